From an optimization exercise on the open Yosys and OpenROAD flow, aimed at small area; shortcuts taken in it are not production practice. The RTL was checked by simulation tests, not by an equivalence proof against the original design. Order is by start time. A run may have started before the one above it ended, and the first run may already hold edits. Some runs may be left out. An edit can pass the tests and still lose a function that they never use. No activity file was given, so power comes from the tool's default toggle rates.

## design/flow/run.sh

```bash
#!/bin/bash
# synth_recipe.tcl (not shown) runs the flow's synth.tcl, then flattens the netlist and writes it again
# the make line also repeats each setting of config.mk as NAME=value (left out here)
make -C /OpenROAD-flow-scripts/flow DESIGN_CONFIG=/design/flow/config.mk WORK_HOME=/design/flow/orfs CLKGATE_MAP_FILE= SYNTH_SCRIPT=/design/flow/synth_recipe.tcl finish
```

## design/flow/config.mk

```make
export PLATFORM = sky130hd
export DESIGN_NAME = filter_coef_loader
export DESIGN_NICKNAME = filter_coef_loader
export VERILOG_FILES = /design/flow/design.v
export SDC_FILE = /design/flow/constraint.sdc
export NUM_CORES = 4
export LEC_CHECK = 0
export CAP_MARGIN = 20
export CORE_MARGIN = 2
export CORE_UTILIZATION = 40
export SLEW_MARGIN = 20
```

## design/flow/constraint.sdc

```tcl
create_clock -name core_clock -period 8.0 [get_ports {clk}]
set_input_delay 1.6000 -clock core_clock [delete_from_list [all_inputs] [get_ports {clk}]]
set_output_delay 1.6000 -clock core_clock [all_outputs]
set_load 0.01 [all_outputs]
```

## design/flow/design.v

```verilog
module filter_coef_loader #(
    parameter int TAPS      = 32,
    parameter int IDX_W     = 5,
    parameter int DW        = 16,
    parameter int NBANK     = 4,
    parameter int BANK_W    = 2,
    parameter int FLUSH_CYC = 38
) (
    input  logic              clk,
    input  logic              reset,
    input  logic              cfg_we,
    input  logic [BANK_W-1:0] cfg_bank,
    input  logic [IDX_W-1:0]  cfg_idx,
    input  logic [DW-1:0]     cfg_data,
    output logic              cfg_err,
    input  logic              load_req,
    input  logic [BANK_W-1:0] load_bank,
    output logic              load_ack,
    output logic              busy,
    output logic              done,
    output logic              coef_valid,
    output logic              h_write,
    output logic [IDX_W-1:0]  h_idx,
    output logic [DW-1:0]     h_data,
    input  logic [DW-1:0]     x_in_src,
    output logic [DW-1:0]     x_in_flt
);
    localparam int CNT_W = $clog2(FLUSH_CYC + 1);
    localparam logic [IDX_W:0]   TAPS_L   = TAPS[IDX_W:0];
    localparam logic [IDX_W-1:0] LAST_IDX = IDX_W'(TAPS - 1);
    localparam logic [CNT_W-1:0] FLUSH_L  = CNT_W'(FLUSH_CYC);
    typedef enum logic [1:0] {S_IDLE, S_LOAD, S_FLUSH} state_t;
    state_t             state_q, state_d;
    logic [BANK_W-1:0]  bank_q, bank_d;
    logic [CNT_W-1:0]   cnt_q, cnt_d;
    logic               load_ack_q, load_ack_d;
    logic               cfg_err_q, cfg_err_d;
    logic               done_q, done_d;
    logic               busy_q, busy_d;
    logic               coef_valid_q, coef_valid_d;
    logic               h_write_q, h_write_d;
    logic [IDX_W-1:0]   h_idx_q, h_idx_d;
    logic [DW-1:0]      h_data_q, h_data_d;
    logic [DW-1:0]      mem_q [NBANK][TAPS];
    logic idx_ok, wr_ok, fwd0;
    assign idx_ok = ({1'b0, cfg_idx} < TAPS_L);
    assign wr_ok  = cfg_we && idx_ok && !(state_q == S_LOAD && cfg_bank == bank_q);
    assign fwd0   = cfg_we && (cfg_bank == load_bank) && (cfg_idx == '0);
    always_ff @(posedge clk or posedge reset) begin
        if (reset) begin
            for (int b = 0; b < NBANK; b++)
                for (int t = 0; t < TAPS; t++)
                    mem_q[b][t] <= '0;
        end else if (wr_ok) begin
            mem_q[cfg_bank][cfg_idx] <= cfg_data;
        end
    end
    always_ff @(posedge clk or posedge reset) begin
        if (reset) begin
            state_q      <= S_IDLE;
            bank_q       <= '0;
            cnt_q        <= '0;
            load_ack_q   <= 1'b0;
            cfg_err_q    <= 1'b0;
            done_q       <= 1'b0;
            busy_q       <= 1'b0;
            coef_valid_q <= 1'b0;
            h_write_q    <= 1'b0;
            h_idx_q      <= '0;
            h_data_q     <= '0;
        end else begin
            state_q      <= state_d;
            bank_q       <= bank_d;
            cnt_q        <= cnt_d;
            load_ack_q   <= load_ack_d;
            cfg_err_q    <= cfg_err_d;
            done_q       <= done_d;
            busy_q       <= busy_d;
            coef_valid_q <= coef_valid_d;
            h_write_q    <= h_write_d;
            h_idx_q      <= h_idx_d;
            h_data_q     <= h_data_d;
        end
    end
    always_comb begin
        state_d      = state_q;
        bank_d       = bank_q;
        cnt_d        = cnt_q;
        load_ack_d   = 1'b0;
        done_d       = 1'b0;
        coef_valid_d = coef_valid_q;
        h_write_d    = 1'b0;
        h_idx_d      = h_idx_q;
        h_data_d     = h_data_q;
        cfg_err_d    = cfg_we && !wr_ok;
        case (state_q)
            S_IDLE: begin
                if (load_req) begin
                    state_d      = S_LOAD;
                    bank_d       = load_bank;
                    load_ack_d   = 1'b1;
                    coef_valid_d = 1'b0;
                    h_write_d    = 1'b1;
                    h_idx_d      = '0;
                    h_data_d     = fwd0 ? cfg_data : mem_q[load_bank][0];
                end
            end
            S_LOAD: begin
                if (h_idx_q == LAST_IDX) begin
                    state_d = S_FLUSH;
                    cnt_d   = '0;
                end else begin
                    h_write_d = 1'b1;
                    h_idx_d   = h_idx_q + 1'b1;
                    h_data_d  = mem_q[bank_q][h_idx_q + 1'b1];
                end
            end
            S_FLUSH: begin
                if (cnt_q == FLUSH_L) begin
                    state_d      = S_IDLE;
                    done_d       = 1'b1;
                    coef_valid_d = 1'b1;
                end else begin
                    cnt_d = cnt_q + 1'b1;
                end
            end
            default: state_d = S_IDLE;
        endcase
        busy_d = (state_d != S_IDLE);
    end
    assign cfg_err    = cfg_err_q;
    assign load_ack   = load_ack_q;
    assign busy       = busy_q;
    assign done       = done_q;
    assign coef_valid = coef_valid_q;
    assign h_write    = h_write_q;
    assign h_idx      = h_idx_q;
    assign h_data     = h_data_q;
    assign x_in_flt   = (state_q == S_IDLE && coef_valid_q) ? x_in_src : '0;
endmodule
```

==> metrics.md, run 1 <==
| Metric | Value |
|---|---|
| Combined buffer and inverter count along the critical path | `5` |
| Floorplan die area | `236,100 µm²` |
| Largest net degree at the start of global routing | `186` |
| Worst IR drop on VDD | `256.0 µV` |
| Reg-to-reg setup timing slack | `1030 ps` |
| Post-Synthesis Cell Area | `92,900 µm²` |
| Antenna violations before repair | `74` |
| GR Overflow Total | `0` |
| Cell type group with the largest total delay on the critical path | `simple AND/OR/NAND/NOR gates` |
| Vias/cell | `just over 7` |
| Worst Hold End | `mem_q[59][14]` |
| Final-layout fill cell count | `20.35k` |
| Reg2Reg Capture Point | `h_data_q[8]` |
| Worst Path Arrival | `7780 ps` |
| Buffers inserted by post-CTS timing repair | `0` |
| Measured slew at the worst slew-check pin | `1372 ps` |
| Count of flip-flops with a built-in enable after synthesis | `0` |
| Power consumption | `about 28 mW` |
| Startpoint of the lowest-slack register-to-register path | `h_idx_q[0]` |
| Clock Tree Buf Depth | `3` |
| Outcome | `complete, no violations` |
| Maximum fanout encountered on the critical timing path | `27` |
| Top cells by area, synth | `dfrtp_1 56%, mux2_2 25%, a22oi_1 4.0%` |
| Distinct cell type count after synthesis | `86` |
| PD cells | `261.6 nW/µm²` |
| Final weighted congestion of routability-driven global placement | `1.079` |
| Clock H-tree levels | `4` |
| Syn-to-layout area delta | `15.93%` |
| DIE WIDTH | `485.9 µm` |
| All-Layer GR Usage | `44.52%` |
| Average wire per standard cell | `between 50 and 60 µm` |
| HPWL reported at the end of detailed placement | `345.6 mm` |
| Final number of max-transition violations | `0` |
| Layout cell share with drive strength beyond 1 | `42.89%` |
| RSZ-0062 raised after global routing | `no` |
| Critical Path, Cell by Cell | `ha_1 > buf_4 > and3_1 > ha_1 > clkinv_1 > nand2_1 > nor3_2 > buf_4 > a2111oi_0 > buf_4 > and3_1 > nand4_1 > nor4_2 > buf_4 > nand4_1 > a221o_1` |
| Static Leakage | `50.32 nW` |
| Synthesized Nets | `7,080` |
| DRC Markers | `0` |
| Routed met3 length | `77.84 mm` |
| Worst setup SP type | `flip-flop` |
| Register bit total from synthesis | `around 2.1k` |
| Highest attainable clock frequency | `between 100 and 150 MHz` |
| Flip-flop cell with the highest count after synthesis | `dfrtp_1` |
| Critical path capture point type | `flip-flop` |
| Total met2 wirelength after detailed routing | `211.6 mm` |
| Depth of the worst register-to-register path | `16` |
| Final Hold Vio Count | `0` |
| Total wirelength of the detailed-routed design | `535.3 mm` |
| Worst hold path class | `reg2reg` |
| Post-layout minimum cycle time | `roughly 7000 ps` |
| Ys async rst share | `100.0%` |
| Global-route wire length before repair | `~690 mm` |
| Worst-Skew Late Latency | `slightly above 900 ps` |
| Slowest library cell on the worst path | `nand2_1` |
| Start point of the worst min-delay path | `mem_q[59][14]` |
| Clock skew | `approximately 60 ps` |
| Die boundary height | `485.9 µm` |
| Routed length on met1 | `192.1 mm` |
| Clk pin slew, worst setup/hold paths | `60 ps` |
| Floorplan row count | `176` |
| Library cell appearing most often on the critical path | `buf_4` |
| Number of nets in the final layout | `around 7.2k` |
| Cts-stage hold buffer count | `0` |
| Maximum capacitance violations | `0` |
| Worst setup path category | `reg2reg` |
| CORE AREA | `230,600 µm²` |
| Iteration count of the initial detailed-routing pass | `9` |
| Number of instances in the synthesized netlist | `7,022` |
| Setup TNS | `0 ps` |
| Post_cts resized | `0` |
| Hold Crit Depth | `1` |
| Required time of the critical path | `between 8000 and 9000 ps` |
| Total of warnings raised by yosys | `2` |
| Drt initial violations | `11.45k` |
| Setup violations, final | `0` |
| Cell type with the highest aggregate area in the netlist | `dfrtp_1` |
| Sequential-to-total area share from yosys stat | `between 50% and 60%` |
| CTS Buf Count | `219` |
| Count of buffers from port buffering | `87` |
| Number of clock sinks seen by CTS | `2,085` |
| DRT antenna net count | `0` |
| Highest routing layer actually used | `met5` |
| Syn avg cell area | `between 10 and 15 µm²` |
| Starting density of the core | `40.29%` |
| Worst slew slack as a fraction of its limit | `~8.4%` |
| Portion of synthesized cell area occupied by the leading cell type | `a little under three fifths` |
| Via count of the routed design | `around 76k` |
| Clock tree from TritonCTS | `done` |
| Top Ports | `88` |
| Maximum cell stage delay along the critical path | `1040 ps` |
| Portion of the clock cycle consumed by the worst path in the final layout | `87.14%` |
| Via count of the first global-routing pass | `70.36k` |
| Root buffer cell | `clkbuf_16` |
power by group:
| group | internal [mW] | switching (mW) | total, mW |
|---|---|---|---|
| logic | 1.50 | 3.46 | 4.96 |
| registers | 11.6 | 0.764 | 12.4 |
| clock network | 6.09 | 4.71 | 10.8 |
per-layer routing:
metal  vias to the layer above  track usage, %
met4                        30           36.39
met1                     40160           53.63
met3                      2017           21.57
li1                      26830               -
met5                         -           1.041
met2                      6705           59.54
worst max path at each step:
stage                     startpoint          end  slack [ps]  cells past startpoint
final                     h_idx_q[0]  h_data_q[8]        1030                     16
after global routing      h_idx_q[0]  h_data_q[8]         920                     16
after CTS                 h_idx_q[0]  h_data_q[0]        1460                     13
after detailed placement  h_idx_q[0]  h_data_q[0]        1480                     13
after global placement    h_idx_q[0]  h_data_q[8]        1330                     16
after floorplan                reset    bank_q[0]      -22550                      1
Yosys cell counts (7+ instances only):
cell type  instances
buf_2             22
nand2b_1           9
a2111oi_0         10
a22o_1           165
nor3_1            94
nor4_1            44
and4_1             8
ha_1              13
nand4_1          116
clkbuf_1         562
mux2_2          2053
a221o_1           21
nor2b_1           16
o21ai_1            7
mux2i_1           19
nand2_1          263
and2_1            12
inv_1             16
o211ai_1          12
a32oi_1           28
a221oi_1         158
nor2_1           197
dfrtp_1         2085
a31oi_1           20
a222oi_1          53
o31ai_1            7
and3_1            50
a211oi_1          20
or4_1             20
a21oi_1           74
nand3_1          124
o22ai_1           13
a22oi_1          498
o21ai_0           60
mux4_2            16
a32o_1            11
cell families (layout without fill, tap and decap cells):
family / Yosys count / in the layout / synth area share, %
flops: 2085 / 2085 / 56.16
mux: 2088 / 2088 / 25.48
xor+xnor: 10 / 10 / 0.09427
simple gates: 1003 / 1003 / 5.382
other cells: 0 / 63 / 0
fa+ha+maj: 13 / 13 / 0.1751
buf+inv: 613 / 933 / 2.535
compound gates: 1210 / 1210 / 10.18
state kept, by name, summed over array words and instances (netlist names), 2 cells and up:
register,cells
state_q,2
h_data_q,16
bank_q,2
cnt_q,6
mem_q,2048
h_idx_q,5
area by class of cell:
class	count	area (µm²)	share of cell area, %
sequential	2085	52180	48.45
multi-input combinational	4324	39590	36.76
clock buffer	324	6415	5.956
timing repair buffer	511	4409	4.094
tap	3026	3786	3.516
clock inverter	79	1092	1.014
antenna	63	157.7	0.1464
inverter	19	75.07	0.06971
placed cells by master, fill, tap and decap left out, types with 19 or more instances in the layout:
cell type | netlist | routed
dfrtp_1 | 2085 | 2085
mux2i_1 | 19 | 19
clkdlybuf4s50_1 | 0 | 70
nor2_1 | 197 | 79
nand4_1 | 116 | 116
nor2_4 | 1 | 44
o21ai_0 | 60 | 57
a22oi_1 | 498 | 496
nor2_2 | 6 | 81
clkinv_2 | 0 | 42
a221oi_1 | 158 | 152
nand2_2 | 1 | 27
a221o_1 | 21 | 21
nor3_2 | 2 | 58
a32oi_1 | 28 | 28
nand3_1 | 124 | 124
a222oi_1 | 53 | 53
or4_1 | 20 | 20
diode_2 | 0 | 63
clkbuf_16 | 0 | 219
nor4_1 | 44 | 38
mux2_2 | 2053 | 2053
nand2_1 | 263 | 230
buf_12 | 0 | 22
nor3_1 | 94 | 34
a21oi_1 | 74 | 71
a22o_1 | 165 | 165
buf_4 | 5 | 403
clkbuf_1 | 562 | 51
clkbuf_8 | 0 | 54
a31oi_1 | 20 | 19
and3_1 | 50 | 50
per-stage QoR:
| stage | setup slack [ps] | hold WS, ps | cell area, µm² | util [%] | instances |
|---|---|---|---|---|---|
| 4_1_cts | 1459 | 499.9 | 107400 | 46.57 | 10360 |
| 3_5_place_dp | 1476 | 486.7 | 99870 | 43.32 | 9960 |
| 2_1_floorplan | -22550 | 470.6 | 92910 | - | 7022 |
| 3_3_place_gp | 1334 | 482.2 | 99610 | 43.20 | 9948 |
| 5_1_grt | 923.1 | 511.2 | 107600 | 46.65 | 10380 |
| 6_report | 1029 | 498.5 | 107700 | 46.71 | 10430 |
==> run 2, diff against run 1 <==
==> design/flow/design.v (replaced) <==
module filter_coef_loader #(
    parameter int TAPS      = 32,
    parameter int IDX_W     = 5,
    parameter int DW        = 16,
    parameter int NBANK     = 4,
    parameter int BANK_W    = 2,
    parameter int FLUSH_CYC = 38
) (
    input  logic              clk,
    input  logic              reset,
    input  logic              cfg_we,
    input  logic [BANK_W-1:0] cfg_bank,
    input  logic [IDX_W-1:0]  cfg_idx,
    input  logic [DW-1:0]     cfg_data,
    output logic              cfg_err,
    input  logic              load_req,
    input  logic [BANK_W-1:0] load_bank,
    output logic              load_ack,
    output logic              busy,
    output logic              done,
    output logic              coef_valid,
    output logic              h_write,
    output logic [IDX_W-1:0]  h_idx,
    output logic [DW-1:0]     h_data,
    input  logic [DW-1:0]     x_in_src,
    output logic [DW-1:0]     x_in_flt
);
    localparam int NW    = NBANK * TAPS;
    localparam int CNT_W = 7;
    localparam logic [CNT_W-1:0] LAST_BUSY = CNT_W'(TAPS + FLUSH_CYC);      
    localparam logic [CNT_W-1:0] DONE_CNT  = CNT_W'(TAPS + FLUSH_CYC + 1);  
    localparam logic [CNT_W-1:0] IDLE_CNT  = '1;
    logic [CNT_W-1:0]  cnt_q;
    logic [BANK_W-1:0] bank_q;
    logic              cfg_err_q;
    logic              coef_valid_q;
    logic [DW-1:0]     h_data_q;
    logic [IDX_W-1:0]  ph_q;
    logic [NW*DW-1:0]  ring_q;            
    wire  [NW*DW-1:0]  ring_d;
    logic [NW-1:0]     wrt_q;
    logic              busy_w, hw_w, accept, wr_ok, fwd0;
    logic [IDX_W-1:0]  wpos, rpos;
    logic [BANK_W-1:0] rbank;
    logic [NW-1:0]     we_w, sel_w, wrt_rot;
    logic [DW-1:0]     rdata;
    assign busy_w = (cnt_q <= LAST_BUSY);
    assign hw_w   = (cnt_q < CNT_W'(TAPS));
    assign accept = load_req && !busy_w;
    assign wr_ok  = cfg_we && !(hw_w && cfg_bank == bank_q);
    assign fwd0   = cfg_we && (cfg_bank == load_bank) && (cfg_idx == '0);
    assign wpos   = cfg_idx - ph_q - 1'b1;
    assign rpos   = busy_w ? (cnt_q[IDX_W-1:0] + 1'b1 - ph_q) : (IDX_W'(0) - ph_q);
    assign rbank  = busy_w ? bank_q : load_bank;
    always_comb begin
        for (int b = 0; b < NBANK; b++)
            for (int p = 0; p < TAPS; p++)
                wrt_rot[b * TAPS + p] = wrt_q[b * TAPS + (p + 1) % TAPS];
        for (int w = 0; w < NW; w++) begin
            we_w[w]  = wr_ok && ({cfg_bank, wpos} == 7'(w));
            sel_w[w] = ({rbank, rpos} == 7'(w)) && wrt_q[w];
        end
    end
    wire [DW-1:0] wdn [2];
    assign wdn[0] = ~cfg_data;
    assign wdn[1] = cfg_data;
    for (genvar b = 0; b < NBANK; b++) begin : g_bank
        for (genvar p = 0; p < TAPS; p++) begin : g_pos
            localparam int W = b * TAPS + p;
            localparam int N = b * TAPS + (p + 1) % TAPS;
            fcl_ring_stage #(.DW(DW)) u_stage (
                .we  (we_w[W]),
                .wdn (wdn[p % 2]),
                .nxt (ring_q[N*DW +: DW]),
                .d   (ring_d[W*DW +: DW])
            );
        end
    end
    always_ff @(posedge clk) ring_q <= ring_d;
    always_ff @(posedge clk or posedge reset) begin
        if (reset) wrt_q <= '0;
        else       wrt_q <= we_w | wrt_rot;
    end
    always_ff @(posedge clk or posedge reset) begin
        if (reset) ph_q <= '0;
        else       ph_q <= ph_q + 1'b1;
    end
    always_comb begin
        rdata = '0;
        for (int w = 0; w < NW; w++)
            rdata = rdata | ((w % 2 == 1 ? ~ring_q[w*DW +: DW] : ring_q[w*DW +: DW]) & {DW{sel_w[w]}});
    end
    always_ff @(posedge clk) begin
        h_data_q <= (accept && fwd0) ? cfg_data : rdata;
    end
    always_ff @(posedge clk or posedge reset) begin
        if (reset) begin
            cnt_q        <= IDLE_CNT;
            bank_q       <= '0;
            cfg_err_q    <= 1'b0;
            coef_valid_q <= 1'b0;
        end else begin
            cfg_err_q <= cfg_we && !wr_ok;
            if (accept) begin
                cnt_q        <= '0;
                bank_q       <= load_bank;
                coef_valid_q <= 1'b0;
            end else if (cnt_q != IDLE_CNT) begin
                cnt_q <= (cnt_q == DONE_CNT) ? IDLE_CNT : cnt_q + 1'b1;
                if (cnt_q == LAST_BUSY) coef_valid_q <= 1'b1;
            end
        end
    end
    assign cfg_err    = cfg_err_q;
    assign load_ack   = (cnt_q == '0);
    assign busy       = busy_w;
    assign done       = (cnt_q == DONE_CNT);
    assign coef_valid = coef_valid_q;
    assign h_write    = hw_w;
    assign h_idx      = cnt_q[IDX_W-1:0];
    assign h_data     = h_data_q;
    assign x_in_flt   = coef_valid_q ? x_in_src : '0;
endmodule
module fcl_ring_stage #(
    parameter int DW = 16
) (
    input  logic          we,
    input  logic [DW-1:0] wdn,
    input  logic [DW-1:0] nxt,
    output logic [DW-1:0] d
);
    wire wen;
    sky130_fd_sc_hd__inv_2 u_inv (.A(we), .Y(wen));
    for (genvar i = 0; i < DW; i++) begin : g_bit
        sky130_fd_sc_hd__o22ai_1 u_o22 (.A1(we), .A2(nxt[i]), .B1(wen), .B2(wdn[i]), .Y(d[i]));
    end
endmodule
==> design/flow/flow/run.sh (new file) <==
#!/bin/bash
# Own layout flow: the standard flow, with
#  - the ring-stage submodule (fcl_ring_stage) mapped by hand to o22ai cells
#    (flow/map_stage.py) before synthesis; the registers are untouched;
#  - an area-oriented ABC mapping script for the rest of the logic;
#  - clock tree synthesis without dummy loads and with larger sink clusters.
set -euo pipefail
W=$(pwd)
python3 flow/map_stage.py design.v design.v > map_stage.log 2>&1
rm -rf scripts_area
cp -r "$FLOW_HOME/scripts" scripts_area
cp flow/abc_area.script scripts_area/abc_speed.script
SCRIPTS_DIR=$W/scripts_area bash standard.sh synth > synth.log 2>&1
export CTS_ARGS="-sink_clustering_enable -repair_clock_nets -dont_use_dummy_load -sink_clustering_size 30 -sink_clustering_max_diameter 60"
bash standard.sh > layout.log 2>&1
==> design/flow/flow/abc_area.script (new file) <==
&get -n
&st
&syn2
&dch -f
&nf -a
&put
buffer -c
topo
stime -c
upsize -c
dnsize -c
==> design/flow/flow/map_stage.py (new file) <==
#!/usr/bin/env python3
"""Replace the body of fcl_ring_stage in a design file with sky130 cells:
one inverter for the write enable and one o22ai per bit,
d = !((we | nxt) & (!we | wdn)) = we ? ~wdn : ~nxt."""
import re, sys
src, dst = sys.argv[1], sys.argv[2]
text = open(src).read()
mapped = """module fcl_ring_stage #(
    parameter int DW = 16
) (
    input  logic          we,
    input  logic [DW-1:0] wdn,
    input  logic [DW-1:0] nxt,
    output logic [DW-1:0] d
);
    wire wen;
    sky130_fd_sc_hd__inv_2 u_inv (.A(we), .Y(wen));
    for (genvar i = 0; i < DW; i++) begin : g_bit
        sky130_fd_sc_hd__o22ai_1 u_o22 (.A1(we), .A2(nxt[i]), .B1(wen), .B2(wdn[i]), .Y(d[i]));
    end
endmodule
"""
new, n = re.subn(r"module fcl_ring_stage\b.*?endmodule\s*", mapped, text, flags=re.S)
assert n == 1, "fcl_ring_stage not found"
open(dst, "w").write(new)
==> design/flow/standard.sh (new file) <==
#!/bin/bash
# synth_recipe.tcl (not shown) runs the flow's synth.tcl, then flattens the netlist and writes it again
# the make line also repeats each setting of config.mk as NAME=value (left out here)
make -C /OpenROAD-flow-scripts/flow DESIGN_CONFIG=/design/flow/config.mk WORK_HOME=/design/flow/orfs CLKGATE_MAP_FILE= SYNTH_SCRIPT=/design/flow/synth_recipe.tcl "${@:-finish}"
--- a/design/flow/config.mk
+++ b/design/flow/config.mk
@@ -6,6 +6,6 @@
 export NUM_CORES = 4
 export LEC_CHECK = 0
-export CAP_MARGIN = 20
+export CAP_MARGIN = 10
 export CORE_MARGIN = 2
-export CORE_UTILIZATION = 40
-export SLEW_MARGIN = 20
+export CORE_UTILIZATION = 65
+export SLEW_MARGIN = 10
removed: design/flow/run.sh
==> metrics.md, run 2 <==
| Metric | Value |
|---|---|
| Number of instances in the synthesized netlist | `6,962` |
| Largest net degree at the start of global routing | `116` |
| Placed insts | `~8.7k` |
| Count of buffers from port buffering | `87` |
| Buffers inserted by post-CTS timing repair | `0` |
| Final weighted congestion of routability-driven global placement | `1.379` |
| Distinct cell type count after synthesis | `69` |
| Number of clock sinks seen by CTS | `~2.2k` |
| Portion of synthesized cell area occupied by the leading cell type | `55.48%` |
| HPWL reported at the end of detailed placement | `311.4 mm` |
| Via count of the first global-routing pass | `80.81k` |
| Post-Synthesis Cell Area | `74,480 µm²` |
| Sequential-to-total area share from yosys stat | `60.33%` |
| Syn avg cell area | `~11 µm²` |
| Cts-stage hold buffer count | `0` |
| Cell type with the highest aggregate area in the netlist | `dfxtp_1` |
| Clock H-tree levels | `4` |
| Count of flip-flops with a built-in enable after synthesis | `0` |
| Clock Tree Buf Depth | `3` |
| Floorplan row count | `124` |
| Total of warnings raised by yosys | `1` |
| Register bit total from synthesis | `2,208` |
| Top cells by area, synth | `dfxtp_1 55%, o22ai_1 18%, dfrtp_1 4.6%` |
| Synthesized Nets | `7,025` |
| Global-route wire length before repair | `688.3 mm` |
| Root buffer cell | `clkbuf_16` |
| CTS Buf Count | `141` |
| All-Layer GR Usage | `~82%` |
| Most frequently used cell type in the post-synthesis netlist | `o22ai_1` |
| Outcome | `stopped before the end` |
| Die boundary height | `342.5 µm` |
| Post_cts resized | `0` |
| Ys async rst share | `6.522%` |
| Commonest cells in the netlist | `2,112 x o22ai_1, 2,064 x dfxtp_1, 304 x a2bb2oi_1` |
| Last step reached | `5_1_grt` |
| Flip-flop cell with the highest count after synthesis | `dfxtp_1` |
| DIE WIDTH | `342.5 µm` |
| GR Overflow Total | `approximately 760` |
| Top Ports | `88` |
| First error | `[ERROR GRT-0116] Global routing finished with congestion. Check the congestion regions in the DRC Viewer.` |
| Starting density of the core | `between 60% and 70%` |
-- run 2: cell types whose count changed after synthesis, moves of 135 or more --
cell / before / now
dfxtp_1: 0 / 2064
dfrtp_1: 2085 / 137
o22ai_1: 13 / 2112
mux2_2: 2053 / 3
nor4_1: 44 / 180
a2bb2oi_1: 0 / 304
a22o_1: 165 / 13
a221oi_1: 158 / 23
clkbuf_1: 562 / 153
a22oi_1: 498 / 102
-- run 2: through the flow --
stage               total power, mW  area, µm²  utilization (%)  setup WS, ps
CTS                           27.36      82520            72.36          1533
global placement              20.79      78890            69.18         563.4
floorplan                     17.38      74480                -          2545
detailed placement            20.91      78990            69.27          1364
-- run 2: power by group through the flow --
stage / logic (mW) / registers [mW] / clock network (mW)
4_1_cts: 5.27 / 15.5 / 6.62
3_5_place_dp: 5.23 / 15.7 / 0
3_3_place_gp: 5.09 / 15.7 / 0
2_1_floorplan: 3.17 / 14.2 / 0
-- run 2: routing by layer --
metal / overflow / global-route usage (%)
met5: 4 / 41.75
met4: 280 / 76.77
met3: 30 / 71.05
met2: 414 / 94.40
met1: 29 / 85.23
-- run 2: logic make-up after synthesis --
group                      share of synthesized area (%)
and+or+nand+nor                                    8.605
AOI/OAI and AO/OA                                  28.22
DFF                                                60.33
xor gates and xnor gates                          0.2722
buffers and inverters                              2.076
muxes                                             0.1764
adders and majority gates                         0.3226
-- run 2: how the worst min path moves through the flow --
| stage | startpoint | to | slack, ps | cells after the start |
|---|---|---|---|---|
| floorplan | ring_q[1058] | ring_q[1042] | 410 | 1 |
| global placement | ring_q[1342] | ring_q[1326] | 420 | 1 |
| detailed placement | ring_q[1269] | ring_q[1253] | 430 | 1 |
| CTS | ring_q[1572] | ring_q[1556] | 380 | 1 |
==> run 3: too many edits to list; what changed since run 2 <==
design/flow/design.v: 137 -> 2502 lines; modules unchanged: 1
  filter_coef_loader: edited, 123 -> 127 lines
  fcl_read_mux: new, 2361 lines, shown in part
==> module filter_coef_loader, changes in run 3 <==
@@ -86,9 +86,13 @@
         else       ph_q <= ph_q + 1'b1;
     end
-    always_comb begin
-        rdata = '0;
+    logic [NW-1:0] selx_w;
+    always_comb
         for (int w = 0; w < NW; w++)
-            rdata = rdata | ((w % 2 == 1 ? ~ring_q[w*DW +: DW] : ring_q[w*DW +: DW]) & {DW{sel_w[w]}});
-    end
+            selx_w[w] = (w % 2 == 1) ? !sel_w[w] : sel_w[w];
+    fcl_read_mux #(.NW(NW), .DW(DW)) u_rmux (
+        .selx (selx_w),
+        .q    (ring_q),
+        .rd   (rdata)
+    );
     always_ff @(posedge clk) begin
         h_data_q <= (accept && fwd0) ? cfg_data : rdata;
==> module fcl_read_mux as of run 3, first 106 of 2361 lines <==
module fcl_read_mux #(
    parameter int NW = 128,
    parameter int DW = 16
) (
    input  logic [NW-1:0]    selx,
    input  logic [NW*DW-1:0] q,
    output logic [DW-1:0]    rd
);
    wire eL_1;
    wire eL_3;
    wire eL_5;
    wire eL_7;
    wire eL_9;
    wire eL_11;
    wire eL_13;
    wire eL_15;
    wire eL_17;
    wire eL_19;
    wire eL_21;
    wire eL_23;
    wire eL_25;
    wire eL_27;
    wire eL_29;
    wire eL_31;
    wire eL_33;
    wire eL_35;
    wire eL_37;
    wire eL_39;
    wire eL_41;
    wire eL_43;
    wire oH_45;
    wire oH_47;
    wire oH_49;
    wire oH_51;
    wire oH_53;
    wire oH_55;
    wire oH_57;
    wire oH_59;
    wire oH_61;
    wire oH_63;
    wire oH_65;
    wire oH_67;
    wire oH_69;
    wire oH_71;
    wire oH_73;
    wire oH_75;
    wire oH_77;
    wire oH_79;
    wire oH_81;
    wire oH_83;
    wire oH_85;
    wire oH_87;
    wire oH_89;
    wire oH_91;
    wire oH_93;
    wire oH_95;
    wire oH_97;
    wire oH_99;
    wire oH_101;
    wire oH_103;
    wire oH_105;
    wire oH_107;
    wire eH_109;
    wire eH_111;
    wire eH_113;
    wire eH_115;
    wire eH_117;
    wire eH_119;
    wire oL_121;
    wire oL_123;
    wire oL_125;
    wire oL_127;
    wire oL_129;
    wire oL_131;
    wire oL_133;
    wire oL_135;
    wire eM_137;
    wire eM_139;
    wire aH_141;
    wire aH_143;
    wire aH_145;
    wire eL_148;
    wire eL_150;
    wire eL_152;
    wire eL_154;
    wire eL_156;
    wire eL_158;
    wire eL_160;
    wire eL_162;
    wire eL_164;
    wire eL_166;
    wire eL_168;
    wire eL_170;
    wire eL_172;
    wire eL_174;
    wire eL_176;
    wire eL_178;
    wire eL_180;
    wire eL_182;
    wire eL_184;
    wire eL_186;
    wire eL_188;
    wire eL_190;
    wire oH_192;
    wire oH_194;
    wire oH_196;
removed: design/flow/flow/map_stage.py
==> design/flow/flow/run.sh (replaced) <==
#!/bin/bash
# Own layout flow: the standard flow, with
#  - the ring-stage submodule (fcl_ring_stage) and the read mux (fcl_read_mux)
#    mapped by hand to sky130 cells (flow/map_cells.py) before synthesis;
#    they hold no registers, so the registers are the standard synthesis's;
#  - an area-oriented ABC mapping script for the rest of the logic;
#  - clock tree synthesis without dummy loads and with larger sink clusters.
set -euo pipefail
W=$(pwd)
python3 flow/map_cells.py design.v design.v > map_cells.log 2>&1
rm -rf scripts_area
cp -r "$FLOW_HOME/scripts" scripts_area
cp flow/abc_area.script scripts_area/abc_speed.script
SCRIPTS_DIR=$W/scripts_area bash standard.sh synth > synth.log 2>&1
export CTS_ARGS="-sink_clustering_enable -repair_clock_nets -dont_use_dummy_load -sink_clustering_size 30 -sink_clustering_max_diameter 60"
bash standard.sh > layout.log 2>&1
==> design/flow/flow/map_cells.py (new file) <==
#!/usr/bin/env python3
"""Map two comb-only submodules of the design to sky130 cells by hand, in place
of their RTL bodies, before synthesis. Registers are not touched.

fcl_ring_stage (d = we ? ~wdn : ~nxt, DW bits):
    one inverter for we and one o22ai per bit: d = !((we | nxt) & (!we | wdn)).
fcl_read_mux (rd = OR of selected words; even words true with an active-high
select, odd words inverted with an active-low select):
    even words: a222oi / a22oi leaves (active-low group outputs);
    odd words:  o22ai leaves, !((selL0 | q0) & (selL1 | q1)) (active-high);
    then NAND/NOR trees to one active-high bit.
usage: map_cells.py IN OUT [NW DW]"""
import re, sys

src, dst = sys.argv[1], sys.argv[2]
NW = int(sys.argv[3]) if len(sys.argv) > 3 else 128
DW = int(sys.argv[4]) if len(sys.argv) > 4 else 16
P = "sky130_fd_sc_hd__"

stage = """module fcl_ring_stage #(
    parameter int DW = 16
) (
    input  logic          we,
    input  logic [DW-1:0] wdn,
    input  logic [DW-1:0] nxt,
    output logic [DW-1:0] d
);
    wire wen;
    %sinv_2 u_inv (.A(we), .Y(wen));
    for (genvar i = 0; i < DW; i++) begin : g_bit
        %so22ai_1 u_o22 (.A1(we), .A2(nxt[i]), .B1(wen), .B2(wdn[i]), .Y(d[i]));
    end
endmodule
""" % (P, P)

lines = []
wires = []
cnt = [0]


def new(prefix):
    cnt[0] += 1
    n = "%s_%d" % (prefix, cnt[0])
    wires.append(n)
    return n


def cell(kind, pins, out, outpin="Y"):
    cnt[0] += 1
    conn = ", ".join(".%s(%s)" % (p, s) for p, s in pins) + ", .%s(%s)" % (outpin, out)
    lines.append("    %s%s u_%d (%s);" % (P, kind, cnt[0], conn))


def q(w, i):
    return "q[%d]" % (w * DW + i)


def sel(w):
    return "selx[%d]" % w


def chunks(xs, sizes):
    out, k = [], 0
    for s in sizes:
        out.append(xs[k:k + s])
        k += s
    assert k == len(xs)
    return out


def split(n, m):
    """Sizes of groups of at most m covering n items, as even as possible."""
    g = -(-n // m)
    base, extra = divmod(n, g)
    return [base + 1] * extra + [base] * (g - extra)


NAND = {2: "nand2_1", 3: "nand3_1", 4: "nand4_1"}
NOR = {2: "nor2_1", 3: "nor3_1", 4: "nor4_1"}
PINS = ["A", "B", "C", "D"]


def gate(table, xs, prefix):
    if len(xs) == 1:
        # A single signal: invert it.
        o = new(prefix)
        cell("inv_2", [("A", xs[0])], o)
        return o
    o = new(prefix)
    cell(table[len(xs)], list(zip(PINS, xs)), o)
    return o


for i in range(DW):
    even = list(range(0, NW, 2))
    odd = list(range(1, NW, 2))
    eL = []
    ne = len(even)
    n3 = (ne - 2 * ((3 - ne % 3) % 3)) // 3 if ne % 3 else ne // 3
    sizes = [3] * n3 + [2] * ((ne - 3 * n3) // 2)
    assert sum(sizes) == ne
    for g in chunks(even, sizes):
        o = new("eL")
        if len(g) == 3:
            cell("a222oi_1", [("A1", sel(g[0])), ("A2", q(g[0], i)), ("B1", sel(g[1])), ("B2", q(g[1], i)),
                              ("C1", sel(g[2])), ("C2", q(g[2], i))], o)
        else:
            cell("a22oi_1", [("A1", sel(g[0])), ("A2", q(g[0], i)), ("B1", sel(g[1])), ("B2", q(g[1], i))], o)
        eL.append(o)
    oH = []
    for k in range(0, len(odd), 2):
        a, b = odd[k], odd[k + 1]
        o = new("oH")
        cell("o22ai_1", [("A1", sel(a)), ("A2", q(a, i)), ("B1", sel(b)), ("B2", q(b, i))], o)
        oH.append(o)
    eH = [gate(NAND, g, "eH") for g in chunks(eL, split(len(eL), 4))]
    oL = [gate(NOR, g, "oL") for g in chunks(oH, split(len(oH), 4))]
    eL2 = [gate(NOR, g, "eM") for g in chunks(eH, split(len(eH), 3))]
    allL = eL2 + oL
    H = [gate(NAND, g, "aH") for g in chunks(allL, split(len(allL), 4))]
    if len(H) == 1:
        cell("buf_1", [("A", H[0])], "rd[%d]" % i, "X")
    elif len(H) == 2:
        cell("or2_1", [("A", H[0]), ("B", H[1])], "rd[%d]" % i, "X")
    elif len(H) == 3:
        cell("or3_1", [("A", H[0]), ("B", H[1]), ("C", H[2])], "rd[%d]" % i, "X")
    else:
        cell("or4_1", list(zip(PINS, H)), "rd[%d]" % i, "X")

rmux = """module fcl_read_mux #(
    parameter int NW = %d,
    parameter int DW = %d
) (
    input  logic [NW-1:0]    selx,
    input  logic [NW*DW-1:0] q,
    output logic [DW-1:0]    rd
);
%s
%s
endmodule
""" % (NW, DW, "\n".join("    wire %s;" % w for w in wires), "\n".join(lines))

text = open(src).read()
text, n1 = re.subn(r"module fcl_ring_stage\b.*?endmodule\s*", lambda m: stage, text, flags=re.S)
text, n2 = re.subn(r"module fcl_read_mux\b.*?endmodule\s*", lambda m: rmux, text, flags=re.S)
assert n1 == 1 and n2 == 1, (n1, n2)
open(dst, "w").write(text)
print("mapped fcl_ring_stage and fcl_read_mux (%d cells in the read mux)" % len(lines))
--- a/design/flow/config.mk
+++ b/design/flow/config.mk
@@ -8,4 +8,4 @@
 export CAP_MARGIN = 10
 export CORE_MARGIN = 2
-export CORE_UTILIZATION = 65
+export CORE_UTILIZATION = 56
 export SLEW_MARGIN = 10
==> metrics.md, run 3 <==
| Metric | Value |
|---|---|
| Sequential cell area in the final layout | `44,930 µm²` |
| Starting density of the core | `56.22%` |
| Highest attainable clock frequency | `137.7 MHz` |
| Most common cell after layout, fill and taps aside | `o22ai_1` |
| Worst slew slack as a fraction of its limit | `-7.701%` |
| Drt initial violations | `14.44k` |
| Total of warnings raised by yosys | `1` |
| Number of instances in the synthesized netlist | `6,336` |
| Portion of synthesized cell area occupied by the leading cell type | `57.86%` |
| Post-Synthesis Cell Area | `71,410 µm²` |
| Antenna violations before repair | `35` |
| Reg2Reg Capture Point | `h_data_q[12]` |
| GR Overflow Total | `0` |
| Top Ports | `between 80 and 90` |
| Floorplan die area | `130,400 µm²` |
| Post-layout minimum cycle time | `7260 ps` |
| Syn-to-layout area delta | `12.40%` |
| Largest registers | `ring_q: 2048 flops, wrt_q: 128 flops, h_data_q: 16 flops` |
| Clock skew | `slightly below 50 ps` |
| Critical path capture point type | `flip-flop` |
| Worst setup SP type | `flip-flop` |
| Count of buffers from port buffering | `87` |
| Static Leakage | `29.87 nW` |
| Global-route wire length before repair | `480.9 mm` |
| HPWL reported at the end of detailed placement | `about 230 mm` |
| Final Hold Slack | `411.0 ps` |
| Layout cell share with drive strength beyond 1 | `10.59%` |
| Die boundary height | `361.1 µm` |
| Synthesized Nets | `approximately 6.4k` |
| Via count of the routed design | `~70k` |
| Largest net degree at the start of global routing | `80` |
| CORE AREA | `between 100,000 and 150,000 µm²` |
| Flip-flop cell with the highest count after synthesis | `dfxtp_1` |
| Start point of the worst min-delay path | `ring_q[924]` |
| Post_cts resized | `0` |
| Critical Path, Cell by Cell | `inv_1 > ha_1 > inv_1 > ha_1 > fa_1 > xor2_1 > nor2_1 > mux2i_2 > a211oi_4 > and4_1 > a222oi_1 > nand3_1 > nor3_1 > nand4_1 > or3_1 > nor2_1 > a21oi_1` |
| Total wirelength of the detailed-routed design | `343.9 mm` |
| Cell type group with the largest total delay on the critical path | `simple AND/OR/NAND/NOR gates` |
| Combined buffer and inverter count along the critical path | `2` |
| Required time of the critical path | `8640 ps` |
| Sequential-to-total area share from yosys stat | `62.92%` |
| Cts-stage hold buffer count | `0` |
| All-Layer GR Usage | `50.95%` |
| DIE WIDTH | `361.1 µm` |
| Vias/cell | `8.246` |
| Measured slew at the worst slew-check pin | `1603 ps` |
| Sw power | `5.658 mW` |
| Setup violations, final | `0` |
| Average wire per standard cell | `40.72 µm` |
| Largest register FFs | `~2.0k` |
| Maximum cell stage delay along the critical path | `approximately 1400 ps` |
| Top cells by area, synth | `dfxtp_1 58%, o22ai_1 22%, dfrtp_1 4.8%` |
| Pint | `16.39 mW` |
| Startpoint of the lowest-slack register-to-register path | `cnt_q[1]` |
| Outcome | `finished with violations` |
| Maximum capacitance violations | `1` |
| Hold Crit Depth | `1` |
| Final weighted congestion of routability-driven global placement | `1.080` |
| RSZ-0062 raised after global routing | `no` |
| Fraction of power consumed by the clock network | `between 30% and 40%` |
| Multi-input gate area | `about 26,000 µm²` |
| Worst hold path class | `reg2reg` |
| Power consumption | `22.05 mW` |
| Highest-count cells in the layout ignoring fill and taps | `2,559 x o22ai_1, 2,064 x dfxtp_1, 320 x a222oi_1` |
| Buffers inserted by post-CTS timing repair | `0` |
| Register with the highest flop count | `ring_q` |
| Setup TNS | `0 ps` |
| Root buffer cell | `clkbuf_16` |
| Power share of the combinational group | `approximately 7.5%` |
| Cell type with the highest aggregate area in the netlist | `dfxtp_1` |
| Switching share of power | `~26%` |
| Ys async rst share | `6.522%` |
| Final-layout fill cell count | `between 10k and 15k` |
| Clock Tree Buf Depth | `3` |
| Clk pin slew, worst setup/hold paths | `100 ps` |
| CTS Buf Count | `around 140` |
| Reg-to-reg setup timing slack | `740 ps` |
| DRC Markers | `0` |
| Causes of the layout check failure | `max-capacitance violations, max-slew violations` |
| Commonest cells in the netlist | `2,560 x o22ai_1, 2,064 x dfxtp_1, 320 x a222oi_1` |
| Portion of the clock cycle consumed by the worst path in the final layout | `about 91%` |
| Worst Hold End | `ring_q[908]` |
| Number of clock sinks seen by CTS | `2,208` |
| Floorplan row count | `131` |
| Worst-Skew Late Latency | `~800 ps` |
| Final number of max-transition violations | `2` |
| Clock H-tree levels | `4` |
| Worst setup path category | `reg2reg` |
| Final Hold Vio Count | `0` |
| Via count of the first global-routing pass | `between 60k and 70k` |
| Number of nets in the final layout | `6,838` |
| Register bit total from synthesis | `2,208` |
| Worst Path Arrival | `a little under 8000 ps` |
| Slowest library cell on the worst path | `nor3_1` |
| Iteration count of the initial detailed-routing pass | `15` |
| Sequential share of power | `61.7%` |
| Worst IR drop on VDD | `214.8 µV` |
| Syn avg cell area | `11.27 µm²` |
| Count of flip-flops with a built-in enable after synthesis | `0` |
| Distinct cell type count after synthesis | `62` |
| Depth of the worst register-to-register path | `17` |
| Maximum fanout encountered on the critical timing path | `16` |
| DRT antenna net count | `0` |
| Most frequently used cell type in the post-synthesis netlist | `o22ai_1` |
| PD cells | `274.6 nW/µm²` |
| Clock tree from TritonCTS | `done` |
## run 3: routing by layer
layer  vias to the layer above  share of wire [%]  global-route usage, %
met3                      1574                 16                  21.32
li1                      27590                  -                      -
met5                         -              0.051                      0
met2                      6467                 40                  72.61
met1                     34010                 34                  62.42
met4                        26                9.2                  35.23
## run 3: cell type report
cell class                      count  share of cell area [%]
Antenna cell                       12                 0.03741
Clock buffer                      141                   4.396
Tap cell                         1662                   2.591
Sequential cell                  2208                   55.98
Timing Repair Buffer              379                   3.750
Multi-Input combinational cell   3886                   32.45
Inverter                          159                  0.7950
## run 3: worst max path at each step
stage	start	to	slack [ps]	cells past startpoint
2_1_floorplan	reset	bank_q[0]	2550	1
3_3_place_gp	cnt_q[1]	h_data_q[5]	330	16
3_5_place_dp	load_bank[0]	h_data_q[6]	1300	13
4_1_cts	ph_q[2]	h_data_q[6]	1360	16
5_1_grt	cnt_q[1]	h_data_q[13]	940	16
6_report	cnt_q[1]	h_data_q[12]	740	17
## run 3: power groups by stage
stage               Combinational [mW]  Sequential (mW)  Clock (mW)
global placement                  1.53             13.7           0
floorplan                         1.04             13.3           0
detailed placement                1.58             13.7           0
finish                            1.66             13.6        6.78
CTS                               1.59             13.5        6.71
global route                      1.74             13.7        7.11
## run 3: metrics by stage
stage	area [µm²]	setup WS, ps	cells	utilization, %
after floorplan	71410	2545	6336	-
after global placement	76400	330.0	8274	60.14
after detailed placement	76590	1301	8287	60.30
after CTS	80120	1360	8428	63.08
after global routing	80240	935.2	8435	63.16
final	80270	740.2	8447	63.19
## run 3: cell families (layout without fill, tap and decap cells)
family / after synthesis / count (layout) / synth area share, %
AO/OA/AOI/OAI: 3103 / 3103 / 29.22
XOR/XNOR: 19 / 19 / 0.2698
adder cells (fa/ha/maj): 18 / 18 / 0.3364
buffers and inverters: 242 / 679 / 1.368
flip-flops: 2208 / 2208 / 62.92
multiplexers: 19 / 19 / 0.2803
other: 0 / 12 / 0
AND/OR/NAND/NOR: 727 / 727 / 5.603
==> run 4, diff against run 3 <==
--- a/design/flow/design.v
+++ b/design/flow/design.v
@@ -35,29 +35,25 @@
     logic              cfg_err_q;
     logic              coef_valid_q;
-    logic [DW-1:0]     h_data_q;
     logic [IDX_W-1:0]  ph_q;
     logic [NW*DW-1:0]  ring_q;            
     wire  [NW*DW-1:0]  ring_d;
-    logic [NW-1:0]     wrt_q;
-    logic              busy_w, hw_w, accept, wr_ok, fwd0;
+    logic [NW-1:0]     wrt_q;             
+    wire  [NW-1:0]     wrt_d;
+    logic              busy_w, hw_w, accept, wr_ok;
     logic [IDX_W-1:0]  wpos, rpos;
-    logic [BANK_W-1:0] rbank;
-    logic [NW-1:0]     we_w, sel_w, wrt_rot;
-    logic [DW-1:0]     rdata;
+    logic [NW-1:0]     we_w, selx_w;
     assign busy_w = (cnt_q <= LAST_BUSY);
     assign hw_w   = (cnt_q < CNT_W'(TAPS));
     assign accept = load_req && !busy_w;
     assign wr_ok  = cfg_we && !(hw_w && cfg_bank == bank_q);
-    assign fwd0   = cfg_we && (cfg_bank == load_bank) && (cfg_idx == '0);
     assign wpos   = cfg_idx - ph_q - 1'b1;
-    assign rpos   = busy_w ? (cnt_q[IDX_W-1:0] + 1'b1 - ph_q) : (IDX_W'(0) - ph_q);
-    assign rbank  = busy_w ? bank_q : load_bank;
+    assign rpos   = cnt_q[IDX_W-1:0] - ph_q;
     always_comb begin
-        for (int b = 0; b < NBANK; b++)
-            for (int p = 0; p < TAPS; p++)
-                wrt_rot[b * TAPS + p] = wrt_q[b * TAPS + (p + 1) % TAPS];
         for (int w = 0; w < NW; w++) begin
-            we_w[w]  = wr_ok && ({cfg_bank, wpos} == 7'(w));
-            sel_w[w] = ({rbank, rpos} == 7'(w)) && wrt_q[w];
+            we_w[w] = wr_ok && ({cfg_bank, wpos} == 7'(w));
+            if (w % 2 == 0)
+                selx_w[w] = ({bank_q, rpos} == 7'(w)) && wrt_q[w];
+            else
+                selx_w[w] = !(({bank_q, rpos} == 7'(w)) && !wrt_q[w]);
         end
     end
@@ -69,9 +65,11 @@
             localparam int W = b * TAPS + p;
             localparam int N = b * TAPS + (p + 1) % TAPS;
-            fcl_ring_stage #(.DW(DW)) u_stage (
-                .we  (we_w[W]),
-                .wdn (wdn[p % 2]),
-                .nxt (ring_q[N*DW +: DW]),
-                .d   (ring_d[W*DW +: DW])
+            fcl_ring_stage #(.DW(DW), .ODD(p % 2)) u_stage (
+                .we   (we_w[W]),
+                .wdn  (wdn[p % 2]),
+                .nxt  (ring_q[N*DW +: DW]),
+                .vnxt (wrt_q[N]),
+                .d    (ring_d[W*DW +: DW]),
+                .vd   (wrt_d[W])
             );
         end
@@ -79,6 +77,9 @@
     always_ff @(posedge clk) ring_q <= ring_d;
     always_ff @(posedge clk or posedge reset) begin
-        if (reset) wrt_q <= '0;
-        else       wrt_q <= we_w | wrt_rot;
+        if (reset) begin
+            for (int w = 0; w < NW; w++) wrt_q[w] <= (w % 2 == 1);
+        end else begin
+            wrt_q <= wrt_d;
+        end
     end
     always_ff @(posedge clk or posedge reset) begin
@@ -86,16 +87,9 @@
         else       ph_q <= ph_q + 1'b1;
     end
-    logic [NW-1:0] selx_w;
-    always_comb
-        for (int w = 0; w < NW; w++)
-            selx_w[w] = (w % 2 == 1) ? !sel_w[w] : sel_w[w];
     fcl_read_mux #(.NW(NW), .DW(DW)) u_rmux (
         .selx (selx_w),
         .q    (ring_q),
-        .rd   (rdata)
+        .rd   (h_data)
     );
-    always_ff @(posedge clk) begin
-        h_data_q <= (accept && fwd0) ? cfg_data : rdata;
-    end
     always_ff @(posedge clk or posedge reset) begin
         if (reset) begin
@@ -123,14 +117,16 @@
     assign h_write    = hw_w;
     assign h_idx      = cnt_q[IDX_W-1:0];
-    assign h_data     = h_data_q;
     assign x_in_flt   = coef_valid_q ? x_in_src : '0;
 endmodule
 module fcl_ring_stage #(
-    parameter int DW = 16
+    parameter int DW  = 16,
+    parameter int ODD = 0
 ) (
     input  logic          we,
     input  logic [DW-1:0] wdn,
     input  logic [DW-1:0] nxt,
-    output logic [DW-1:0] d
+    input  logic          vnxt,
+    output logic [DW-1:0] d,
+    output logic          vd
 );
     wire wen;
@@ -139,4 +135,9 @@
         sky130_fd_sc_hd__o22ai_1 u_o22 (.A1(we), .A2(nxt[i]), .B1(wen), .B2(wdn[i]), .Y(d[i]));
     end
+    if (ODD) begin : g_odd
+        sky130_fd_sc_hd__nor2_1 u_v (.A(we), .B(vnxt), .Y(vd));
+    end else begin : g_even
+        sky130_fd_sc_hd__nand2_1 u_v (.A(wen), .B(vnxt), .Y(vd));
+    end
 endmodule
 module fcl_read_mux #(
--- a/design/flow/flow/run.sh
+++ b/design/flow/flow/run.sh
@@ -5,5 +5,6 @@
 #    they hold no registers, so the registers are the standard synthesis's;
 #  - an area-oriented ABC mapping script for the rest of the logic;
-#  - clock tree synthesis without dummy loads and with larger sink clusters.
+#  - clock tree synthesis without dummy loads, with clkbuf_8 leaf buffers;
+#  - buf_1 as the port buffer.
 set -euo pipefail
 W=$(pwd)
@@ -13,4 +14,6 @@
 cp flow/abc_area.script scripts_area/abc_speed.script
 SCRIPTS_DIR=$W/scripts_area bash standard.sh synth > synth.log 2>&1
-export CTS_ARGS="-sink_clustering_enable -repair_clock_nets -dont_use_dummy_load -sink_clustering_size 30 -sink_clustering_max_diameter 60"
+export CTS_ARGS="-sink_clustering_enable -repair_clock_nets -dont_use_dummy_load -sink_clustering_size 16 -sink_clustering_max_diameter 40 -buf_list sky130_fd_sc_hd__clkbuf_8"
+# Port buffers: the smallest buffer.
+export BUFFER_PORTS_ARGS="-buffer_cell sky130_fd_sc_hd__buf_1"
 bash standard.sh > layout.log 2>&1
--- a/design/flow/flow/map_cells.py
+++ b/design/flow/flow/map_cells.py
@@ -3,6 +3,7 @@
 of their RTL bodies, before synthesis. Registers are not touched.
 
-fcl_ring_stage (d = we ? ~wdn : ~nxt, DW bits):
-    one inverter for we and one o22ai per bit: d = !((we | nxt) & (!we | wdn)).
+fcl_ring_stage (d = we ? ~wdn : ~nxt, DW bits, and its written flag vd):
+    one inverter for we and one o22ai per bit: d = !((we | nxt) & (!we | wdn));
+    vd = even: nand2(!we, vnxt), odd: nor2(we, vnxt).
 fcl_read_mux (rd = OR of selected words; even words true with an active-high
 select, odd words inverted with an active-low select):
@@ -19,18 +20,26 @@
 
 stage = """module fcl_ring_stage #(
-    parameter int DW = 16
+    parameter int DW  = 16,
+    parameter int ODD = 0
 ) (
     input  logic          we,
     input  logic [DW-1:0] wdn,
     input  logic [DW-1:0] nxt,
-    output logic [DW-1:0] d
+    input  logic          vnxt,
+    output logic [DW-1:0] d,
+    output logic          vd
 );
     wire wen;
-    %sinv_2 u_inv (.A(we), .Y(wen));
+    %(P)sinv_2 u_inv (.A(we), .Y(wen));
     for (genvar i = 0; i < DW; i++) begin : g_bit
-        %so22ai_1 u_o22 (.A1(we), .A2(nxt[i]), .B1(wen), .B2(wdn[i]), .Y(d[i]));
+        %(P)so22ai_1 u_o22 (.A1(we), .A2(nxt[i]), .B1(wen), .B2(wdn[i]), .Y(d[i]));
+    end
+    if (ODD) begin : g_odd
+        %(P)snor2_1 u_v (.A(we), .B(vnxt), .Y(vd));
+    end else begin : g_even
+        %(P)snand2_1 u_v (.A(wen), .B(vnxt), .Y(vd));
     end
 endmodule
-""" % (P, P)
+""" % {"P": P}
 
 lines = []
--- a/design/flow/config.mk
+++ b/design/flow/config.mk
@@ -6,6 +6,6 @@
 export NUM_CORES = 4
 export LEC_CHECK = 0
-export CAP_MARGIN = 10
+export CAP_MARGIN = 20
 export CORE_MARGIN = 2
-export CORE_UTILIZATION = 56
-export SLEW_MARGIN = 10
+export CORE_UTILIZATION = 58
+export SLEW_MARGIN = 20
==> metrics.md, run 4 <==
| Metric | Value |
|---|---|
| Count of buffers from port buffering | `87` |
| Global-route wire length before repair | `469.6 mm` |
| Setup TNS | `-1188 ps` |
| DIE WIDTH | `roughly 350 µm` |
| Met3 Track Usage GR | `23.46%` |
| Total of warnings raised by yosys | `1` |
| Largest net degree at the start of global routing | `77` |
| Root buffer cell | `clkbuf_8` |
| Final Hold Vio Count | `0` |
| Required time of the critical path | `6400 ps` |
| Antenna violations before repair | `26` |
| Clock skew | `88.35 ps` |
| Commonest cells in the netlist | `2,560 x o22ai_1, 2,048 x dfxtp_1, 320 x a222oi_1` |
| Sequential-to-total area share from yosys stat | `64.08%` |
| Syn avg cell area | `between 10 and 15 µm²` |
| Distinct cell type count after synthesis | `42` |
| Drt initial violations | `15.05k` |
| Worst setup SP type | `flip-flop` |
| Worst Path Arrival | `6590 ps` |
| Portion of the clock cycle consumed by the worst path in the final layout | `102.4%` |
| Most frequently used cell type in the post-synthesis netlist | `o22ai_1` |
| Average wire per standard cell | `40.25 µm` |
| HPWL reported at the end of detailed placement | `233.4 mm` |
| Clock Tree Buf Depth | `3` |
| Via count of the first global-routing pass | `63.61k` |
| Final weighted congestion of routability-driven global placement | `1.096` |
| Worst IR drop on VDD | `199.7 µV` |
| Total wirelength of the detailed-routed design | `337.1 mm` |
| Most common cell after layout, fill and taps aside | `o22ai_1` |
| Highest attainable clock frequency | `122.1 MHz` |
| Clock H-tree levels | `4` |
| Post-Synthesis Cell Area | `between 60,000 and 70,000 µm²` |
| Top cells by area, synth | `dfxtp_1 59%, o22ai_1 23%, a222oi_1 4.6%` |
| Grt met2 use | `73.99%` |
| Syn-to-layout area delta | `11.64%` |
| Register with the highest flop count | `ring_q` |
| Cell type with the highest aggregate area in the netlist | `dfxtp_1` |
| Largest register FFs | `between 2k and 2.5k` |
| Final cell area excluding filler cells | `77,860 µm²` |
| Static Leakage | `29.00 nW` |
| Iteration count of the initial detailed-routing pass | `14` |
| Worst slew slack as a fraction of its limit | `13.04%` |
| Causes of the layout check failure | `negative setup slack` |
| Starting density of the core | `58.29%` |
| Clk pin slew, worst setup/hold paths | `70 ps` |
| Portion of synthesized cell area occupied by the leading cell type | `58.79%` |
| Clock tree from TritonCTS | `done` |
| Largest registers | `ring_q: 2048 flops, wrt_q: 128 flops, cnt_q: 7 flops` |
| Setup violations, final | `14` |
| PD cells | `266.7 nW/µm²` |
| Final number of max-transition violations | `0` |
| All-Layer GR Usage | `between 50 and 60%` |
| DRT antenna net count | `0` |
| DRC Markers | `0` |
| Ys async rst share | `6.569%` |
| Worst-Skew Late Latency | `1000 ps` |
| Top Ports | `88` |
| Number of instances in the synthesized netlist | `6,163` |
| Maximum capacitance violations | `0` |
| Synthesized Nets | `6,222` |
| Via count of the routed design | `69.07k` |
| Number of nets in the final layout | `6,807` |
| Measured slew at the worst slew-check pin | `between 1000 and 1500 ps` |
| Met1 Use GR | `between 60% and 70%` |
| Flip-flop cell with the highest count after synthesis | `dfxtp_1` |
| RSZ-0062 raised after global routing | `yes` |
| Vias/cell | `8.246` |
| Worst setup path category | `reg2out` |
| Maximum fanout encountered on the critical timing path | `16` |
| Floorplan row count | `around 130` |
| Outcome | `finished with violations` |
| Count of flip-flops with a built-in enable after synthesis | `0` |
| Layout cell share with drive strength beyond 1 | `12.78%` |
| CTS Buf Count | `206` |
| CORE AREA | `~120,000 µm²` |
| Critical path capture point type | `output port` |
| Grt peak-use layer | `met2` |
| Highest-count cells in the layout ignoring fill and taps | `2,560 x o22ai_1, 2,048 x dfxtp_1, 320 x a222oi_1` |
| Final-layout fill cell count | `9,767` |
| Post-layout minimum cycle time | `8191 ps` |
| Register bit total from synthesis | `2,192` |
| GR Overflow Total | `0` |
| Worst hold path class | `reg2reg` |
| Die boundary height | `350.8 µm` |
| Floorplan die area | `123,000 µm²` |
| Area after DPL | `74,510 µm²` |
| Worst path setup slack after routing | `-190.6 ps` |
| Number of clock sinks seen by CTS | `2,192` |
run 4: per-stage QoR:
| stage | hold WS, ps | cells | utilization [%] | worst slack (ps) | power (mW) |
|---|---|---|---|---|---|
| floorplan | 355.2 | 6163 | - | 2651 | 14.04 |
| global placement | 358.7 | 8145 | 62.24 | 82.49 | 14.90 |
| detailed placement | 363.0 | 8146 | 62.27 | 163.5 | 14.96 |
| CTS | 348.4 | 8354 | 64.82 | 4.444 | 20.52 |
| global route | 364.4 | 8366 | 65.05 | -38.97 | 21.22 |
| finish | 336.8 | 8376 | 65.07 | -190.6 | 20.77 |
run 4: cells by family (layout without fill, tap and decap cells):
| family | count (synthesis) | after routing | synth area share, % |
|---|---|---|---|
| other | 0 | 18 | 0 |
| adder cells (fa/ha/maj) | 14 | 14 | 0.2727 |
| multiplexers | 2 | 2 | 0.03229 |
| AND/OR/NAND/NOR | 809 | 809 | 6.031 |
| buffers and inverters | 176 | 759 | 1.010 |
| XOR/XNOR | 15 | 15 | 0.2207 |
| AO/OA/AOI/OAI | 2955 | 2955 | 28.35 |
| flip-flops | 2192 | 2192 | 64.08 |
run 4: final timing paths:
check	startpoint	endpoint	slack, ps	cells after the start
max in group asynchronous	reset	ph_q[2]	5590	3
min reg2reg	wrt_q[104]	wrt_q[103]	340	1
max	cnt_q[0]	h_data[5]	-190	16
min in group asynchronous	reset	wrt_q[46]	800	2
max reg2reg	ph_q[0]	ring_q[899]	3320	10
min	wrt_q[104]	wrt_q[103]	340	1
run 4: layout make-up:
cell class                 count  area [µm²]  share of cell area (%)
clock buffer                 206        2835                   3.641
tap                         1612        2017                   2.590
timing repair buffer         396        2720                   3.493
inverter                     157       623.1                  0.8002
antenna                       18       45.04                 0.05785
multi-input combinational   3795       24930                   32.02
sequential                  2192       44690                   57.40
run 4: timing repair:
action,4_1_cts,5_1_grt
pin swaps,22,28
hold buffers,0,0
setup endpoints to repair,16,16
setup buffers,2,3
gates resized for setup,41,49
run 4: report_power, final:
group,total (mW),internal (mW),switching [mW]
Sequential,13.4,12.4,1.07
Clock,5.87,2.28,3.59
Combinational,1.47,0.665,0.806
run 4: critical path, stage by stage (launching register included):
cell      delay [ps]
dfstp_2          390
inv_1            150
ha_1             200
inv_1             60
fa_2             390
a21o_1           230
a21oi_4          270
xor2_4           280
buf_4            230
nor2_1           140
and3_1           490
a222oi_1         820
nand3_1          350
nor3_2           590
nand4_1          250
or3_1            570
buf_1            200
run 4: metal layers:
metal | part of all wire [%] | vias to the layer above
met1 | 34 | 33480
met4 | 8.7 | 20
li1 | - | 27120
met2 | 40 | 6808
met5 | 0.037 | -
met3 | 17 | 1650
==> run 5, diff against run 4 <==
==> design/flow/design.v (replaced) <==
module filter_coef_loader #(
    parameter int TAPS      = 32,
    parameter int IDX_W     = 5,
    parameter int DW        = 16,
    parameter int NBANK     = 4,
    parameter int BANK_W    = 2,
    parameter int FLUSH_CYC = 38
) (
    input  logic              clk,
    input  logic              reset,
    input  logic              cfg_we,
    input  logic [BANK_W-1:0] cfg_bank,
    input  logic [IDX_W-1:0]  cfg_idx,
    input  logic [DW-1:0]     cfg_data,
    output logic              cfg_err,
    input  logic              load_req,
    input  logic [BANK_W-1:0] load_bank,
    output logic              load_ack,
    output logic              busy,
    output logic              done,
    output logic              coef_valid,
    output logic              h_write,
    output logic [IDX_W-1:0]  h_idx,
    output logic [DW-1:0]     h_data,
    input  logic [DW-1:0]     x_in_src,
    output logic [DW-1:0]     x_in_flt
);
    localparam int NW    = NBANK * TAPS;
    localparam int AW    = BANK_W + IDX_W;
    localparam int CNT_W = 7;
    localparam logic [CNT_W-1:0] LAST_BUSY = CNT_W'(TAPS + FLUSH_CYC);      
    localparam logic [CNT_W-1:0] DONE_CNT  = CNT_W'(TAPS + FLUSH_CYC + 1);  
    localparam logic [CNT_W-1:0] IDLE_CNT  = '1;
    logic [CNT_W-1:0]  cnt_q;
    logic [BANK_W-1:0] bank_q;
    logic              cfg_err_q;
    logic              coef_valid_q;
    logic [DW-1:0]     h_data_q;
    logic [DW-1:0]     mem_q [NW];
    logic [NW-1:0]     wrt_q;
    logic              busy_w, hw_w, accept, wr_ok, fwd0;
    logic [AW-1:0]     waddr, raddr;
    logic [DW-1:0]     rdata;
    assign busy_w = (cnt_q <= LAST_BUSY);
    assign hw_w   = (cnt_q < CNT_W'(TAPS));
    assign accept = load_req && !busy_w;
    assign wr_ok  = cfg_we && !(hw_w && cfg_bank == bank_q);
    assign fwd0   = cfg_we && (cfg_bank == load_bank) && (cfg_idx == '0);
    assign waddr  = {cfg_bank, cfg_idx};
    assign raddr  = busy_w ? {bank_q, cnt_q[IDX_W-1:0] + 1'b1} : {load_bank, {IDX_W{1'b0}}};
    logic [NW-1:0] we_w, sel_w;
    always_comb begin
        for (int w = 0; w < NW; w++) begin
            we_w[w]  = wr_ok && (waddr == AW'(w));
            sel_w[w] = (raddr == AW'(w)) && wrt_q[w];
        end
    end
    always_ff @(posedge clk) begin
        for (int w = 0; w < NW; w++)
            mem_q[w] <= (mem_q[w] & ~{DW{we_w[w]}}) | (cfg_data & {DW{we_w[w]}});
    end
    always_comb begin
        rdata = '0;
        for (int w = 0; w < NW; w++)
            rdata = rdata | (mem_q[w] & {DW{sel_w[w]}});
    end
    always_ff @(posedge clk or posedge reset) begin
        if (reset)      wrt_q <= '0;
        else            wrt_q <= wrt_q | we_w;
    end
    always_ff @(posedge clk) begin
        h_data_q <= (accept && fwd0) ? cfg_data : rdata;
    end
    always_ff @(posedge clk or posedge reset) begin
        if (reset) begin
            cnt_q        <= IDLE_CNT;
            bank_q       <= '0;
            cfg_err_q    <= 1'b0;
            coef_valid_q <= 1'b0;
        end else begin
            cfg_err_q <= cfg_we && !wr_ok;
            if (accept) begin
                cnt_q        <= '0;
                bank_q       <= load_bank;
                coef_valid_q <= 1'b0;
            end else if (cnt_q != IDLE_CNT) begin
                cnt_q <= (cnt_q == DONE_CNT) ? IDLE_CNT : cnt_q + 1'b1;
                if (cnt_q == LAST_BUSY) coef_valid_q <= 1'b1;
            end
        end
    end
    assign cfg_err    = cfg_err_q;
    assign load_ack   = (cnt_q == '0);
    assign busy       = busy_w;
    assign done       = (cnt_q == DONE_CNT);
    assign coef_valid = coef_valid_q;
    assign h_write    = hw_w;
    assign h_idx      = cnt_q[IDX_W-1:0];
    assign h_data     = h_data_q;
    assign x_in_flt   = coef_valid_q ? x_in_src : '0;
endmodule
==> design/flow/run.sh (new file) <==
#!/bin/bash
# synth_recipe.tcl (not shown) runs the flow's synth.tcl, then flattens the netlist and writes it again
# the make line also repeats each setting of config.mk as NAME=value (left out here)
make -C /OpenROAD-flow-scripts/flow DESIGN_CONFIG=/design/flow/config.mk WORK_HOME=/design/flow/orfs CLKGATE_MAP_FILE= SYNTH_SCRIPT=/design/flow/synth_recipe.tcl finish
--- a/design/flow/config.mk
+++ b/design/flow/config.mk
@@ -8,4 +8,6 @@
 export CAP_MARGIN = 20
 export CORE_MARGIN = 2
-export CORE_UTILIZATION = 58
+export CORE_UTILIZATION = 55
+export CTS_CLUSTER_DIAMETER = 60
+export CTS_CLUSTER_SIZE = 30
 export SLEW_MARGIN = 20
removed: design/flow/flow/run.sh
removed: design/flow/flow/abc_area.script
removed: design/flow/flow/map_cells.py
removed: design/flow/standard.sh
==> metrics.md, run 5 <==
| Metric | Value |
|---|---|
| Outcome | `complete, no violations` |
| Floorplan die area | `150,900 µm²` |
| All-Layer GR Usage | `48.45%` |
| Fraction of the mapped netlist area in adder cells | `0.04618%` |
| Clock Tree Buf Depth | `3` |
| Distinct cell type count after synthesis | `81` |
| Worst Path Arrival | `7020 ps` |
| Commonest cells in the netlist | `2,048 x edfxtp_1, 347 x a22oi_1, 238 x clkbuf_1` |
| Top cells by area, synth | `edfxtp_1 76%, dfrtp_1 4.1%, a22oi_1 3.2%` |
| Post-synthesis xor/xnor area fraction | `0.1170%` |
| Most common cell after layout, fill and taps aside | `edfxtp_1` |
| Worst slew slack as a fraction of its limit | `under 10%` |
| CTS Buf Count | `145` |
| Pint | `17.49 mW` |
| Area after DPL | `slightly below 90,000 µm²` |
| Post-layout minimum cycle time | `6329 ps` |
| Final weighted congestion of routability-driven global placement | `1.075` |
| Number of clock sinks seen by CTS | `2,203` |
| Fraction of power consumed by the clock network | `33.6%` |
| Total of warnings raised by yosys | `2` |
| Critical path capture point type | `flip-flop` |
| Register bit total from synthesis | `around 2.2k` |
| Synthesized-area fraction occupied by ao, oa, aoi and oai cells | `10.59%` |
| Iteration count of the initial detailed-routing pass | `7` |
| Required time of the critical path | `between 8000 and 9000 ps` |
| Highest attainable clock frequency | `158.0 MHz` |
| PD cells | `268.8 nW/µm²` |
| Cell type group with the largest total delay on the critical path | `simple AND/OR/NAND/NOR gates` |
| Cell type with the highest aggregate area in the netlist | `edfxtp_1` |
| Number of nets in the final layout | `4,989` |
| Clock H-tree levels | `4` |
| Slowest library cell on the worst path | `dfstp_2` |
| Portion of synthesized cell area occupied by the leading cell type | `75.67%` |
| Syn avg cell area | `17.30 µm²` |
| Final-layout fill cell count | `10.59k` |
| Worst hold path class | `reg2reg` |
| Static Leakage | `29.77 nW` |
| Floorplan row count | `141` |
| Post-Synthesis Cell Area | `81,270 µm²` |
| Worst setup SP type | `flip-flop` |
| Drt initial violations | `12.49k` |
| Power consumption | `24.63 mW` |
| Maximum cell stage delay along the critical path | `820 ps` |
| Clock skew | `about 38 ps` |
| HPWL reported at the end of detailed placement | `240.7 mm` |
| Power share of the combinational group | `a little over an eighth` |
| Post-route insts no fill | `7,020` |
| Start point of the worst min-delay path | `wrt_q[38]` |
| Largest family of logic cells by synthesized area | `compound AO/OA/AOI/OAI gates` |
| Worst path setup slack after routing | `1671 ps` |
| Highest-count cells in the layout ignoring fill and taps | `2,048 x edfxtp_1, 347 x a22oi_1, 302 x buf_4` |
| Worst slack at placement | `2022 ps` |
| Most frequently used cell type in the post-synthesis netlist | `edfxtp_1` |
| Measured slew at the worst slew-check pin | `1390 ps` |
| Final Hold Vio Count | `0` |
| Number of instances in the synthesized netlist | `roughly 4.7k` |
| Count of buffers from port buffering | `87` |
| Worst IR drop on VDD | `232.4 µV` |
| Die boundary height | `388.4 µm` |
| Setup TNS | `0 ps` |
| Starting density of the core | `about 55%` |
| Vias/cell | `a little under 8` |
| DIE WIDTH | `between 300 and 400 µm` |
| Worst Setup SP | `cnt_q[0]` |
| Global-route wire length before repair | `~470 mm` |
| Placed insts | `~6.7k` |
| Maximum capacitance violations | `0` |
| Antenna violations before repair | `48` |
| Setup violations, final | `0` |
| Final Hold Slack | `~460 ps` |
| Final cell area excluding filler cells | `slightly above 90,000 µm²` |
| Combined buffer and inverter count along the critical path | `3` |
| Worst setup path category | `reg2reg` |
| CORE AREA | `about 150,000 µm²` |
| Clock tree from TritonCTS | `done` |
| Average wire per standard cell | `52.44 µm` |
| Root buffer cell | `clkbuf_16` |
| Count of flip-flops with a built-in enable after synthesis | `just over 2k` |
| Flip-flop cell with the highest count after synthesis | `edfxtp_1` |
| Clk pin slew, worst setup/hold paths | `about 80 ps` |
| Buffers inserted by post-CTS timing repair | `0` |
| Final number of max-transition violations | `0` |
| Portion of the clock cycle consumed by the worst path in the final layout | `79.11%` |
| Top Ports | `88` |
| RSZ-0062 raised after global routing | `no` |
| DRC Markers | `0` |
| Via count of the first global-routing pass | `~48k` |
| Post-Route Utilization | `between 60 and 70%` |
| Layout cell share with drive strength beyond 1 | `17.67%` |
| Sequential-to-total area share from yosys stat | `80.35%` |
| Syn-to-layout area delta | `12.74%` |
| Startpoint of the lowest-slack register-to-register path | `cnt_q[0]` |
| Critical Path, Cell by Cell | `ha_1 > and3_4 > xnor2_2 > buf_4 > and2_1 > and3_1 > buf_4 > a22o_1 > a221oi_1 > nand4_1 > nor4_2 > buf_4 > a31oi_1` |
| DRT antenna net count | `0` |
| Switching share of power | `29.01%` |
| Ys async rst share | `6.310%` |
| Multi-input gate area | `15,640 µm²` |
| Post_cts resized | `0` |
| Sw power | `~7.1 mW` |
| Via count of the routed design | `~55k` |
| Sequential cell area in the final layout | `between 60,000 and 70,000 µm²` |
| Cts-stage hold buffer count | `0` |
| Largest net degree at the start of global routing | `81` |
| Maximum fanout encountered on the critical timing path | `22` |
| Worst-Skew Late Latency | `between 800 and 900 ps` |
| Total wirelength of the detailed-routed design | `368.2 mm` |
| GR Overflow Total | `0` |
| Sequential share of power | `53.3%` |
| Simple-gate area share of the yosys netlist | `7.237%` |
| Library cell appearing most often on the critical path | `buf_4` |
| Multiplexer share of the synthesized area | `less than 1%` |
| Synthesized Nets | `4,745` |
[run 5: logic make-up after synthesis]
kind of cell | Yosys count
buffers and inverters | 299
flip-flops | 2203
multiplexers | 10
adder cells (fa/ha/maj) | 3
XOR/XNOR | 10
AND/OR/NAND/NOR | 1100
AO/OA/AOI/OAI | 1072
[run 5: tightest hold or removal path, cell delays in order, from the launching register on]
cell and delay, ps:
dfrtp_1 320, inv_1 50, o21ai_0 60
[run 5: worst paths after layout]
| kind | slack (ps) | cells after the start | to |
|---|---|---|---|
| worst max-delay path | 1670 | 13 | h_data_q[14] |
| max in group asynchronous | 5370 | 3 | wrt_q[66] |
| min in group asynchronous | 1170 | 2 | wrt_q[5] |
| worst min register to register | 460 | 2 | wrt_q[38] |
| worst min-delay path | 460 | 2 | wrt_q[38] |
| worst max register to register | 1670 | 13 | h_data_q[14] |
[run 5: per-layer routing]
| metal | global-route usage, % | share of wire [%] |
|---|---|---|
| met3 | 22.64 | 18 |
| met5 | 0.9250 | 0.076 |
| met2 | 65.10 | 40 |
| met4 | 27.64 | 7.3 |
| met1 | 64.67 | 34 |
[run 5: cell type report]
type                    count  share of cell area (%)
diodes                     26                 0.07101
clock buffers             175                   4.383
clock inverters            95                   1.155
inverters                  14                 0.06282
multi-input cells        2195                   17.07
flip-flops and latches   2203                   71.28
well taps                1930                   2.636
repair buffers            382                   3.350
[run 5: power groups by stage]
stage / Sequential, mW / Combinational (mW) / Clock [mW]
2_1_floorplan: 13.1 / 1.36 / 0
3_3_place_gp: 13.4 / 2.93 / 0
3_5_place_dp: 13.4 / 2.97 / 0
4_1_cts: 13.1 / 2.98 / 8.20
5_1_grt: 13.1 / 3.13 / 8.57
6_report: 13.1 / 3.23 / 8.27
==> run 6: too many edits to list; what changed since run 5 <==
design/flow/design.v: 101 -> 2512 lines; modules unchanged: 0
  filter_coef_loader: edited, 101 -> 129 lines
  fcl_ring_stage: new, 22 lines
  fcl_read_mux: new, 2361 lines, shown in part
==> module filter_coef_loader as of run 6 <==
module filter_coef_loader #(
    parameter int TAPS      = 32,
    parameter int IDX_W     = 5,
    parameter int DW        = 16,
    parameter int NBANK     = 4,
    parameter int BANK_W    = 2,
    parameter int FLUSH_CYC = 38
) (
    input  logic              clk,
    input  logic              reset,
    input  logic              cfg_we,
    input  logic [BANK_W-1:0] cfg_bank,
    input  logic [IDX_W-1:0]  cfg_idx,
    input  logic [DW-1:0]     cfg_data,
    output logic              cfg_err,
    input  logic              load_req,
    input  logic [BANK_W-1:0] load_bank,
    output logic              load_ack,
    output logic              busy,
    output logic              done,
    output logic              coef_valid,
    output logic              h_write,
    output logic [IDX_W-1:0]  h_idx,
    output logic [DW-1:0]     h_data,
    input  logic [DW-1:0]     x_in_src,
    output logic [DW-1:0]     x_in_flt
);
    localparam int NW    = NBANK * TAPS;
    localparam int CNT_W = 7;
    localparam logic [CNT_W-1:0] LAST_BUSY = CNT_W'(TAPS + FLUSH_CYC);      
    localparam logic [CNT_W-1:0] DONE_CNT  = CNT_W'(TAPS + FLUSH_CYC + 1);  
    localparam logic [CNT_W-1:0] IDLE_CNT  = '1;
    logic [CNT_W-1:0]  cnt_q;
    logic [BANK_W-1:0] bank_q;
    logic              cfg_err_q;
    logic              coef_valid_q;
    logic [IDX_W-1:0]  ph_q;
    logic [NW*DW-1:0]  ring_q;            
    wire  [NW*DW-1:0]  ring_d;
    logic [NW-1:0]     wrt_q;             
    wire  [NW-1:0]     wrt_d;
    logic [DW-1:0]     h_data_q;
    logic [DW-1:0]     rdata;
    logic              busy_w, hw_w, accept, wr_ok, fwd0;
    logic [IDX_W-1:0]  wpos, rpos;
    logic [BANK_W-1:0] rbank;
    logic [NW-1:0]     we_w, selx_w;
    assign busy_w = (cnt_q <= LAST_BUSY);
    assign hw_w   = (cnt_q < CNT_W'(TAPS));
    assign accept = load_req && !busy_w;
    assign wr_ok  = cfg_we && !(hw_w && cfg_bank == bank_q);
    assign fwd0   = cfg_we && (cfg_bank == load_bank) && (cfg_idx == '0);
    assign wpos   = cfg_idx - ph_q - 1'b1;
    assign rpos   = busy_w ? (cnt_q[IDX_W-1:0] + 1'b1 - ph_q) : (IDX_W'(0) - ph_q);
    assign rbank  = busy_w ? bank_q : load_bank;
    always_comb begin
        for (int w = 0; w < NW; w++) begin
            we_w[w] = wr_ok && ({cfg_bank, wpos} == 7'(w));
            if (w % 2 == 0)
                selx_w[w] = ({rbank, rpos} == 7'(w)) && wrt_q[w];
            else
                selx_w[w] = !(({rbank, rpos} == 7'(w)) && !wrt_q[w]);
        end
    end
    wire [DW-1:0] wdn [2];
    assign wdn[0] = ~cfg_data;
    assign wdn[1] = cfg_data;
    for (genvar b = 0; b < NBANK; b++) begin : g_bank
        for (genvar p = 0; p < TAPS; p++) begin : g_pos
            localparam int W = b * TAPS + p;
            localparam int N = b * TAPS + (p + 1) % TAPS;
            fcl_ring_stage #(.DW(DW), .ODD(p % 2)) u_stage (
                .we   (we_w[W]),
                .wdn  (wdn[p % 2]),
                .nxt  (ring_q[N*DW +: DW]),
                .vnxt (wrt_q[N]),
                .d    (ring_d[W*DW +: DW]),
                .vd   (wrt_d[W])
            );
        end
    end
    always_ff @(posedge clk) ring_q <= ring_d;
    always_ff @(posedge clk or posedge reset) begin
        if (reset) begin
            for (int w = 0; w < NW; w++) wrt_q[w] <= (w % 2 == 1);
        end else begin
            wrt_q <= wrt_d;
        end
    end
    always_ff @(posedge clk or posedge reset) begin
        if (reset) ph_q <= '0;
        else       ph_q <= ph_q + 1'b1;
    end
    fcl_read_mux #(.NW(NW), .DW(DW)) u_rmux (
        .selx (selx_w),
        .q    (ring_q),
        .rd   (rdata)
    );
    always_ff @(posedge clk) begin
        h_data_q <= (accept && fwd0) ? cfg_data : rdata;
    end
    always_ff @(posedge clk or posedge reset) begin
        if (reset) begin
            cnt_q        <= IDLE_CNT;
            bank_q       <= '0;
            cfg_err_q    <= 1'b0;
            coef_valid_q <= 1'b0;
        end else begin
            cfg_err_q <= cfg_we && !wr_ok;
            if (accept) begin
                cnt_q        <= '0;
                bank_q       <= load_bank;
                coef_valid_q <= 1'b0;
            end else if (cnt_q != IDLE_CNT) begin
                cnt_q <= (cnt_q == DONE_CNT) ? IDLE_CNT : cnt_q + 1'b1;
                if (cnt_q == LAST_BUSY) coef_valid_q <= 1'b1;
            end
        end
    end
    assign cfg_err    = cfg_err_q;
    assign load_ack   = (cnt_q == '0);
    assign busy       = busy_w;
    assign done       = (cnt_q == DONE_CNT);
    assign coef_valid = coef_valid_q;
    assign h_write    = hw_w;
    assign h_idx      = cnt_q[IDX_W-1:0];
    assign h_data     = h_data_q;
    assign x_in_flt   = coef_valid_q ? x_in_src : '0;
endmodule
==> module fcl_ring_stage as of run 6 <==
module fcl_ring_stage #(
    parameter int DW  = 16,
    parameter int ODD = 0
) (
    input  logic          we,
    input  logic [DW-1:0] wdn,
    input  logic [DW-1:0] nxt,
    input  logic          vnxt,
    output logic [DW-1:0] d,
    output logic          vd
);
    wire wen;
    sky130_fd_sc_hd__inv_2 u_inv (.A(we), .Y(wen));
    for (genvar i = 0; i < DW; i++) begin : g_bit
        sky130_fd_sc_hd__o22ai_1 u_o22 (.A1(we), .A2(nxt[i]), .B1(wen), .B2(wdn[i]), .Y(d[i]));
    end
    if (ODD) begin : g_odd
        sky130_fd_sc_hd__nor2_1 u_v (.A(we), .B(vnxt), .Y(vd));
    end else begin : g_even
        sky130_fd_sc_hd__nand2_1 u_v (.A(wen), .B(vnxt), .Y(vd));
    end
endmodule
==> module fcl_read_mux as of run 6, first 106 of 2361 lines <==
module fcl_read_mux #(
    parameter int NW = 128,
    parameter int DW = 16
) (
    input  logic [NW-1:0]    selx,
    input  logic [NW*DW-1:0] q,
    output logic [DW-1:0]    rd
);
    wire eL_1;
    wire eL_3;
    wire eL_5;
    wire eL_7;
    wire eL_9;
    wire eL_11;
    wire eL_13;
    wire eL_15;
    wire eL_17;
    wire eL_19;
    wire eL_21;
    wire eL_23;
    wire eL_25;
    wire eL_27;
    wire eL_29;
    wire eL_31;
    wire eL_33;
    wire eL_35;
    wire eL_37;
    wire eL_39;
    wire eL_41;
    wire eL_43;
    wire oH_45;
    wire oH_47;
    wire oH_49;
    wire oH_51;
    wire oH_53;
    wire oH_55;
    wire oH_57;
    wire oH_59;
    wire oH_61;
    wire oH_63;
    wire oH_65;
    wire oH_67;
    wire oH_69;
    wire oH_71;
    wire oH_73;
    wire oH_75;
    wire oH_77;
    wire oH_79;
    wire oH_81;
    wire oH_83;
    wire oH_85;
    wire oH_87;
    wire oH_89;
    wire oH_91;
    wire oH_93;
    wire oH_95;
    wire oH_97;
    wire oH_99;
    wire oH_101;
    wire oH_103;
    wire oH_105;
    wire oH_107;
    wire eH_109;
    wire eH_111;
    wire eH_113;
    wire eH_115;
    wire eH_117;
    wire eH_119;
    wire oL_121;
    wire oL_123;
    wire oL_125;
    wire oL_127;
    wire oL_129;
    wire oL_131;
    wire oL_133;
    wire oL_135;
    wire eM_137;
    wire eM_139;
    wire aH_141;
    wire aH_143;
    wire aH_145;
    wire eL_148;
    wire eL_150;
    wire eL_152;
    wire eL_154;
    wire eL_156;
    wire eL_158;
    wire eL_160;
    wire eL_162;
    wire eL_164;
    wire eL_166;
    wire eL_168;
    wire eL_170;
    wire eL_172;
    wire eL_174;
    wire eL_176;
    wire eL_178;
    wire eL_180;
    wire eL_182;
    wire eL_184;
    wire eL_186;
    wire eL_188;
    wire eL_190;
    wire oH_192;
    wire oH_194;
    wire oH_196;
removed: design/flow/run.sh
==> design/flow/flow/run.sh (new file) <==
#!/bin/bash
# Own layout flow: the standard flow, with
#  - the ring-stage submodule (fcl_ring_stage) and the read mux (fcl_read_mux)
#    mapped by hand to sky130 cells (flow/map_cells.py) before synthesis;
#    they hold no registers, so the registers are the standard synthesis's;
#  - an area-oriented ABC mapping script for the rest of the logic;
#  - clock tree synthesis without dummy loads, with clkbuf_8 leaf buffers;
#  - buf_1 as the port buffer.
set -euo pipefail
W=$(pwd)
python3 flow/map_cells.py design.v design.v > map_cells.log 2>&1
rm -rf scripts_area
cp -r "$FLOW_HOME/scripts" scripts_area
cp flow/abc_area.script scripts_area/abc_speed.script
SCRIPTS_DIR=$W/scripts_area bash standard.sh synth > synth.log 2>&1
export CTS_ARGS="-sink_clustering_enable -repair_clock_nets -dont_use_dummy_load -sink_clustering_size 16 -sink_clustering_max_diameter 40 -buf_list sky130_fd_sc_hd__clkbuf_8"
# Port buffers: the smallest buffer.
export BUFFER_PORTS_ARGS="-buffer_cell sky130_fd_sc_hd__buf_1"
bash standard.sh > layout.log 2>&1
==> design/flow/flow/abc_area.script (new file) <==
&get -n
&st
&syn2
&dch -f
&nf -a
&put
buffer -c
topo
stime -c
upsize -c
dnsize -c
==> design/flow/flow/map_cells.py: back to that of run 4 <==
==> design/flow/standard.sh (new file) <==
#!/bin/bash
# synth_recipe.tcl (not shown) runs the flow's synth.tcl, then flattens the netlist and writes it again
# the make line also repeats each setting of config.mk as NAME=value (left out here)
make -C /OpenROAD-flow-scripts/flow DESIGN_CONFIG=/design/flow/config.mk WORK_HOME=/design/flow/orfs CLKGATE_MAP_FILE= SYNTH_SCRIPT=/design/flow/synth_recipe.tcl "${@:-finish}"
--- a/design/flow/config.mk
+++ b/design/flow/config.mk
@@ -8,6 +8,4 @@
 export CAP_MARGIN = 20
 export CORE_MARGIN = 2
-export CORE_UTILIZATION = 55
-export CTS_CLUSTER_DIAMETER = 60
-export CTS_CLUSTER_SIZE = 30
+export CORE_UTILIZATION = 56
 export SLEW_MARGIN = 20
==> metrics.md, run 6 <==
| Metric | Value |
|---|---|
| Final-layout fill cell count | `10.34k` |
| Iteration count of the initial detailed-routing pass | `15` |
| Measured slew at the worst slew-check pin | `1454 ps` |
| CORE AREA | `about 130,000 µm²` |
| Root buffer cell | `clkbuf_8` |
| Worst setup path category | `reg2reg` |
| Causes of the layout check failure | `max-capacitance violations` |
| Clock skew | `118.0 ps` |
| Buffers inserted by post-CTS timing repair | `0` |
| Clk pin slew, worst setup/hold paths | `70 ps` |
| Critical path capture point type | `flip-flop` |
| Vias/cell | `8.359` |
| DRC Markers | `0` |
| Worst hold path class | `reg2reg` |
| Highest-count cells in the layout ignoring fill and taps | `2,561 x o22ai_1, 2,064 x dfxtp_1, 320 x a222oi_1` |
| Cts-stage hold buffer count | `0` |
| Worst setup SP type | `flip-flop` |
| Register bit total from synthesis | `2,208` |
| Antenna violations before repair | `30` |
| Post-Synthesis Cell Area | `between 70,000 and 80,000 µm²` |
| Post-Route Utilization | `62.81%` |
| Reg-to-reg setup timing slack | `~980 ps` |
| Largest register FFs | `between 2k and 2.5k` |
| Clock H-tree levels | `4` |
| Reg2Reg Capture Point | `h_data_q[9]` |
| RSZ-0062 raised after global routing | `no` |
| HPWL reported at the end of detailed placement | `244.2 mm` |
| Post_cts resized | `0` |
| Starting density of the core | `56.47%` |
| Post-layout minimum cycle time | `7024 ps` |
| Cell type with the highest aggregate area in the netlist | `dfxtp_1` |
| Largest net degree at the start of global routing | `76` |
| Clock tree from TritonCTS | `done` |
| Startpoint of the lowest-slack register-to-register path | `cnt_q[0]` |
| Top Ports | `just under 90` |
| Flip-flop cell with the highest count after synthesis | `dfxtp_1` |
| Total wirelength of the detailed-routed design | `363.3 mm` |
| Multi-input gate area | `25,560 µm²` |
| Layout cell share with drive strength beyond 1 | `roughly 12%` |
| Distinct cell type count after synthesis | `59` |
| Number of clock sinks seen by CTS | `2,208` |
| GR Overflow Total | `0` |
| Floorplan die area | `129,500 µm²` |
| Final number of max-transition violations | `0` |
| Outcome | `finished with violations` |
| DRT antenna net count | `0` |
| Worst setup path endpoint | `h_data_q[9]` |
| Largest registers | `ring_q: 2048 flops, wrt_q: 128 flops, h_data_q: 16 flops` |
| Top cells by area, synth | `dfxtp_1 58%, o22ai_1 23%, a222oi_1 4.5%` |
| All-Layer GR Usage | `between 50% and 60%` |
| Setup violations, final | `0` |
| Number of nets in the final layout | `6,923` |
| Via count of the routed design | `71.31k` |
| Commonest cells in the netlist | `2,561 x o22ai_1, 2,064 x dfxtp_1, 320 x a222oi_1` |
| Total of warnings raised by yosys | `1` |
| Worst-Skew Late Latency | `1010 ps` |
| Number of instances in the synthesized netlist | `6,323` |
| Sequential-to-total area share from yosys stat | `about 63%` |
| PD cells | `270.6 nW/µm²` |
| Depth of the worst register-to-register path | `16` |
| Maximum fanout encountered on the critical timing path | `19` |
| Synthesized Nets | `6,386` |
| DIE WIDTH | `359.8 µm` |
| Worst slew slack as a fraction of its limit | `~2.2%` |
| CTS Buf Count | `roughly 220` |
| Highest attainable clock frequency | `between 100 and 150 MHz` |
| Final cell area excluding filler cells | `between 70,000 and 80,000 µm²` |
| Via count of the first global-routing pass | `66.12k` |
| Final Hold Vio Count | `0` |
| Setup TNS | `0 ps` |
| Static Leakage | `about 29 nW` |
| Clock Tree Buf Depth | `3` |
| Worst IR drop on VDD | `between 150 and 200 µV` |
| Ys async rst share | `6.522%` |
| Count of buffers from port buffering | `87` |
| Count of flip-flops with a built-in enable after synthesis | `0` |
| Maximum capacitance violations | `1` |
| Drt initial violations | `about 16k` |
| Worst Path Arrival | `7860 ps` |
| Syn-to-layout area delta | `11.24%` |
| Floorplan row count | `130` |
| Final Hold Slack | `356.3 ps` |
| Most common cell after layout, fill and taps aside | `o22ai_1` |
| Final weighted congestion of routability-driven global placement | `between 1 and 1.5` |
| Portion of synthesized cell area occupied by the leading cell type | `about three fifths` |
| Worst Setup SP | `cnt_q[0]` |
| Register with the highest flop count | `ring_q` |
| Syn avg cell area | `11.21 µm²` |
| Die boundary height | `between 300 and 400 µm` |
| Sequential cell area in the final layout | `roughly 45,000 µm²` |
| Average wire per standard cell | `42.58 µm` |
| Area after DPL | `75,680 µm²` |
| Portion of the clock cycle consumed by the worst path in the final layout | `87.81%` |
| Global-route wire length before repair | `502.5 mm` |
| Required time of the critical path | `8840 ps` |
| Most frequently used cell type in the post-synthesis netlist | `o22ai_1` |
==> run 6: power by group <==
| part | switching (mW) | total (mW) | internal [mW] |
|---|---|---|---|
| Clock | 3.71 | 6.17 | 2.46 |
| Combinational | 0.894 | 1.59 | 0.692 |
| Sequential | 1.15 | 13.6 | 12.4 |
| Total | 5.75 | 21.3 | 15.6 |
==> run 6: how the worst min path moves through the flow <==
stage                           from          to  slack, ps  cells after the start
final                       wrt_q[4]    wrt_q[3]        360                      1
after global routing       wrt_q[56]   wrt_q[55]        360                      1
after CTS                   wrt_q[4]    wrt_q[3]        340                      1
after detailed placement   wrt_q[54]   wrt_q[53]        370                      1
after global placement     wrt_q[40]   wrt_q[39]        360                      1
after floorplan           wrt_q[116]  wrt_q[115]        360                      1
==> run 6: through the flow <==
stage / setup WS [ps] / cells / power [mW]
floorplan: 2651 / 6323 / 14.16
global placement: 1302 / 8277 / 15.16
detailed placement: 1580 / 8284 / 15.20
CTS: 1621 / 8508 / 21.05
global route: 1364 / 8513 / 21.77
finish: 975.5 / 8531 / 21.35
==> run 6: routing by layer <==
metal / global-route usage [%] / wire length (µm)
met1: 67.54 / 125400
met4: 35.83 / 32040
met3: 25.61 / 65010
met5: 0.6289 / 215
met2: 72.79 / 140600
==> run 6: kinds of logic after synthesis <==
| kind of cell | Yosys count | synth area share, % |
|---|---|---|
| buffers and inverters | 209 | 1.198 |
| DFF | 2208 | 63.48 |
| muxes | 10 | 0.1553 |
| AOI/OAI and AO/OA | 2985 | 28.18 |
| xor gates and xnor gates | 20 | 0.2470 |
| and+or+nand+nor | 873 | 6.400 |
| adders and majority gates | 18 | 0.3388 |
==> run 6: final cells by class <==
class,instances,share of cell area [%]
Tap cell,1650,2.617
Sequential cell,2208,57.07
Antenna cell,23,0.07297
Multi-Input combinational cell,3906,32.40
Inverter,163,0.8312
Clock buffer,224,3.909
Timing Repair Buffer,357,3.101
==> run 6: worst max-delay path: stages, from the launching register on <==
cell,delay (ps)
dfstp_2,610
inv_1,110
ha_1,220
and3b_1,320
o21a_1,140
buf_4,300
inv_4,180
mux2i_4,540
a211oi_2,320
and3_1,650
a222oi_1,620
nand4_1,410
nor3_1,1240
nand4_1,560
or3_1,510
nor2_1,130
a21oi_1,70

==> what the ideal ports hide <==
The flow's constraints put no driver on any port. The routed layouts listed below were extracted and timed again, unchanged, in two steps.
Step 1 assumes that a clkbuf_16 drives the clock port and a buf_2 every other input.
Step 2 also shifts input and output timing later by t, the mid clock arrival at the registers, as if the neighbouring blocks saw the same clock.
a / b / c = no drivers / after step 1 / after step 2; a / b = the first two.
| run | shift t [ns] | setup slack, ns | worst setup path at the end |
|---|---|---|---|
| run 1 | 1.019 | 1.029 / 1.029 / 1.029 | register to register |
| run 3 | 0.873 | 0.740 / 0.740 / 0.740 | register to register |
| run 4 | 1.032 | -0.191 / -0.267 / 0.765 | register to output |
| run 5 | 0.903 | 1.671 / 1.671 / 1.671 | register to register |
| run 6 | 1.035 | 0.976 / 0.976 / 0.976 | register to register |
